From an optimization exercise on the open Yosys and OpenROAD flow, aimed at small area; shortcuts taken in it are not production practice. At most, simulation tests tie the RTL to the original design; equivalence was not proved. Runs are listed by start time; runs that overlapped did not see each other's results, and the first one shown may already differ from the original design. The series may have gaps, and a smaller design here may also do less where the tests do not look. Function not checked in runs 1 to 4: the RTL went through the layout flow alone. Power is estimated from default activity; no workload was simulated.

===== run.sh =====
#!/bin/bash
# synth_recipe.tcl (not shown) runs the flow's synth.tcl, then flattens the netlist and writes it again
# the make line also repeats each setting of config.mk as NAME=value (left out here)
make -C /OpenROAD-flow-scripts/flow DESIGN_CONFIG=/design/flow/config.mk WORK_HOME=/design/flow/orfs CLKGATE_MAP_FILE= SYNTH_SCRIPT=/design/flow/synth_recipe.tcl finish

===== config.mk =====
export PLATFORM = sky130hd
export DESIGN_NAME = dmaController
export DESIGN_NICKNAME = dmaController
export VERILOG_FILES = /design/flow/design.v
export SDC_FILE = /design/flow/constraint.sdc
export NUM_CORES = 4
export LEC_CHECK = 0
export CAP_MARGIN = 20
export CORE_MARGIN = 2
export CORE_UTILIZATION = 40
export GPL_TIMING_DRIVEN = 0
export SLEW_MARGIN = 20

===== constraint.sdc =====
create_clock -name core_clock -period 5.0 [get_ports {dma_if}]
set_input_delay 1.0000 -clock core_clock [delete_from_list [all_inputs] [get_ports {dma_if}]]
set_output_delay 1.0000 -clock core_clock [all_outputs]
set_load 0.01 [all_outputs]

===== design.v =====
package dmaPkg;
  typedef logic [$clog2(4)-1:0] channel_t;
  typedef logic [4-1:0] channelMask_t;
  typedef logic [7:0] regByte_t;
  typedef logic [3:0] regAddr_t;
  typedef logic [16-1:0] addrWord_t;
  typedef logic [16-1:0] countWord_t;
endpackage
module dmaController (
  input  logic dma_if,
  input  logic rst,
  input  logic cs,
  input  logic wr,
  input  logic rd,
  input  dmaPkg::regAddr_t regAddr,
  input  dmaPkg::regByte_t wrData,
  output dmaPkg::regByte_t rdData,
  input  dmaPkg::channelMask_t dreq,
  output logic memValid,
  output dmaPkg::addrWord_t memAddr,
  output dmaPkg::channel_t memChannel,
  output logic memTc,
  input  logic memCredit
);
  logic [3:0][15:0] addrBase, addrCur, countBase, countCur;
  logic [3:0] maskReg, softReq, autoInit, downReg, tcStatus;
  logic bytePtr;
  logic [2:0] owed;   
  logic writeEn, clear, ctrAccess, ctrWrite;
  assign writeEn = cs && wr;
  assign clear = rst || (writeEn && regAddr == 4'd13);
  assign ctrAccess = cs && (wr || rd) && !regAddr[3];
  assign ctrWrite = writeEn && !regAddr[3];
  logic [3:0] request;
  logic [1:0] winner;
  logic anyRequest, grant;
  assign request = (dreq | softReq) & ~maskReg;
  assign anyRequest = |request && !(writeEn && regAddr == 4'd13);
  assign winner = request[0] ? 2'd0 : request[1] ? 2'd1 : request[2] ? 2'd2 : 2'd3;
  assign grant = anyRequest && !owed[2];
  logic [15:0] addrNow, countNow, addrNext, countNext, addrStep, countStep;
  logic terminal;
  logic [3:0] winHot;
  assign winHot = request & ~(request << 1) & ~(request << 2) & ~(request << 3);
  always_comb
  begin
    addrNow = '0;
    countNow = '0;
    for (int i = 0; i < 4; i++)
    begin
      addrNow |= addrCur[i] & {16{winHot[i]}};
      countNow |= countCur[i] & {16{winHot[i]}};
    end
  end
  logic down;
  logic [16:0] addrCarry;
  assign down = downReg[winner];
  assign addrCarry[0] = 1'b1;
  for (genvar k = 0; k < 16; k++)
  begin : g_inc
    assign addrCarry[k+1] = addrCarry[k] && (addrNow[k] ^ down);
    assign addrStep[k] = addrNow[k] ^ addrCarry[k];
  end
  logic [16:0] countBorrow;
  assign countBorrow[0] = 1'b1;
  for (genvar k = 0; k < 16; k++)
  begin : g_dec
    assign countBorrow[k+1] = countBorrow[k] && !countNow[k];
    assign countStep[k] = countNow[k] ^ countBorrow[k];
  end
  assign terminal = countBorrow[16];
  logic reload;
  assign reload = terminal && autoInit[winner];
  assign addrNext = terminal ? 16'd0 : addrStep;
  assign countNext = terminal ? 16'd0 : countStep;
  logic [15:0] addrStepVal, countStepVal;
  logic [15:0] addrBaseNow, countBaseNow;
  always_comb
  begin
    addrBaseNow = '0;
    countBaseNow = '0;
    for (int i = 0; i < 4; i++)
    begin
      addrBaseNow |= addrBase[i] & {16{winHot[i]}};
      countBaseNow |= countBase[i] & {16{winHot[i]}};
    end
  end
  assign addrStepVal = reload ? addrBaseNow : addrNext;
  assign countStepVal = reload ? countBaseNow : countNext;
  for (genvar i = 0; i < 4; i++)
  begin : g_ch
    logic sel, step;
    logic [1:0] aLd, cLd, aStep, cStep, aHold, cHold, aBHold, cBHold;
    assign sel = ctrWrite && regAddr[2:1] == 2'(i) && !clear;
    assign step = grant && winner == 2'(i) && !clear;
    assign aLd = {sel && !regAddr[0] && bytePtr, sel && !regAddr[0] && !bytePtr};
    assign cLd = {sel && regAddr[0] && bytePtr, sel && regAddr[0] && !bytePtr};
    assign aStep = {2{step && !(sel && !regAddr[0])}};
    assign cStep = {2{step && !(sel && regAddr[0])}};
    assign aHold = ~(aLd | aStep) & {2{!clear}};
    assign cHold = ~(cLd | cStep) & {2{!clear}};
    assign aBHold = ~aLd & {2{!clear}};
    assign cBHold = ~cLd & {2{!clear}};
    for (genvar b = 0; b < 2; b++)
    begin : g_byte
      always_ff @(posedge dma_if)
      begin
        addrBase[i][8*b +: 8] <= ({8{aLd[b]}} & wrData) | ({8{aBHold[b]}} & addrBase[i][8*b +: 8]);
        countBase[i][8*b +: 8] <= ({8{cLd[b]}} & wrData) | ({8{cBHold[b]}} & countBase[i][8*b +: 8]);
        addrCur[i][8*b +: 8] <= ({8{aLd[b]}} & wrData) | ({8{aStep[b]}} & addrStepVal[8*b +: 8])
                              | ({8{aHold[b]}} & addrCur[i][8*b +: 8]);
        countCur[i][8*b +: 8] <= ({8{cLd[b]}} & wrData) | ({8{cStep[b]}} & countStepVal[8*b +: 8])
                              | ({8{cHold[b]}} & countCur[i][8*b +: 8]);
      end
    end
  end
  always_ff @(posedge dma_if)
  begin
    if (clear || (writeEn && regAddr == 4'd12))
      bytePtr <= 1'b0;
    else if (ctrAccess)
      bytePtr <= !bytePtr;
  end
  always_ff @(posedge dma_if)
  begin
    if (rst)
    begin
      autoInit <= '0;
      downReg <= '0;
    end
    else if (writeEn && regAddr == 4'd11)
    begin
      autoInit[wrData[1:0]] <= wrData[4];
      downReg[wrData[1:0]] <= wrData[5];
    end
  end
  always_ff @(posedge dma_if)
  begin
    if (clear)
    begin
      maskReg <= '1;
      softReq <= '0;
      tcStatus <= '0;
    end
    else
    begin
      if (writeEn)
      begin
        case (regAddr)
          4'd9: softReq[wrData[1:0]] <= wrData[2];
          4'd10: maskReg[wrData[1:0]] <= wrData[2];
          4'd14: maskReg <= '0;
          4'd15: maskReg <= wrData[3:0];
          default: ;
        endcase
      end
      if (cs && rd && regAddr == 4'd8)
        tcStatus <= '0;
      if (grant && terminal)
      begin
        tcStatus[winner] <= 1'b1;
        softReq[winner] <= 1'b0;
        if (!autoInit[winner])
          maskReg[winner] <= 1'b1;
      end
    end
  end
  always_ff @(posedge dma_if)
  begin
    if (rst)
      owed <= '0;
    else
      owed <= owed + 3'(grant) - 3'(memCredit);
  end
  always_ff @(posedge dma_if)
  begin
    memValid <= grant && !rst;
    memAddr <= addrNow;
    memChannel <= winner;
    memTc <= terminal;
  end
  logic [15:0] readWord;
  assign readWord = regAddr[0] ? countCur[regAddr[2:1]] : addrCur[regAddr[2:1]];
  always_ff @(posedge dma_if)
  begin
    if (!regAddr[3])
      rdData <= bytePtr ? readWord[15:8] : readWord[7:0];
    else if (regAddr[2:0] == 3'd0)
      rdData <= {dreq | softReq, tcStatus};
    else
      rdData <= '0;
  end
endmodule

==> results of run 1 <==
-- synthesized netlist by cell type (40+ instances only) --
library cell / number
a22o_1: 121
nor3_1: 45
mux4_2: 40
inv_1: 88
nor2_1: 83
a222oi_1: 69
a22oi_1: 137
clkbuf_1: 104
a21oi_1: 65
nand2_1: 41
dfxtp_1: 308
o21ai_0: 94
-- cell families after synthesis --
| logic type | after synthesis |
|---|---|
| flops | 308 |
| fa+ha+maj | 20 |
| xor+xnor | 19 |
| mux | 43 |
| simple gates | 250 |
| buf+inv | 221 |
| compound gates | 610 |
-- through the flow --
stage / hold slack [ns] / power, W
3_3_place_gp: 0.435 / 0.00294
4_1_cts: 0.455 / 0.00581
6_report: 0.464 / 0.00584
5_1_grt: 0.475 / 0.00598
2_1_floorplan: 0.425 / 0.00278
3_5_place_dp: 0.440 / 0.00295
-- layout make-up --
class                      count  share of cell area (%)
tap                          455                    3.06
sequential                   308                    33.1
multi-input combinational    942                    44.5
clock buffer                  45                    5.13
timing repair buffer         116                    6.68
inverter                      88                    1.80
buffer                       121                    4.21
clock inverter                14                    1.51
-- power groups by stage --
stage          Combinational, W  Sequential, W  Clock [W]
2_1_floorplan          0.000234        0.00254          0
3_3_place_gp           0.000394        0.00255          0
3_5_place_dp           0.000397        0.00255          0
4_1_cts                0.000477        0.00250    0.00284
5_1_grt                0.000531        0.00250    0.00295
6_report               0.000516        0.00250    0.00283
-- registers in the layout, summed over array words and instances, names as in the netlist --
name	cells
bytePtr	1
owed	3
autoInit	4
softReq	4
memAddr	16
downReg	4
rdData	8
countCur	64
memTc	1
countBase	64
memChannel	2
addrCur	64
maskReg	4
addrBase	64
memValid	1
tcStatus	4
-- path summary, 6_finish.rpt --
check,start,to,slack [ns],cells past startpoint
min reg2reg,addrBase[35]$_DFF_P_,addrBase[35]$_DFF_P_,0.46,1
max,dreq[2],addrCur[16]$_DFF_P_,-0.28,30
max reg2reg,softReq[2]$_SDFF_PP0_,addrCur[16]$_DFF_P_,-0.06,29
min,addrBase[35]$_DFF_P_,addrBase[35]$_DFF_P_,0.46,1
-- routing by layer --
layer	vias to the layer above	global-route usage, %
met5	-	0
met2	1106	50.8
met4	2	23.1
met3	251	8.84
met1	7063	43.9
li1	6056	-
-- repair_timing --
action / in CTS / in global routing
pin swaps: 58 / 42
endpoints found under the setup margin: 141 / 141
setup buffers: 41 / 23
cloned: 8 / 1
gates resized for setup: 202 / 60
==> flow_summary.ini, run 1 <==
[status]
status = complete, but fails checks
check-failures = negative setup slack

[yosys]
synth_area_leaders = dfxtp_1, a22o_1, a22oi_1, mux4_2, a222oi_1
synth_area_um2 = 14200
synth_compound_area_share_pct = 32.4
synth_edf_count = 0
synth_fa_ha_area_share_pct = 1.82
yosysUniqueCellTypes = 59
syn_nets = 1513
synth_top_area_share_pct = 43.5
synth_xor_xnor_area_share_pct = 1.17
synth_top_cell_by_area = dfxtp_1
syn_area_per_cell_um2 = 9.63
synth_top_flop_cell = dfxtp_1
synthSimpleGateAreaFrac_pct = 8.61
synthArstFlopShare_pct = 0
postSynthCellCount = 1471
yosysSeqAreaShare_pct = 43.5
synth-seq-cells = 308
ys_warn_count = 1
muxShareOfSynthArea_pct = 6.61
synth_comb_area_leader = compound AO/OA/AOI/OAI gates

[setup_path]
cp_common_cell = ha_4
crit_family = adder cells
end_kind = flop
worstSetupPathType = input port to flop
worst_path_largest_cell_delay_ns = 0.32
cp_slowest_cell = nor4_4
critPathLaunchType = input port
arrival_ns = 5.67
worstPathMaxFanout = 7
critical_path_buf_inv_count = 9
cp.required_ns = 5.40

[floorplanning]
die_x_um = 192
chipHeight_um = 192
ioPinCount = 50
core_area_um2 = 34700
start_util_pct = 40.8
dieArea_um2 = 37000
placementRows = 68

[timing]
tns_ns = -15.73
layout_setup_ws_ns = -0.277
relSlewSlack_pct = 16.2
setup_viol = 125
fmax_ghz = 0.190
hold_viol = 0
fin_skew_ns = 0.0108
grt_setup_unrepaired = true
maxSlewViolCount = 0
layout_worst_path_cycle_share_pct = 106
period_minus_slack_ns = 5.28
worst_pin_slew_ns = 1.26

[placement]
placed_area_um2 = 15700
dp_hpwl_um = 44700
place_inst = 1971
numPortBuffers = 43
place_ws_ns = -2.27
place.gp.congestion = 1.07

[drt]
drc = 0
wl_um = 64100
num_vias = 14500
wl_met1_um = 24400
wl_met2_um = 27300
met3_length_um = 7390
wire_per_inst_um = 30.7
antenna_left = 0
dr.pass1.iters = 9
drt-initial-drc-count = 2788
viasPerCell = 6.93
top_layer = met5

[clock_network]
cts_tree = done
cts-root-buf = clkbuf_16
clk_path_buf_depth = 3
clkSinkCount = 308
cts.reportedPaths.clkPinSlew_ns = 0.06
h-tree-depth = 2
cts_buffers = 35
insertion_delay_ns = 0.52
ctsHoldBuffers = 0

[global_routing]
grt_pass1_vias = 13400
grtUsageTotal_pct = 34.3
grt_max_degree = 24
grt-ovfl-total = 0
grt_pass1_wl_um = 92100
grt_antenna_before_repair = 1

[final_layout]
regArea_um2 = 6170
stdcell_area_um2 = 18600
multi_input_area_um2 = 8270
n_antenna_cell = 0
nFillCells = 3104
final_cell_mix = dfxtp_1, a22oi_1, a22o_1, clkbuf_1, inv_1
stdcell_count = 2089
nets = 1654
final_util_pct = 53.6
syn2layout_area_growth_pct = 31.3
drive_gt1_share_pct = 20.3
final_common_cell = dfxtp_1

[pwr]
p_switching_w = 0.00143
pwr-share-comb_pct = 8.8
p_per_area_nw_per_um2 = 314
seq_power_share_pct = 42.7
clkPwrFrac_pct = 48.4
leakage_nw = 6.87
sw_frac_of_total_pct = 24.5
p_int_w = 0.00441
irDropWorstVdd_v = 0.000240

[run]
drv_cap = 0

[worst_hold_path]
hold_class = flop to flop
==> run 2: changes to the inputs <==
--- a/config.mk
+++ b/config.mk
@@ -8,5 +8,8 @@
 export CAP_MARGIN = 20
 export CORE_MARGIN = 2
 export CORE_UTILIZATION = 40
+export CTS_BUF_LIST = sky130_fd_sc_hd__clkbuf_8
+export CTS_CLUSTER_DIAMETER = 60
+export CTS_CLUSTER_SIZE = 16
 export GPL_TIMING_DRIVEN = 0
 export SLEW_MARGIN = 20
==> run 2 against run 1 <==
  * The layout still fails its checks (negative setup slack)
  * Sequential share of layout area is 1.2 points higher
  * Non-clock buffer count is 1 lower
  * Worst hold slack better by 0.0051 ns
  * Maximum frequency is 0.14% higher
  * Clock skew is 0.041 ns higher
  * Combinational power is 1% higher
  * Power is 20% lower
  * Critical path depth stayed put
==> flow_summary.ini, run 2 <==
[status]
status = complete, but fails checks
check-failures = negative setup slack

[timing]
tns_ns = -19.95
worst_pin_slew_ns = 1.20
fin_skew_ns = 0.0521
hold_ws_ns = 0.469
layout_worst_path_cycle_share_pct = 105
relSlewSlack_pct = 19.7
layout_setup_ws_ns = -0.270
setup_viol = 132
period_minus_slack_ns = 5.27
hold_viol = 0
fmax_ghz = 0.190
maxSlewViolCount = 0
grt_setup_unrepaired = true

[placement]
place.gp.congestion = 1.07
dp_hpwl_um = 44700
numPortBuffers = 43

[final_layout]
final_cell_mix = dfxtp_1, a22oi_1, a22o_1, clkbuf_1, inv_1
drive_gt1_share_pct = 20.0
nets = 1647
final_common_cell = dfxtp_1
final_util_pct = 51.7
syn2layout_area_growth_pct = 26.7

[clock_network]
clkSinkCount = 308
cts_tree = done
clk_path_buf_depth = 3
ctsHoldBuffers = 0
cts-root-buf = clkbuf_8
cts_buffers = 29
cts.reportedPaths.clkPinSlew_ns = 0.10
h-tree-depth = 1
insertion_delay_ns = 0.65

[yosys]
muxShareOfSynthArea_pct = 6.61
synth_top_area_share_pct = 43.5
ys_warn_count = 1
ys_top_cells_by_count = dfxtp_1, a22oi_1, a22o_1
synth-seq-cells = 308
synth_comb_area_leader = compound AO/OA/AOI/OAI gates
synth_top_cell_by_area = dfxtp_1
synthArstFlopShare_pct = 0
yosysUniqueCellTypes = 59
synth_fa_ha_area_share_pct = 1.82
syn_area_per_cell_um2 = 9.63
postSynthCellCount = 1471
synthSimpleGateAreaFrac_pct = 8.61
synth_most_common_cell = dfxtp_1
syn_nets = 1513
synth_compound_area_share_pct = 32.4
synth_edf_count = 0
synth_area_um2 = 14200
yosysSeqAreaShare_pct = 43.5
synth_area_leaders = dfxtp_1, a22o_1, a22oi_1, mux4_2, a222oi_1
synth_xor_xnor_area_share_pct = 1.17
synth_top_flop_cell = dfxtp_1

[pwr]
p_per_area_nw_per_um2 = 262
p_int_w = 0.00333
pwr-share-comb_pct = 11.1
p_switching_w = 0.00137
seq_power_share_pct = 53.1
irDropWorstVdd_v = 0.000201
sw_frac_of_total_pct = 29.1
leakage_nw = 6.59
clkPwrFrac_pct = 35.8

[floorplanning]
chipHeight_um = 192
placementRows = 68
ioPinCount = 50
die_x_um = 192
start_util_pct = 40.8
dieArea_um2 = 37000
core_area_um2 = 34700

[worst_hold_path]
hold_class = flop to flop
holdCritStartpoint = addrBase[19]$_DFF_P_
hold_depth = 1
hold_path_end = addrBase[19]$_DFF_P_

[global_routing]
grt_pass1_vias = 13200
grt_antenna_before_repair = 0
grt_pass1_wl_um = 90700
grt_max_degree = 24
grt-ovfl-total = 0
grtUsageTotal_pct = 33.7

[drt]
wire_per_inst_um = 30.7
dr.pass1.iters = 10
drt-initial-drc-count = 2530
wl_um = 63800
antenna_left = 0
num_vias = 14300
viasPerCell = 6.90
drc = 0

[setup_path]
r2r_end = addrCur[21]$_DFF_P_
critPathLaunchType = input port
reg2reg_depth = 29
cp_slowest_cell = nor4_4
cp.required_ns = 5.49
worstSetupPathType = input port to flop
end_kind = flop
cp_common_cell = ha_4
worstPathMaxFanout = 6
worst_path_largest_cell_delay_ns = 0.39
regToRegSetupSlack_ns = -0.17
r2r_start = softReq[2]$_SDFF_PP0_
arrival_ns = 5.76

[run]
drv_cap = 0
run 2: cell counts after synthesis:
No cell type changed its count.
run 2: metal layers:
layer | up-vias | GRT usage (%) | routed length, um
li1 | 6016 | - | -
met1 | 6967 | 44.0 | 23900
met2 | 1129 | 50.4 | 27100
met3 | 229 | 7.45 | 8170
met4 | 0 | 21.4 | 4640
met5 | - | 0 | 0
run 2: kinds of logic after synthesis:
| kind of cell | after synthesis |
|---|---|
| AND/OR/NAND/NOR | 250 |
| XOR/XNOR | 19 |
| buffers and inverters | 221 |
| multiplexers | 43 |
| flip-flops | 308 |
| AO/OA/AOI/OAI | 610 |
| adder cells (fa/ha/maj) | 20 |
run 2: power by group through the flow:
stage	Sequential, W	Clock [W]	Combinational, W
6_report	0.00249	0.00168	0.000522
5_1_grt	0.00250	0.00177	0.000537
4_1_cts	0.00249	0.00167	0.000455
3_5_place_dp	0.00255	0	0.000397
3_3_place_gp	0.00255	0	0.000394
2_1_floorplan	0.00254	0	0.000234
run 2: final cells by class:
class,count,area (um2)
antenna,1,2.50
buffer,123,815
clock buffer,32,440
clock inverter,17,171
fill,3177,16800
inverter,88,334
multi-input combinational,942,8220
sequential,308,6170
tap,455,569
timing repair buffer,113,1230
run 2: repair_timing:
action                                 in CTS  in global routing
pin swaps                                  36                 61
gates cloned                                6                  2
resized for setup                         161                 91
setup endpoints to repair                 141                141
setup buffers                              38                 22
endpoints found under the hold margin       0                  0
run 2: how the worst max path moves through the flow:
stage,depth (start not counted),end,from,slack (ns)
detailed placement,29,addrCur[9]$_DFF_P_,dreq[0],-2.27
global placement,30,countCur[26]$_DFF_P_,dreq[0],-2.26
CTS,30,countCur[42]$_DFF_P_,dreq[2],-0.17
global route,30,addrCur[16]$_DFF_P_,dreq[2],-0.36
finish,30,addrCur[21]$_DFF_P_,dreq[2],-0.27
floorplan,30,countCur[12]$_DFF_P_,dreq[0],-0.53
run 2: critical path: cells and delay by family:
| family | cells | cell delay (ns) |
|---|---|---|
| fa+ha+maj | 13 | 2.09 |
| buf+inv | 10 | 1.50 |
| compound gates | 5 | 0.57 |
| simple gates | 2 | 0.56 |
run 2: through the flow:
step | std cells | setup slack, ns | cell area, um2 | total power, W
global placement | 1969 | -2.26 | 15600 | 0.00294
detailed placement | 1971 | -2.27 | 15700 | 0.00295
finish | 2079 | -0.270 | 17900 | 0.00470
floorplan | 1471 | -0.525 | 14600 | 0.00278
CTS | 2056 | -0.169 | 17400 | 0.00462
global route | 2078 | -0.358 | 17900 | 0.00480
==> run 3: changes to the inputs <==
--- a/design.v
+++ b/design.v
@@ -52,25 +52,42 @@
       countNow |= countCur[i] & {16{winHot[i]}};
     end
   end
-  logic down;
+  logic down, reloadMode;
+  assign down = |(downReg & winHot);
+  assign reloadMode = |(autoInit & winHot);
+  logic [15:0] addrProp;
   logic [16:0] addrCarry;
-  assign down = downReg[winner];
-  assign addrCarry[0] = 1'b1;
-  for (genvar k = 0; k < 16; k++)
-  begin : g_inc
-    assign addrCarry[k+1] = addrCarry[k] && (addrNow[k] ^ down);
-    assign addrStep[k] = addrNow[k] ^ addrCarry[k];
-  end
+  logic [4:0] addrGroupCarry;
+  assign addrProp = addrNow ^ {16{down}};
+  assign addrGroupCarry[0] = 1'b1;
+  for (genvar g = 0; g < 4; g++)
+  begin : g_incGroup
+    assign addrGroupCarry[g+1] = addrGroupCarry[g] && &addrProp[4*g +: 4];
+    assign addrCarry[4*g] = addrGroupCarry[g];
+    for (genvar k = 1; k < 4; k++)
+    begin : g_bit
+      assign addrCarry[4*g+k] = addrCarry[4*g+k-1] && addrProp[4*g+k-1];
+    end
+  end
+  assign addrStep = addrNow ^ addrCarry[15:0];
+  logic [15:0] countZero;
   logic [16:0] countBorrow;
-  assign countBorrow[0] = 1'b1;
-  for (genvar k = 0; k < 16; k++)
-  begin : g_dec
-    assign countBorrow[k+1] = countBorrow[k] && !countNow[k];
-    assign countStep[k] = countNow[k] ^ countBorrow[k];
-  end
-  assign terminal = countBorrow[16];
+  logic [4:0] countGroupBorrow;
+  assign countZero = ~countNow;
+  assign countGroupBorrow[0] = 1'b1;
+  for (genvar g = 0; g < 4; g++)
+  begin : g_decGroup
+    assign countGroupBorrow[g+1] = countGroupBorrow[g] && &countZero[4*g +: 4];
+    assign countBorrow[4*g] = countGroupBorrow[g];
+    for (genvar k = 1; k < 4; k++)
+    begin : g_bit
+      assign countBorrow[4*g+k] = countBorrow[4*g+k-1] && countZero[4*g+k-1];
+    end
+  end
+  assign countStep = countNow ^ countBorrow[15:0];
+  assign terminal = countNow == 16'd0;
   logic reload;
-  assign reload = terminal && autoInit[winner];
+  assign reload = terminal && reloadMode;
   assign addrNext = terminal ? 16'd0 : addrStep;
   assign countNext = terminal ? 16'd0 : countStep;
   logic [15:0] addrStepVal, countStepVal;
==> run 3 against run 2 <==
  * The layout still fails its checks (negative setup slack)
  * Maximum frequency grew 4.7%
  * Synthesized cell count up 7.3%
  * Wire length grew 3.0%
  * Combinational power grew 14%
  * Sequential power about the same
  * Non-clock buffer count is 56 lower
  * Sequential cell count unchanged
  * Critical path type unchanged
  * Largest power group unchanged
  * Highest routed layer unchanged
==> flow_summary.ini, run 3 <==
[run]
drv_cap = 0

[global_routing]
grt-ovfl-total = 0
grtUsageTotal_pct = 33.7
grt_max_degree = 29
grt_pass1_wl_um = 94300
grt_pass1_vias = 13700
grt_antenna_before_repair = 0

[drt]
wl_um = 65700
num_vias = 14900
drt-initial-drc-count = 2120
viasPerCell = 6.92
drc = 0
dr.pass1.iters = 8
wire_per_inst_um = 30.6
antenna_left = 0

[final_layout]
nets = 1700
n_antenna_cell = 0
drive_gt1_share_pct = 11.9
syn2layout_area_growth_pct = 13.6
final_cell_mix = dfxtp_1, a22oi_1, nand2_1, o21ai_0, a22o_1
final_common_cell = dfxtp_1
stdcell_count = 2148
nFillCells = 3604
stdcell_area_um2 = 16600

[clock_network]
clkSinkCount = 308
h-tree-depth = 1
cts_tree = done
cts-root-buf = clkbuf_8
ctsHoldBuffers = 0
clk_path_buf_depth = 3
cts.reportedPaths.clkPinSlew_ns = 0.11
cts_buffers = 31
insertion_delay_ns = 0.63

[pwr]
leakage_nw = 5.94
p_per_area_nw_per_um2 = 297
power_w = 0.00492
irDropWorstVdd_v = 0.000181

[timing]
relSlewSlack_pct = 7.04
fin_skew_ns = 0.0242
setup_viol = 1
maxSlewViolCount = 0
worst_pin_slew_ns = 1.38
period_minus_slack_ns = 5.03
hold_ws_ns = 0.462
hold_viol = 0
fmax_ghz = 0.199
layout_setup_ws_ns = -0.0309
layout_worst_path_cycle_share_pct = 101
grt_setup_unrepaired = false
tns_ns = -0.0309

[worst_hold_path]
hold_path_end = countBase[61]$_DFF_P_
hold_class = flop to flop
holdCritStartpoint = countBase[61]$_DFF_P_
hold_depth = 1

[yosys]
synth-seq-cells = 308
syn_area_per_cell_um2 = 9.26
syn_nets = 1619
synth_top_cell_by_area = dfxtp_1
synth_area_leaders = dfxtp_1, a22oi_1, a22o_1, mux4_2, o21ai_0
synthSimpleGateAreaFrac_pct = 12.4
synth_top_flop_cell = dfxtp_1
synth_xor_xnor_area_share_pct = 1.20
synth_edf_count = 0
synth_compound_area_share_pct = 31.6
synth_comb_area_leader = compound AO/OA/AOI/OAI gates
ys_top_cells_by_count = dfxtp_1, a22oi_1, nand2_1
synth_most_common_cell = dfxtp_1
yosysUniqueCellTypes = 75
synth_fa_ha_area_share_pct = 1.59
synth_area_um2 = 14600
synth_top_area_share_pct = 42.2
muxShareOfSynthArea_pct = 6.51
synthArstFlopShare_pct = 0
postSynthCellCount = 1579
ys_warn_count = 1
yosysSeqAreaShare_pct = 42.2

[status]
check-failures = negative setup slack
status = complete, but fails checks

[setup_path]
critPathLaunchType = input port
critical_path_buf_inv_count = 4
r2r_end = countCur[57]$_DFF_P_
arrival_ns = 5.56
worstSetupPathType = input port to flop
regToRegSetupSlack_ns = 0.45
cp_cell_sequence = clkdlybuf4s50_1 -> o21bai_2 -> buf_2 -> clkbuf_1 -> nor2_1 -> a22oi_1 -> nand2_1 -> clkbuf_1 -> a211oi_1 -> a21oi_1 -> a221o_1
cp.required_ns = 5.53
end_kind = flop
worst_path_largest_cell_delay_ns = 0.61
crit_family = compound AO/OA/AOI/OAI gates
cp_slowest_cell = a211oi_1
worstPathMaxFanout = 10
cp_common_cell = clkbuf_1
reg2reg_depth = 10
r2r_start = softReq[1]$_SDFF_PP0_

[placement]
numPortBuffers = 44
dp_hpwl_um = 48900
place_inst = 2094
place.gp.congestion = 1.03
placed_area_um2 = 15800

[floorplanning]
chipHeight_um = 195
placementRows = 70
dieArea_um2 = 38100
ioPinCount = 50
core_area_um2 = 36300
die_x_um = 195
start_util_pct = 40.3
[run 3: how the worst max path moves through the flow]
stage | startpoint | endpoint | cells after the start
after floorplan | dreq[0] | countCur[62]$_DFF_P_ | 20
after global placement | dreq[0] | addrCur[24]$_DFF_P_ | 20
after detailed placement | dreq[0] | addrCur[24]$_DFF_P_ | 20
after CTS | dreq[0] | addrCur[39]$_DFF_P_ | 19
after global routing | dreq[0] | addrCur[39]$_DFF_P_ | 18
final | dreq[1] | countCur[57]$_DFF_P_ | 11
[run 3: cell type report]
class | count | area [um2] | share of cell area (%)
multi-input combinational | 1111 | 7970 | 48.0
sequential | 308 | 6170 | 37.1
tap | 468 | 586 | 3.53
buffer | 126 | 579 | 3.49
timing repair buffer | 54 | 514 | 3.10
clock buffer | 33 | 454 | 2.74
clock inverter | 20 | 225 | 1.36
inverter | 28 | 105 | 0.633
[run 3: metrics by stage]
| step | setup slack [ns] | util, % |
|---|---|---|
| floorplan | 0.0841 | - |
| global placement | -3.12 | 43.1 |
| detailed placement | -3.11 | 43.5 |
| CTS | 0.0116 | 45.6 |
| global route | 0.0186 | 45.8 |
| finish | -0.0309 | 45.8 |
[run 3: timing repair]
item | 4_1_cts | 5_1_grt
resized for setup | 22 | 11
pin swaps | 1 | 2
hold endpoints to repair | 0 | 0
setup buffers | 2 | 4
endpoints found under the setup margin | 141 | 101
[run 3: cells by family (layout without fill, tap and decap cells)]
kind of cell / Yosys count / in the layout
AOI/OAI and AO/OA: 636 / 636
and+or+nand+nor: 392 / 392
DFF: 308 / 308
buffers and inverters: 160 / 261
muxes: 45 / 45
xor gates and xnor gates: 20 / 20
adders and majority gates: 18 / 18
[run 3: per-layer routing]
layer | vias to the layer above | global-route usage (%) | wire, um
li1 | 6227 | - | -
met4 | 0 | 16.9 | 3790
met1 | 7240 | 46.7 | 26500
met5 | - | 0 | 0
met3 | 230 | 9.84 | 8990
met2 | 1166 | 47.4 | 26500
[run 3: report_power, final]
part	switching [W]	internal (W)
registers	0.0000267	0.00248
clock network	0.00106	0.000764
logic	0.000434	0.000162
total	0.00152	0.00341
==> run 4: changes to the inputs <==
==> flow/run.sh (new file) <==
#!/bin/bash
# Standard layout with an area-oriented ABC mapping in place of the speed script, small port
# buffers, and a clock tree of clkbuf_8 without dummy loads.
# The synthesis script is synth_recipe.tcl with only the abc command's -script argument replaced.
set -uo pipefail
W=$(pwd)
{
  cat <<EOF
proc abc {args} {
  set i [lsearch -exact \$args -script]
  if { \$i >= 0 } { set args [lreplace \$args [expr {\$i + 1}] [expr {\$i + 1}] $W/flow/area.abc] }
  yosys abc {*}\$args
}
EOF
  cat "$W/synth_recipe.tcl"
} > "$W/area_synth.tcl"
bash "$W/standard.sh" SYNTH_SCRIPT="$W/area_synth.tcl" \
  "BUFFER_PORTS_ARGS=-buffer_cell sky130_fd_sc_hd__buf_2" \
  "CTS_ARGS=-sink_clustering_enable -repair_clock_nets -dont_use_dummy_load -buf_list sky130_fd_sc_hd__clkbuf_8 -sink_clustering_size 16 -sink_clustering_max_diameter 60" \
  finish > "$W/standard_make.log" 2>&1
status=$?
cp -f "$W"/orfs/logs/*/dmaController/base/*.log "$W"/ 2>/dev/null
exit $status
==> flow/area.abc (new file) <==
&get -n
&st
&dch
&nf -a -R 1000
&put
topo
==> standard.sh (new file) <==
#!/bin/bash
# synth_recipe.tcl (not shown) runs the flow's synth.tcl, then flattens the netlist and writes it again
# the make line also repeats each setting of config.mk as NAME=value (left out here)
make -C /OpenROAD-flow-scripts/flow DESIGN_CONFIG=/design/flow/config.mk WORK_HOME=/design/flow/orfs CLKGATE_MAP_FILE= SYNTH_SCRIPT=/design/flow/synth_recipe.tcl "${@:-finish}"
--- a/config.mk
+++ b/config.mk
@@ -8,8 +8,4 @@
 export CAP_MARGIN = 20
 export CORE_MARGIN = 2
 export CORE_UTILIZATION = 40
-export CTS_BUF_LIST = sky130_fd_sc_hd__clkbuf_8
-export CTS_CLUSTER_DIAMETER = 60
-export CTS_CLUSTER_SIZE = 16
-export GPL_TIMING_DRIVEN = 0
 export SLEW_MARGIN = 20
removed: run.sh
==> run 4 against run 3 <==
  * Now clean on timing, DRC and antenna
  * Setup slack better by 0.76 ns
  * Non-clock buffer count down 64
  * Final cell count decreased by 3.9%
  * Critical endpoint is now addrCur[15]$_DFF_P_
  * Largest power group unchanged
  * Highest routed layer unchanged
==> flow_summary.ini, run 4 <==
[status]
status = complete, no violations

[placement]
place_ws_ns = 0.217
placed_area_um2 = 14400
numPortBuffers = 49
place.gp.congestion = 0.964
dp_hpwl_um = 33100

[yosys]
synth-seq-cells = 308
syn_area_per_cell_um2 = 8.54
synth_most_common_cell = nand2_1
ys_top_cells_by_count = nand2_1, dfxtp_1, a22oi_1
synth_edf_count = 0
synth_area_um2 = 13000
synth_top_cell_by_area = dfxtp_1
postSynthCellCount = 1517
syn_nets = 1557
synth_top_flop_cell = dfxtp_1
synth_top_area_share_pct = 47.6
ys_warn_count = 1
yosysUniqueCellTypes = 38
synth_area_leaders = dfxtp_1, nand2_1, a222oi_1, a22oi_1, a21boi_0
yosysSeqAreaShare_pct = 47.6
synthArstFlopShare_pct = 0

[pwr]
seq_power_share_pct = 60.0
leakage_nw = 6.31
p_switching_w = 0.00108
p_int_w = 0.00307
irDropWorstVdd_v = 0.000209
sw_frac_of_total_pct = 26.1
pwr-share-comb_pct = 7.7
clkPwrFrac_pct = 32.3
p_per_area_nw_per_um2 = 280
power_w = 0.00416

[setup_path]
crit_family = simple AND/OR/NAND/NOR gates
worstPathMaxFanout = 7
regToRegSetupSlack_ns = 0.85
cp_cell_sequence = buf_2 -> nor2_4 -> nor2_4 -> nor3_4 -> o21bai_2 -> nor3_4 -> a222oi_1 -> a21boi_4 -> xnor2_2 -> nand4_1 -> nor4_2 -> buf_4 -> nand2_1 -> nor3_2 -> nand2_1 -> xor2_1 -> o21ai_0 -> a22oi_1 -> nand2_1
critical_path_buf_inv_count = 2
cp.required_ns = 5.51
r2r_end = addrCur[15]$_DFF_P_
critPathLaunchType = input port
reg2reg_depth = 18
cp_slowest_cell = a21boi_4
worstSetupPathType = input port to flop
r2r_start = softReq[0]$_SDFF_PP0_
end_kind = flop
cp_common_cell = nand2_1
worst_path_largest_cell_delay_ns = 0.47
arrival_ns = 4.78

[floorplanning]
die_x_um = 184
start_util_pct = 40.8
ioPinCount = 50
chipHeight_um = 184
dieArea_um2 = 33800
placementRows = 65
core_area_um2 = 31700

[global_routing]
grt-ovfl-total = 0
grt_pass1_vias = 12600
grt_antenna_before_repair = 0
grt_pass1_wl_um = 73400
grtUsageTotal_pct = 28.1
grt_max_degree = 71

[clock_network]
h-tree-depth = 1
cts_buffers = 29
post-cts-setup-buffer-count = 0
ctsResizeCount = 0
clk_path_buf_depth = 3
cts.reportedPaths.clkPinSlew_ns = 0.10
ctsHoldBuffers = 0
insertion_delay_ns = 0.63
cts-root-buf = clkbuf_8
cts_tree = done
clkSinkCount = 308

[timing]
relSlewSlack_pct = 18.2
layout_setup_ws_ns = 0.728
period_minus_slack_ns = 4.27
hold_viol = 0
maxSlewViolCount = 0
fmax_ghz = 0.234
worst_pin_slew_ns = 1.22
grt_setup_unrepaired = false
fin_skew_ns = 0.0644
layout_worst_path_cycle_share_pct = 85.4
setup_viol = 0

[worst_hold_path]
hold_class = flop to flop
holdCritStartpoint = addrBase[63]$_DFF_P_
hold_path_end = addrBase[63]$_DFF_P_
hold_depth = 2

[drt]
num_vias = 13000
drt-initial-drc-count = 1659
drc = 0
viasPerCell = 6.28
antenna_left = 0
wire_per_inst_um = 23.4
wl_um = 48400
dr.pass1.iters = 9

[final_layout]
drive_gt1_share_pct = 10.5
final_common_cell = nand2_1
final_cell_mix = nand2_1, dfxtp_1, a22oi_1, a222oi_1, buf_4
nets = 1704
syn2layout_area_growth_pct = 14.5
n_antenna_cell = 0
stdcell_area_um2 = 14800

[run]
drv_cap = 0
[run 4: cell count changes after synthesis, moves of 40 or more]
cell	previous run	this run
a22o_1	112	25
mux4_2	40	0
a21boi_0	2	44
a222oi_1	8	95
o21ai_0	113	20
nor2_1	104	55
clkbuf_1	90	0
nand2_1	122	563
[run 4: power by group through the flow]
stage                     clock, W  combinational [W]  sequential (W)
after floorplan                  0           0.000142         0.00255
after global placement           0           0.000308         0.00255
after detailed placement         0           0.000308         0.00255
after CTS                  0.00136           0.000310         0.00249
after global routing       0.00146           0.000338         0.00250
final                      0.00134           0.000322         0.00249
[run 4: cell families (layout without fill, tap and decap cells)]
| logic type | after synthesis | count (layout) | share of synthesized area [%] |
|---|---|---|---|
| XOR/XNOR | 36 | 36 | 2.43 |
| flip-flops | 308 | 308 | 47.6 |
| AND/OR/NAND/NOR | 722 | 722 | 22.5 |
| AO/OA/AOI/OAI | 418 | 418 | 25.1 |
| multiplexers | 3 | 3 | 0.232 |
| buffers and inverters | 12 | 157 | 0.348 |
| adder cells (fa/ha/maj) | 18 | 18 | 1.80 |
[run 4: cell type report]
cell class | instances | area [um2]
Clock buffer | 29 | 399
Inverter | 12 | 45.0
Timing Repair Buffer | 116 | 796
Fill cell | 3193 | 16900
Tap cell | 402 | 503
Multi-Input combinational cell | 1197 | 6920
Sequential cell | 308 | 6170
[run 4: worst max-delay path by stage]
stage / cells after the start / slack (ns) / start / to
after floorplan: 17 / -1.59 / dreq[0] / addrCur[14]$_DFF_P_
after global placement: 19 / 0.30 / dreq[0] / addrCur[31]$_DFF_P_
after detailed placement: 20 / 0.22 / dreq[0] / countCur[31]$_DFF_P_
after CTS: 19 / 0.83 / dreq[0] / addrCur[15]$_DFF_P_
after global routing: 21 / 0.49 / dreq[0] / addrCur[31]$_DFF_P_
final: 19 / 0.73 / dreq[0] / addrCur[15]$_DFF_P_
[run 4: worst reg2reg max path: cells and delay by family (launching register included)]
kind,cells,cell delay [ns]
AND/OR/NAND/NOR,10,1.62
AO/OA/AOI/OAI,5,1.54
flip-flops,1,0.35
XOR/XNOR,2,0.35
buffers and inverters,1,0.18
[run 4: metrics by stage]
step	hold slack, ns	TNS, ns	std cells	util (%)
5_1_grt	0.459	0	2064	46.7
3_3_place_gp	0.427	0	2034	45.4
3_5_place_dp	0.428	0	2035	45.4
6_report	0.440	0	2064	46.7
2_1_floorplan	0.415	-192.50	1517	-
4_1_cts	0.441	0	2064	46.7
[run 4: per-layer routing]
layer	wire length (um)	global-route usage, %	up-vias
li1	-	-	5937
met1	19900	37.3	6222
met2	22000	45.5	688
met3	4570	5.13	110
met4	1900	10.2	0
met5	0	0	-
==> run 5: changes to the inputs <==
--- a/design.v
+++ b/design.v
@@ -91,42 +91,39 @@
   assign addrNext = terminal ? 16'd0 : addrStep;
   assign countNext = terminal ? 16'd0 : countStep;
   logic [15:0] addrStepVal, countStepVal;
-  logic [15:0] addrBaseNow, countBaseNow;
-  always_comb
-  begin
-    addrBaseNow = '0;
-    countBaseNow = '0;
-    for (int i = 0; i < 4; i++)
-    begin
-      addrBaseNow |= addrBase[i] & {16{winHot[i]}};
-      countBaseNow |= countBase[i] & {16{winHot[i]}};
-    end
-  end
-  assign addrStepVal = reload ? addrBaseNow : addrNext;
-  assign countStepVal = reload ? countBaseNow : countNext;
+  assign addrStepVal = addrStep;
+  assign countStepVal = countStep;
   for (genvar i = 0; i < 4; i++)
   begin : g_ch
     logic sel, step;
-    logic [1:0] aLd, cLd, aStep, cStep, aHold, cHold, aBHold, cBHold;
+    logic [1:0] aLd, cLd, aStep, cStep, aHold, cHold, aBHold, cBHold, aRe, cRe;
     assign sel = ctrWrite && regAddr[2:1] == 2'(i) && !clear;
     assign step = grant && winner == 2'(i) && !clear;
     assign aLd = {sel && !regAddr[0] && bytePtr, sel && !regAddr[0] && !bytePtr};
     assign cLd = {sel && regAddr[0] && bytePtr, sel && regAddr[0] && !bytePtr};
-    assign aStep = {2{step && !(sel && !regAddr[0])}};
-    assign cStep = {2{step && !(sel && regAddr[0])}};
-    assign aHold = ~(aLd | aStep) & {2{!clear}};
-    assign cHold = ~(cLd | cStep) & {2{!clear}};
+    assign aStep = {2{step && !(sel && !regAddr[0]) && !terminal}};
+    assign cStep = {2{step && !(sel && regAddr[0]) && !terminal}};
+    assign aRe = {2{step && !(sel && !regAddr[0]) && reload}};
+    assign cRe = {2{step && !(sel && regAddr[0]) && reload}};
+    assign aHold = ~(aLd | {2{step && !(sel && !regAddr[0])}}) & {2{!clear}};
+    assign cHold = ~(cLd | {2{step && !(sel && regAddr[0])}}) & {2{!clear}};
     assign aBHold = ~aLd & {2{!clear}};
     assign cBHold = ~cLd & {2{!clear}};
+    logic [1:0] aFromBase, cFromBase;
+    assign aFromBase = aLd | aRe;
+    assign cFromBase = cLd | cRe;
     for (genvar b = 0; b < 2; b++)
     begin : g_byte
+      logic [7:0] aBaseNext, cBaseNext;
+      assign aBaseNext = ({8{aLd[b]}} & wrData) | ({8{aBHold[b]}} & addrBase[i][8*b +: 8]);
+      assign cBaseNext = ({8{cLd[b]}} & wrData) | ({8{cBHold[b]}} & countBase[i][8*b +: 8]);
       always_ff @(posedge dma_if)
       begin
-        addrBase[i][8*b +: 8] <= ({8{aLd[b]}} & wrData) | ({8{aBHold[b]}} & addrBase[i][8*b +: 8]);
-        countBase[i][8*b +: 8] <= ({8{cLd[b]}} & wrData) | ({8{cBHold[b]}} & countBase[i][8*b +: 8]);
-        addrCur[i][8*b +: 8] <= ({8{aLd[b]}} & wrData) | ({8{aStep[b]}} & addrStepVal[8*b +: 8])
+        addrBase[i][8*b +: 8] <= aBaseNext;
+        countBase[i][8*b +: 8] <= cBaseNext;
+        addrCur[i][8*b +: 8] <= ({8{aFromBase[b]}} & aBaseNext) | ({8{aStep[b]}} & addrStepVal[8*b +: 8])
                               | ({8{aHold[b]}} & addrCur[i][8*b +: 8]);
-        countCur[i][8*b +: 8] <= ({8{cLd[b]}} & wrData) | ({8{cStep[b]}} & countStepVal[8*b +: 8])
+        countCur[i][8*b +: 8] <= ({8{cFromBase[b]}} & cBaseNext) | ({8{cStep[b]}} & countStepVal[8*b +: 8])
                               | ({8{cHold[b]}} & countCur[i][8*b +: 8]);
       end
     end
==> run 5 against run 4 <==
  * Still clean on timing, DRC and antenna
  * Sequential cell count stayed put
  * Clock skew decreased by 0.0052 ns
  * Count of clock-buffer cells in the layout down 2
  * Sequential share of layout area grew 1.9 points
  * First-iteration DRC count is 12% higher
  * Combinational power is 13% lower
  * Final area down 4.4%
  * Wire length barely moved
  * Power down 2.7%
  * Global-route usage increased by 0.64 points
  * Synthesized cell count decreased by 14%
  * Clock power decreased by 4%
  * Critical endpoint is now addrCur[29]$_DFF_P_
  * Highest routed layer unchanged
==> flow_summary.ini, run 5 <==
[status]
status = complete, no violations

[drt]
drt-initial-drc-count = 1865
num_vias = 11700
dr.pass1.iters = 13
antenna_left = 0
drc = 0
wire_per_inst_um = 26.4
viasPerCell = 6.39
wl_um = 48300

[timing]
layout_setup_ws_ns = 0.486
layout_worst_path_cycle_share_pct = 90.3
period_minus_slack_ns = 4.51
hold_viol = 0
relSlewSlack_pct = 25.8
fmax_ghz = 0.222
grt_setup_unrepaired = false
hold_ws_ns = 0.439
setup_viol = 0
fin_skew_ns = 0.0592
worst_pin_slew_ns = 1.11
maxSlewViolCount = 0

[clock_network]
clk_path_buf_depth = 3
post-cts-setup-buffer-count = 0
h-tree-depth = 1
clkSinkCount = 308
cts-root-buf = clkbuf_8
insertion_delay_ns = 0.61
cts.reportedPaths.clkPinSlew_ns = 0.08
cts_tree = done
cts_buffers = 27
ctsResizeCount = 0
ctsHoldBuffers = 0

[pwr]
irDropWorstVdd_v = 0.000193
p_per_area_nw_per_um2 = 285
leakage_nw = 5.42

[setup_path]
critPathLaunchType = input port
worstPathMaxFanout = 10
regToRegSetupSlack_ns = 0.63
arrival_ns = 5.01
r2r_end = addrCur[29]$_DFF_P_
critPathLaunch = dreq[1]
cp_slowest_cell = a21boi_1
cp_common_cell = nand2_1
worst_path_largest_cell_delay_ns = 0.58
cp_cell_sequence = buf_2 -> nor2_1 -> o21ai_0 -> nor4_4 -> a222oi_1 -> a21boi_1 -> ha_1 -> nand3_1 -> nor4_1 -> and3_2 -> nand2_1 -> buf_4 -> o21bai_1 -> a22oi_1 -> nand2_1
r2r_start = softReq[1]$_SDFF_PP0_
cp.required_ns = 5.49
reg2reg_depth = 14
end_kind = flop
worstSetupPathType = input port to flop

[global_routing]
grt-ovfl-total = 0
grt_antenna_before_repair = 0
grtUsageTotal_pct = 28.7
grt_max_degree = 39
grt_pass1_vias = 10900
grt_pass1_wl_um = 70900

[yosys]
ys_warn_count = 1
postSynthCellCount = 1298
ys_top_cells_by_count = dfxtp_1, nand2_1, a22oi_1
synth-seq-cells = 308
synth_area_um2 = 12400
synth_area_leaders = dfxtp_1, a22o_1, a22oi_1, nand2_1, a222oi_1
synth_top_cell_by_area = dfxtp_1
yosysSeqAreaShare_pct = 49.6
synth_top_flop_cell = dfxtp_1
syn_area_per_cell_um2 = 9.58
synth_most_common_cell = dfxtp_1
yosysUniqueCellTypes = 39
synth_top_area_share_pct = 49.6
synthArstFlopShare_pct = 0
syn_nets = 1338
synth_edf_count = 0

[placement]
dp_hpwl_um = 34300
place_ws_ns = -0.239
numPortBuffers = 49
place.gp.congestion = 0.972

[floorplanning]
start_util_pct = 40.6
chipHeight_um = 180
core_area_um2 = 30600
placementRows = 64
dieArea_um2 = 32500
ioPinCount = 50
die_x_um = 180

[worst_hold_path]
hold_class = flop to flop
hold_path_end = rdData[0]$_DFF_P_
holdCritStartpoint = tcStatus[0]$_SDFF_PP0_
hold_depth = 2

[final_layout]
final_cell_mix = dfxtp_1, nand2_1, a22oi_1, a22o_1, o21ai_0
syn2layout_area_growth_pct = 14.0
n_antenna_cell = 0
drive_gt1_share_pct = 11.1
nets = 1478
final_common_cell = dfxtp_1

[run]
drv_cap = 0
-- run 5: area by class of cell --
| cell class | count | area [um2] |
|---|---|---|
| inverters | 21 | 78.8 |
| multi-input cells | 969 | 6320 |
| clock buffers | 27 | 372 |
| fillers | 2958 | 16400 |
| repair buffers | 111 | 739 |
| well taps | 396 | 495 |
| flip-flops and latches | 308 | 6170 |
-- run 5: logic make-up (layout without fill, tap and decap cells) --
logic type                 Yosys count  after routing  synth area share [%]
xor gates and xnor gates            37             37                  2.61
AOI/OAI and AO/OA                  514            514                  31.7
adders and majority gates           18             18                  1.87
buffers and inverters               21            159                 0.634
DFF                                308            308                  49.6
and+or+nand+nor                    399            399                  13.5
muxes                                1              1                0.0805
-- run 5: routing by layer --
metal | global-route usage, % | share of wire [%] | vias up
met3 | 7.17 | 10 | 136
met1 | 40.3 | 43 | 5603
met4 | 10.3 | 4.0 | 0
li1 | - | - | 5327
met5 | 0 | 0 | -
met2 | 42.7 | 43 | 640
-- run 5: worst max-delay path: cells and delay by family --
family | cells | cell delay, ns
compound gates | 5 | 2.01
simple gates | 7 | 1.42
fa+ha+maj | 1 | 0.29
buf+inv | 2 | 0.28
-- run 5: where the power goes --
| group | internal [W] | switching, W |
|---|---|---|
| registers | 0.00247 | 0.0000155 |
| logic | 0.0000754 | 0.000206 |
| clock network | 0.000479 | 0.000797 |
| total | 0.00303 | 0.00102 |
-- run 5: worst max path at each step --
| stage | cells past startpoint | to |
|---|---|---|
| final | 15 | addrCur[29]$_DFF_P_ |
| after global routing | 17 | addrCur[29]$_DFF_P_ |
| after CTS | 15 | addrCur[29]$_DFF_P_ |
| after detailed placement | 15 | addrCur[63]$_DFF_P_ |
| after global placement | 15 | addrCur[47]$_DFF_P_ |
| after floorplan | 16 | addrCur[62]$_DFF_P_ |
-- run 5: per-stage QoR --
step,cells,setup TNS [ns],cell area (um2),utilization (%),total power [W]
after global placement,1804,-0.0291,13800,45.0,0.00281
after floorplan,1298,-38.51,12500,-,0.00267
after detailed placement,1804,-13.37,13800,45.0,0.00281
after CTS,1831,0,14100,46.2,0.00405
after global routing,1832,0,14200,46.3,0.00418
final,1832,0,14200,46.3,0.00404
==> run 6: changes to the inputs <==
--- a/design.v
+++ b/design.v
@@ -26,22 +26,20 @@
   logic [3:0] maskReg, softReq, autoInit, downReg, tcStatus;
   logic bytePtr;
   logic [2:0] owed;   
-  logic writeEn, clear, ctrAccess, ctrWrite;
+  logic writeEn, masterClear, clear, ctrAccess, ctrWrite;
   assign writeEn = cs && wr;
-  assign clear = rst || (writeEn && regAddr == 4'd13);
+  assign masterClear = writeEn && regAddr == 4'd13;
+  assign clear = rst || masterClear;
   assign ctrAccess = cs && (wr || rd) && !regAddr[3];
   assign ctrWrite = writeEn && !regAddr[3];
-  logic [3:0] request;
+  logic [3:0] request, winHot;
   logic [1:0] winner;
-  logic anyRequest, grant;
+  logic grant;
   assign request = (dreq | softReq) & ~maskReg;
-  assign anyRequest = |request && !(writeEn && regAddr == 4'd13);
-  assign winner = request[0] ? 2'd0 : request[1] ? 2'd1 : request[2] ? 2'd2 : 2'd3;
-  assign grant = anyRequest && !owed[2];
-  logic [15:0] addrNow, countNow, addrNext, countNext, addrStep, countStep;
-  logic terminal;
-  logic [3:0] winHot;
   assign winHot = request & ~(request << 1) & ~(request << 2) & ~(request << 3);
+  assign winner = {!request[0] && !request[1], !request[0] && (request[1] || !request[2])};
+  assign grant = |request && !masterClear && !owed[2];
+  logic [15:0] addrNow, countNow;
   always_comb
   begin
     addrNow = '0;
@@ -53,11 +51,11 @@
     end
   end
   logic down, reloadMode;
+  logic [15:0] addrProp, addrStep;
+  logic [15:0] addrCarry;
+  logic [4:0] addrGroupCarry;
   assign down = |(downReg & winHot);
   assign reloadMode = |(autoInit & winHot);
-  logic [15:0] addrProp;
-  logic [16:0] addrCarry;
-  logic [4:0] addrGroupCarry;
   assign addrProp = addrNow ^ {16{down}};
   assign addrGroupCarry[0] = 1'b1;
   for (genvar g = 0; g < 4; g++)
@@ -69,10 +67,10 @@
       assign addrCarry[4*g+k] = addrCarry[4*g+k-1] && addrProp[4*g+k-1];
     end
   end
-  assign addrStep = addrNow ^ addrCarry[15:0];
-  logic [15:0] countZero;
-  logic [16:0] countBorrow;
+  assign addrStep = addrNow ^ addrCarry;
+  logic [15:0] countZero, countStep, countBorrow;
   logic [4:0] countGroupBorrow;
+  logic terminal, reload;
   assign countZero = ~countNow;
   assign countGroupBorrow[0] = 1'b1;
   for (genvar g = 0; g < 4; g++)
@@ -84,47 +82,40 @@
       assign countBorrow[4*g+k] = countBorrow[4*g+k-1] && countZero[4*g+k-1];
     end
   end
-  assign countStep = countNow ^ countBorrow[15:0];
+  assign countStep = countNow ^ countBorrow;
   assign terminal = countNow == 16'd0;
-  logic reload;
   assign reload = terminal && reloadMode;
-  assign addrNext = terminal ? 16'd0 : addrStep;
-  assign countNext = terminal ? 16'd0 : countStep;
-  logic [15:0] addrStepVal, countStepVal;
-  assign addrStepVal = addrStep;
-  assign countStepVal = countStep;
   for (genvar i = 0; i < 4; i++)
   begin : g_ch
-    logic sel, step;
-    logic [1:0] aLd, cLd, aStep, cStep, aHold, cHold, aBHold, cBHold, aRe, cRe;
-    assign sel = ctrWrite && regAddr[2:1] == 2'(i) && !clear;
-    assign step = grant && winner == 2'(i) && !clear;
-    assign aLd = {sel && !regAddr[0] && bytePtr, sel && !regAddr[0] && !bytePtr};
-    assign cLd = {sel && regAddr[0] && bytePtr, sel && regAddr[0] && !bytePtr};
-    assign aStep = {2{step && !(sel && !regAddr[0]) && !terminal}};
-    assign cStep = {2{step && !(sel && regAddr[0]) && !terminal}};
-    assign aRe = {2{step && !(sel && !regAddr[0]) && reload}};
-    assign cRe = {2{step && !(sel && regAddr[0]) && reload}};
-    assign aHold = ~(aLd | {2{step && !(sel && !regAddr[0])}}) & {2{!clear}};
-    assign cHold = ~(cLd | {2{step && !(sel && regAddr[0])}}) & {2{!clear}};
-    assign aBHold = ~aLd & {2{!clear}};
-    assign cBHold = ~cLd & {2{!clear}};
-    logic [1:0] aFromBase, cFromBase;
-    assign aFromBase = aLd | aRe;
-    assign cFromBase = cLd | cRe;
+    logic sel, step, aStepAny, cStepAny;
+    logic [1:0] aLd, cLd, aFromBase, cFromBase, aStep, cStep, aHold, cHold, aBaseHold, cBaseHold;
+    assign sel = ctrWrite && regAddr[2:1] == 2'(i) && !rst;
+    assign step = grant && winHot[i] && !rst;
+    assign aLd = {2{sel && !regAddr[0]}} & {bytePtr, !bytePtr};
+    assign cLd = {2{sel && regAddr[0]}} & {bytePtr, !bytePtr};
+    assign aStepAny = step && !(sel && !regAddr[0]);
+    assign cStepAny = step && !(sel && regAddr[0]);
+    assign aStep = {2{aStepAny && !terminal}};
+    assign cStep = {2{cStepAny && !terminal}};
+    assign aFromBase = aLd | {2{aStepAny && reload}};
+    assign cFromBase = cLd | {2{cStepAny && reload}};
+    assign aHold = ~(aLd | {2{aStepAny}}) & {2{!clear}};
+    assign cHold = ~(cLd | {2{cStepAny}}) & {2{!clear}};
+    assign aBaseHold = ~aLd & {2{!clear}};
+    assign cBaseHold = ~cLd & {2{!clear}};
     for (genvar b = 0; b < 2; b++)
     begin : g_byte
       logic [7:0] aBaseNext, cBaseNext;
-      assign aBaseNext = ({8{aLd[b]}} & wrData) | ({8{aBHold[b]}} & addrBase[i][8*b +: 8]);
-      assign cBaseNext = ({8{cLd[b]}} & wrData) | ({8{cBHold[b]}} & countBase[i][8*b +: 8]);
+      assign aBaseNext = ({8{aLd[b]}} & wrData) | ({8{aBaseHold[b]}} & addrBase[i][8*b +: 8]);
+      assign cBaseNext = ({8{cLd[b]}} & wrData) | ({8{cBaseHold[b]}} & countBase[i][8*b +: 8]);
       always_ff @(posedge dma_if)
       begin
         addrBase[i][8*b +: 8] <= aBaseNext;
         countBase[i][8*b +: 8] <= cBaseNext;
-        addrCur[i][8*b +: 8] <= ({8{aFromBase[b]}} & aBaseNext) | ({8{aStep[b]}} & addrStepVal[8*b +: 8])
+        addrCur[i][8*b +: 8] <= ({8{aFromBase[b]}} & aBaseNext) | ({8{aStep[b]}} & addrStep[8*b +: 8])
                               | ({8{aHold[b]}} & addrCur[i][8*b +: 8]);
-        countCur[i][8*b +: 8] <= ({8{cFromBase[b]}} & cBaseNext) | ({8{cStep[b]}} & countStepVal[8*b +: 8])
-                              | ({8{cHold[b]}} & countCur[i][8*b +: 8]);
+        countCur[i][8*b +: 8] <= ({8{cFromBase[b]}} & cBaseNext) | ({8{cStep[b]}} & countStep[8*b +: 8])
+                               | ({8{cHold[b]}} & countCur[i][8*b +: 8]);
       end
     end
   end
==> flow/area.abc (replaced) <==
&get -n
&st
&dch -f
&nf -a -F 10 -A 10
&put
topo
==> run 6 against run 5 <==
  * Power fell by 0.81%
  * Final area fell by 2.8%
  * Combinational power fell by 7%
  * Die area fell by 0.73%
  * Final cell count fell by 4.3%
  * Clock skew rose by 0.023 ns
  * Critical path depth fell by 1
  * Count of clock-buffer cells in the layout did not move
  * Critical endpoint is now countCur[38]$_DFF_P_
  * Sequential cell count did not move
  * Wire length fell by 4.7%
  * Non-clock buffer count fell by 26
  * Global-route usage fell by 1.2 points
==> flow_summary.ini, run 6 <==
[setup_path]
worstPathMaxFanout = 27
worst_path_largest_cell_delay_ns = 0.73
arrival_ns = 5.03
cp_slowest_cell = o22ai_1
regToRegSetupSlack_ns = 0.54
r2r_start = maskReg[0]$_SDFF_PP1_
r2r_end = countCur[38]$_DFF_P_
cp.required_ns = 5.49
cp_cell_sequence = buf_2 -> o21ba_2 -> nor2b_2 -> buf_4 -> a222oi_1 -> nand2_1 -> clkinv_1 -> ha_1 -> nand3_1 -> or4_1 -> a31o_1 -> o22ai_1 -> a22oi_1 -> o21ai_0
crit_family = compound AO/OA/AOI/OAI gates
worstSetupPathType = input port to flop
end_kind = flop
reg2reg_depth = 13
critPathLaunchType = input port
critPathLaunch = dreq[0]
critical_path_buf_inv_count = 3

[clock_network]
cts_tree = done
insertion_delay_ns = 0.60
clk_path_buf_depth = 3
h-tree-depth = 1
post-cts-setup-buffer-count = 0
cts.reportedPaths.clkPinSlew_ns = 0.10
ctsResizeCount = 0
cts-root-buf = clkbuf_8
clkSinkCount = 308
ctsHoldBuffers = 0
cts_buffers = 27

[yosys]
yosysUniqueCellTypes = 40
synth_area_leaders = dfxtp_1, a22o_1, a22oi_1, nand2_1, a222oi_1
synth_comb_area_leader = compound AO/OA/AOI/OAI gates
synth_compound_area_share_pct = 33.0
muxShareOfSynthArea_pct = 0.324
postSynthCellCount = 1246
yosysSeqAreaShare_pct = 50.0
synthSimpleGateAreaFrac_pct = 11.7
synth_top_flop_cell = dfxtp_1
synth_edf_count = 0
synth_most_common_cell = dfxtp_1
synth_xor_xnor_area_share_pct = 2.63
synth_top_area_share_pct = 50.0
synthArstFlopShare_pct = 0
ys_top_cells_by_count = dfxtp_1, nand2_1, a22o_1
syn_nets = 1286
syn_area_per_cell_um2 = 9.90
synth_area_um2 = 12300
synth-seq-cells = 308
synth_fa_ha_area_share_pct = 1.89
synth_top_cell_by_area = dfxtp_1
ys_warn_count = 1

[placement]
dp_hpwl_um = 33200
place.gp.congestion = 0.932
numPortBuffers = 49

[timing]
layout_worst_path_cycle_share_pct = 90.8
maxSlewViolCount = 0
hold_viol = 0
relSlewSlack_pct = 26.3
grt_setup_unrepaired = false
fmax_ghz = 0.220
hold_ws_ns = 0.458
fin_skew_ns = 0.0824
tns_ns = 0
setup_viol = 0
worst_pin_slew_ns = 1.10
period_minus_slack_ns = 4.54

[final_layout]
drive_gt1_share_pct = 8.91
final_util_pct = 45.1
n_antenna_cell = 0
final_common_cell = dfxtp_1
multi_input_area_um2 = 6160
nets = 1400
syn2layout_area_growth_pct = 11.6
regArea_um2 = 6170
final_cell_mix = dfxtp_1, nand2_1, a22o_1, a22oi_1, o21ai_0
nFillCells = 2945

[drt]
wire_per_inst_um = 26.3
dr.pass1.iters = 12
num_vias = 11400
antenna_left = 0
drc = 0
viasPerCell = 6.52
wl_um = 46100
drt-initial-drc-count = 1662

[worst_hold_path]
holdCritStartpoint = tcStatus[2]$_SDFF_PP0_
hold_path_end = tcStatus[2]$_SDFF_PP0_
hold_class = flop to flop
hold_depth = 2

[global_routing]
grt_antenna_before_repair = 0
grt_max_degree = 40
grt_pass1_vias = 10700
grt-ovfl-total = 0
grtUsageTotal_pct = 27.5
grt_pass1_wl_um = 68400

[status]
status = complete, no violations

[floorplanning]
start_util_pct = 40.4
placementRows = 64
core_area_um2 = 30500
chipHeight_um = 180
die_x_um = 180
dieArea_um2 = 32300
ioPinCount = 50

[run]
drv_cap = 0

[pwr]
leakage_nw = 5.06
irDropWorstVdd_v = 0.000188
p_per_area_nw_per_um2 = 291
[run 6: kinds of logic (layout without fill, tap and decap cells)]
family,after synthesis,after routing
AO/OA/AOI/OAI,538,538
AND/OR/NAND/NOR,324,324
flip-flops,308,308
XOR/XNOR,37,37
adder cells (fa/ha/maj),18,18
buffers and inverters,17,129
multiplexers,4,4
[run 6: area by class of cell]
type | instances | share of cell area, %
well taps | 396 | 3.60
flip-flops and latches | 308 | 44.8
multi-input cells | 921 | 44.7
repair buffers | 85 | 3.74
clock buffers | 27 | 2.70
inverters | 17 | 0.463
[run 6: how the worst max path moves through the flow]
stage / endpoint / slack [ns] / cells past startpoint
finish: countCur[38]$_DFF_P_ / 0.46 / 14
global route: countCur[54]$_DFF_P_ / 0.1 / 12
CTS: countCur[14]$_DFF_P_ / 0.60 / 14
detailed placement: countCur[46]$_DFF_P_ / 0.02 / 12
global placement: countCur[46]$_DFF_P_ / 0.09 / 12
floorplan: countCur[43]$_DFF_P_ / 0.13 / 11
[run 6: metal layers]
metal | wire, um | vias up | global-route usage, %
met5 | 0 | - | 0
met4 | 1890 | 0 | 11.1
met3 | 3550 | 117 | 3.79
met2 | 20600 | 617 | 42.9
met1 | 20000 | 5520 | 38.3
li1 | - | 5190 | -
[run 6: per-stage QoR]
| step | cells | instance area, um2 | worst slack (ns) | total power, W |
|---|---|---|---|---|
| 5_1_grt | 1754 | 13800 | 0.0951 | 0.00415 |
| 3_5_place_dp | 1727 | 13400 | 0.0153 | 0.00279 |
| 4_1_cts | 1754 | 13800 | 0.602 | 0.00402 |
| 3_3_place_gp | 1727 | 13400 | 0.0867 | 0.00279 |
| 6_report | 1754 | 13800 | 0.462 | 0.00401 |
| 2_1_floorplan | 1246 | 12400 | 0.133 | 0.00266 |
[run 6: where the power goes]
| group | total [W] | switching [W] | internal [W] | leakage (nW) |
|---|---|---|---|---|
| Combinational | 0.000262 | 0.000195 | 0.0000666 | 2.38 |
| Clock | 0.00127 | 0.000787 | 0.000480 | 0.194 |
| Sequential | 0.00248 | 0.0000114 | 0.00247 | 2.48 |
[run 6: tightest hold or removal path, cell delays in order (launching register included)]
cell	delay [ns]
dfxtp_1	0.32
nand2_1	0.05
a21oi_1	0.05
==> run 7: changes to the inputs <==
--- a/config.mk
+++ b/config.mk
@@ -7,5 +7,5 @@
 export LEC_CHECK = 0
 export CAP_MARGIN = 20
 export CORE_MARGIN = 2
-export CORE_UTILIZATION = 40
+export CORE_UTILIZATION = 60
 export SLEW_MARGIN = 20
==> run 7 against run 6 <==
  * Sequential power is essentially flat
  * Maximum frequency up 11%
  * Non-clock buffer count decreased by 4
  * Critical path depth shrank 2
  * Sequential cell count unchanged
  * Final area fell by 1.5%
  * Utilization up 22 points
  * Via count shrank 0.69%
  * Synthesized cell count is the same
==> flow_summary.ini, run 7 <==
[yosys]
ys_warn_count = 1
syn_nets = 1286
synth_area_um2 = 12300
synth_edf_count = 0
syn_area_per_cell_um2 = 9.90
synth-seq-cells = 308
synth_most_common_cell = dfxtp_1
synth_top_area_share_pct = 50.0
postSynthCellCount = 1246
yosysSeqAreaShare_pct = 50.0
synthArstFlopShare_pct = 0
yosysUniqueCellTypes = 40
synth_top_cell_by_area = dfxtp_1
synth_area_leaders = dfxtp_1, a22o_1, a22oi_1, nand2_1, a222oi_1
ys_top_cells_by_count = dfxtp_1, nand2_1, a22o_1
synth_top_flop_cell = dfxtp_1

[pwr]
leakage_nw = 5.03
p_per_area_nw_per_um2 = 293
irDropWorstVdd_v = 0.000257

[final_layout]
n_antenna_cell = 0
stdcell_count = 1622
syn2layout_area_growth_pct = 9.93
stdcell_area_um2 = 13600
final_common_cell = dfxtp_1
drive_gt1_share_pct = 8.51
final_cell_mix = dfxtp_1, nand2_1, a22o_1, a22oi_1, o21ai_0
nets = 1394
regArea_um2 = 6170
multi_input_area_um2 = 6170
nFillCells = 1666

[drt]
viasPerCell = 7.01
dr.pass1.iters = 12
num_vias = 11400
wl_um = 41200
antenna_left = 0
wire_per_inst_um = 25.4
drt-initial-drc-count = 1529
drc = 0

[placement]
numPortBuffers = 49
dp_hpwl_um = 29400
placed_area_um2 = 13200
place.gp.congestion = 0.995
place_inst = 1597

[setup_path]
worstPathMaxFanout = 21
worstSetupPathType = input port to flop
end_kind = flop
critPathLaunchType = input port
regToRegSetupSlack_ns = 1.11
r2r_end = addrCur[46]$_DFF_P_
arrival_ns = 4.62
reg2reg_depth = 11
cp.required_ns = 5.51
r2r_start = maskReg[1]$_SDFF_PP1_

[timing]
maxSlewViolCount = 0
setup_viol = 0
worst_pin_slew_ns = 1.13
period_minus_slack_ns = 4.10
hold_viol = 0
fmax_ghz = 0.244
tns_ns = 0
layout_worst_path_cycle_share_pct = 82.1
grt_setup_unrepaired = false
fin_skew_ns = 0.0787
relSlewSlack_pct = 24.3

[clock_network]
ctsResizeCount = 0
cts_buffers = 25
clk_path_buf_depth = 3
cts-root-buf = clkbuf_8
cts_tree = done
insertion_delay_ns = 0.60
cts.reportedPaths.clkPinSlew_ns = 0.09
post-cts-setup-buffer-count = 0
clkSinkCount = 308
h-tree-depth = 1
ctsHoldBuffers = 0

[floorplanning]
die_x_um = 147
ioPinCount = 50
core_area_um2 = 20200
placementRows = 52
chipHeight_um = 147
dieArea_um2 = 21700
start_util_pct = 61.0

[global_routing]
grtUsageTotal_pct = 36.9
grt_antenna_before_repair = 0
grt-ovfl-total = 0
grt_pass1_vias = 10500
grt_max_degree = 34
grt_pass1_wl_um = 62000

[worst_hold_path]
holdCritStartpoint = tcStatus[2]$_SDFF_PP0_
hold_path_end = rdData[2]$_DFF_P_
hold_class = flop to flop
hold_depth = 2

[status]
status = complete, no violations

[run]
drv_cap = 0
run 7: power breakdown:
part	switching, W	internal, W	total (W)
clock network	0.000786	0.000447	0.00123
registers	0.0000151	0.00247	0.00249
logic	0.000188	0.0000650	0.000253
total	0.000989	0.00298	0.00397
run 7: cell type report:
class                      count  area share (%)
tap                          270            2.49
multi-input combinational    921            45.5
clock buffer                  25            2.54
sequential                   308            45.5
inverter                      17           0.470
timing repair buffer          81            3.58
run 7: per-layer routing:
layer / vias up / track usage (%) / wire (um)
met2: 654 / 58.8 / 18500
met5: - / 0 / 0
met1: 5394 / 50.6 / 17000
met3: 145 / 5.40 / 3590
met4: 0 / 15.6 / 2010
li1: 5172 / - / -
run 7: worst max path at each step:
stage | end | from | cells after the start | slack [ns]
floorplan | countCur[43]$_DFF_P_ | dreq[0] | 11 | 0.13
global placement | addrCur[14]$_DFF_P_ | dreq[1] | 14 | 0.41
detailed placement | addrCur[38]$_DFF_P_ | dreq[1] | 13 | 0.32
CTS | addrCur[22]$_DFF_P_ | dreq[1] | 13 | 0.93
global route | countCur[54]$_DFF_P_ | dreq[1] | 12 | 0.64
finish | addrCur[46]$_DFF_P_ | dreq[1] | 12 | 0.90
run 7: metrics by stage:
step | total power, W | hold WS, ns | worst slack [ns] | utilization [%]
after global routing | 0.00408 | 0.446 | 0.640 | 67.0
final | 0.00397 | 0.427 | 0.896 | 67.0
after floorplan | 0.00266 | 0.425 | 0.133 | -
after detailed placement | 0.00278 | 0.445 | 0.324 | 65.3
after global placement | 0.00278 | 0.442 | 0.410 | 65.3
after CTS | 0.00397 | 0.424 | 0.930 | 67.0
run 7: cell families after synthesis:
group	Yosys count	share of synthesized area, %
XOR/XNOR	37	2.63
flip-flops	308	50.0
AND/OR/NAND/NOR	324	11.7
AO/OA/AOI/OAI	538	33.0
buffers and inverters	17	0.517
adder cells (fa/ha/maj)	18	1.89
multiplexers	4	0.324
run 7: worst max-delay path, cell delays in order:
cell and delay (ns):
buf_2 0.10, o21ba_1 0.21, nor2b_2 0.16, buf_4 0.21, a222oi_1 0.30, a21boi_0 0.34
nand3_1 0.23, or4_1 0.60, a31o_1 0.45, o21bai_1 0.69, a22o_1 0.23, a21o_1 0.08
==> run 8: changes to the inputs <==
--- a/design.v
+++ b/design.v
@@ -37,7 +37,7 @@
   logic grant;
   assign request = (dreq | softReq) & ~maskReg;
   assign winHot = request & ~(request << 1) & ~(request << 2) & ~(request << 3);
-  assign winner = {!request[0] && !request[1], !request[0] && (request[1] || !request[2])};
+  assign winner = {winHot[2] || winHot[3], winHot[1] || winHot[3]};
   assign grant = |request && !masterClear && !owed[2];
   logic [15:0] addrNow, countNow;
   always_comb
@@ -83,7 +83,7 @@
     end
   end
   assign countStep = countNow ^ countBorrow;
-  assign terminal = countNow == 16'd0;
+  assign terminal = countGroupBorrow[4];
   assign reload = terminal && reloadMode;
   for (genvar i = 0; i < 4; i++)
   begin : g_ch
@@ -126,48 +126,29 @@
     else if (ctrAccess)
       bytePtr <= !bytePtr;
   end
-  always_ff @(posedge dma_if)
-  begin
-    if (rst)
+  logic tcEvent, statusRead;
+  logic [3:0] chHot;
+  assign tcEvent = grant && terminal;
+  assign statusRead = cs && rd && regAddr == 4'd8;
+  assign chHot = 4'b0001 << wrData[1:0];
+  for (genvar i = 0; i < 4; i++)
+  begin : g_ctl
+    logic modeLd, reqLd, maskLd, tcHere;
+    assign modeLd = writeEn && regAddr == 4'd11 && chHot[i];
+    assign reqLd = writeEn && regAddr == 4'd9 && chHot[i];
+    assign maskLd = writeEn && regAddr == 4'd10 && chHot[i];
+    assign tcHere = tcEvent && winHot[i];
+    always_ff @(posedge dma_if)
     begin
-      autoInit <= '0;
-      downReg <= '0;
-    end
-    else if (writeEn && regAddr == 4'd11)
-    begin
-      autoInit[wrData[1:0]] <= wrData[4];
-      downReg[wrData[1:0]] <= wrData[5];
-    end
-  end
-  always_ff @(posedge dma_if)
-  begin
-    if (clear)
-    begin
-      maskReg <= '1;
-      softReq <= '0;
-      tcStatus <= '0;
-    end
-    else
-    begin
-      if (writeEn)
-      begin
-        case (regAddr)
-          4'd9: softReq[wrData[1:0]] <= wrData[2];
-          4'd10: maskReg[wrData[1:0]] <= wrData[2];
-          4'd14: maskReg <= '0;
-          4'd15: maskReg <= wrData[3:0];
-          default: ;
-        endcase
-      end
-      if (cs && rd && regAddr == 4'd8)
-        tcStatus <= '0;
-      if (grant && terminal)
-      begin
-        tcStatus[winner] <= 1'b1;
-        softReq[winner] <= 1'b0;
-        if (!autoInit[winner])
-          maskReg[winner] <= 1'b1;
-      end
+      autoInit[i] <= !rst && (modeLd ? wrData[4] : autoInit[i]);
+      downReg[i] <= !rst && (modeLd ? wrData[5] : downReg[i]);
+      softReq[i] <= !clear && !tcHere && (reqLd ? wrData[2] : softReq[i]);
+      tcStatus[i] <= !clear && (tcHere || (tcStatus[i] && !statusRead));
+      maskReg[i] <= clear || (tcHere && !autoInit[i])
+                    || (maskLd ? wrData[2]
+                        : (writeEn && regAddr == 4'd15) ? wrData[i]
+                        : (writeEn && regAddr == 4'd14) ? 1'b0
+                        : maskReg[i]);
     end
   end
   always_ff @(posedge dma_if)
@@ -184,15 +165,19 @@
     memChannel <= winner;
     memTc <= terminal;
   end
-  logic [15:0] readWord;
-  assign readWord = regAddr[0] ? countCur[regAddr[2:1]] : addrCur[regAddr[2:1]];
+  logic [7:0] readByte;
+  always_comb
+  begin
+    readByte = '0;
+    for (int i = 0; i < 4; i++)
+      for (int b = 0; b < 2; b++)
+      begin
+        readByte |= addrCur[i][8*b +: 8] & {8{regAddr == {1'b0, 2'(i), 1'b0} && bytePtr == 1'(b)}};
+        readByte |= countCur[i][8*b +: 8] & {8{regAddr == {1'b0, 2'(i), 1'b1} && bytePtr == 1'(b)}};
+      end
+    if (regAddr == 4'd8)
+      readByte = {dreq | softReq, tcStatus};
+  end
   always_ff @(posedge dma_if)
-  begin
-    if (!regAddr[3])
-      rdData <= bytePtr ? readWord[15:8] : readWord[7:0];
-    else if (regAddr[2:0] == 3'd0)
-      rdData <= {dreq | softReq, tcStatus};
-    else
-      rdData <= '0;
-  end
+    rdData <= readByte;
 endmodule
==> run 8 against run 7 <==
  * Synthesized cell count fell by 2.9%
  * Power fell by 1.4%
  * Non-clock buffer count increased by 5
  * Still clean on timing, DRC and antenna
  * Largest power group unchanged
  * Via count up 2.6%
==> flow_summary.ini, run 8 <==
[final_layout]
n_antenna_cell = 0
final_common_cell = dfxtp_1
final_cell_mix = dfxtp_1, a22o_1, a22oi_1, nand2_1, o21ai_0
regArea_um2 = 6170
final_util_pct = 67.0
drive_gt1_share_pct = 8.93
nets = 1360
syn2layout_area_growth_pct = 10.5
nFillCells = 1668
multi_input_area_um2 = 6000

[pwr]
irDropWorstVdd_v = 0.000281
p_per_area_nw_per_um2 = 292
leakage_nw = 4.96

[timing]
hold_ws_ns = 0.443
fmax_ghz = 0.248
layout_worst_path_cycle_share_pct = 80.6
layout_setup_ws_ns = 0.972
relSlewSlack_pct = 22.7
hold_viol = 0
fin_skew_ns = 0.0565
grt_setup_unrepaired = false
period_minus_slack_ns = 4.03
setup_viol = 0
maxSlewViolCount = 0
worst_pin_slew_ns = 1.15
tns_ns = 0

[yosys]
synth_comb_area_leader = compound AO/OA/AOI/OAI gates
synthArstFlopShare_pct = 0
synth_top_cell_by_area = dfxtp_1
synth_area_um2 = 12200
synth_most_common_cell = dfxtp_1
synthSimpleGateAreaFrac_pct = 11.7
synth_top_flop_cell = dfxtp_1
syn_area_per_cell_um2 = 10.0
yosysSeqAreaShare_pct = 50.7
ys_warn_count = 1
synth_edf_count = 0
synth-seq-cells = 308
postSynthCellCount = 1210
synth_compound_area_share_pct = 32.6
muxShareOfSynthArea_pct = 0.494
synth_xor_xnor_area_share_pct = 2.67
syn_nets = 1246
synth_top_area_share_pct = 50.7
synth_area_leaders = dfxtp_1, a22o_1, a22oi_1, a222oi_1, o21ai_0
yosysUniqueCellTypes = 41
synth_fa_ha_area_share_pct = 1.50
ys_top_cells_by_count = dfxtp_1, a22o_1, a22oi_1

[placement]
numPortBuffers = 49
place_ws_ns = 0.547
dp_hpwl_um = 33200
place.gp.congestion = 1.05

[drt]
drt-initial-drc-count = 2640
dr.pass1.iters = 14
wire_per_inst_um = 28.7
antenna_left = 0
drc = 0
num_vias = 11700
wl_um = 45700
viasPerCell = 7.33

[setup_path]
cp.required_ns = 5.50
end_kind = flop
arrival_ns = 4.53
worstSetupPathType = input port to flop
worstPathMaxFanout = 24
critPathLaunchType = input port
cp_cell_sequence = buf_2 -> o21ba_2 -> nor4_4 -> buf_4 -> a222oi_1 -> a21boi_0 -> nand4_1 -> nor3_1 -> nand4_1 -> buf_4 -> o22ai_1 -> a22oi_1 -> o21ai_0
cp_slowest_cell = o22ai_1
worst_path_largest_cell_delay_ns = 0.61

[floorplanning]
placementRows = 52
ioPinCount = 50
dieArea_um2 = 21400
start_util_pct = 60.7
die_x_um = 146
core_area_um2 = 20000
chipHeight_um = 146

[worst_hold_path]
hold_class = flop to flop

[clock_network]
clk_path_buf_depth = 3
cts_tree = done
post-cts-setup-buffer-count = 0
clkSinkCount = 308
cts_buffers = 26
cts.reportedPaths.clkPinSlew_ns = 0.11
cts-root-buf = clkbuf_8
h-tree-depth = 1
ctsHoldBuffers = 0
insertion_delay_ns = 0.59
ctsResizeCount = 0

[global_routing]
grt_max_degree = 25
grtUsageTotal_pct = 41.8
grt_pass1_wl_um = 68400
grt_pass1_vias = 10700
grt_antenna_before_repair = 1
grt-ovfl-total = 0

[run]
drv_cap = 0

[status]
status = complete, no violations
-- run 8: area by class of cell --
class	count	area share, %
flip-flops and latches	308	45.9
multi-input cells	891	44.6
repair buffers	86	3.99
clock buffers	26	2.66
well taps	270	2.51
inverters	11	0.307
-- run 8: worst paths after layout --
| check | startpoint | to | slack (ns) | cells past startpoint |
|---|---|---|---|---|
| setup / recovery | dreq[0] | countCur[6]$_DFF_P_ | 0.97 | 13 |
| hold / removal | autoInit[0]$_DFF_P_ | maskReg[0]$_DFF_P_ | 0.44 | 1 |
| setup reg to reg | maskReg[0]$_DFF_P_ | countCur[6]$_DFF_P_ | 1.06 | 12 |
| hold reg to reg | autoInit[0]$_DFF_P_ | maskReg[0]$_DFF_P_ | 0.44 | 1 |
-- run 8: cells by family after synthesis --
family / count (synthesis)
xor gates and xnor gates: 37
muxes: 6
DFF: 308
adders and majority gates: 14
buffers and inverters: 11
and+or+nand+nor: 310
AOI/OAI and AO/OA: 524
-- run 8: through the flow --
stage	instances	cell area [um2]	power, W
finish	1592	13400	0.00392
global route	1592	13400	0.00401
CTS	1592	13400	0.00391
detailed placement	1566	13100	0.00273
global placement	1566	13100	0.00272
floorplan	1210	12200	0.00263
-- run 8: worst max-delay path: cells and delay by family --
family	cells	cell delay (ns)
buffers and inverters	3	0.56
AO/OA/AOI/OAI	6	2.00
AND/OR/NAND/NOR	4	0.95
-- run 8: per-layer routing --
layer	vias up	wire, um	part of all wire (%)	global-route usage (%)
met3	190	6330	14	10.7
met2	934	19100	42	61.3
li1	5079	-	-	-
met4	2	2320	5.1	17.4
met1	5460	18000	39	58.9
met5	-	10	0.022	0
-- run 8: power by group --
group	internal [W]	total [W]	switching, W
Combinational	0.0000492	0.000203	0.000154
Sequential	0.00247	0.00248	0.00000931
Clock	0.000463	0.00124	0.000776
==> run 9: changes to the inputs <==
--- a/flow/run.sh
+++ b/flow/run.sh
@@ -17,7 +17,7 @@
 bash "$W/standard.sh" SYNTH_SCRIPT="$W/area_synth.tcl" \
   "BUFFER_PORTS_ARGS=-buffer_cell sky130_fd_sc_hd__buf_2" \
   "CTS_ARGS=-sink_clustering_enable -repair_clock_nets -dont_use_dummy_load -buf_list sky130_fd_sc_hd__clkbuf_8 -sink_clustering_size 16 -sink_clustering_max_diameter 60" \
-  finish > "$W/standard_make.log" 2>&1
+  RECOVER_POWER=100 finish > "$W/standard_make.log" 2>&1
 status=$?
 cp -f "$W"/orfs/logs/*/dmaController/base/*.log "$W"/ 2>/dev/null
 exit $status
--- a/config.mk
+++ b/config.mk
@@ -7,5 +7,5 @@
 export LEC_CHECK = 0
 export CAP_MARGIN = 20
 export CORE_MARGIN = 2
-export CORE_UTILIZATION = 60
+export CORE_UTILIZATION = 70
 export SLEW_MARGIN = 20
==> run 9 against run 8 <==
  * Utilization is 10 points higher
  * Highest routed layer is now met4
  * Via count up 3.4%
  * Count of clock-buffer cells in the layout is 3 lower
  * Wire length decreased by 0.26%
  * Worst hold slack improved by 0.028 ns
  * Sequential cell count did not move
  * Critical endpoint is now addrCur[62]$_DFF_P_
  * Clock power shrank 5%
  * Register-to-register slack got worse by 0.26 ns
  * Synthesized cell count is the same
  * The layout now fails its checks (max-capacitance violations, max-slew violations)
  * Sequential share of layout area grew 0.69 points
  * Non-clock buffer count fell by 2
==> flow_summary.ini, run 9 <==
[yosys]
postSynthCellCount = 1210
ys_top_cells_by_count = dfxtp_1, a22o_1, a22oi_1
yosysSeqAreaShare_pct = 50.7
yosysUniqueCellTypes = 41
synthArstFlopShare_pct = 0
syn_nets = 1246
synth_most_common_cell = dfxtp_1
synth_top_area_share_pct = 50.7
synth_area_um2 = 12200
synth-seq-cells = 308
syn_area_per_cell_um2 = 10.0
synth_area_leaders = dfxtp_1, a22o_1, a22oi_1, a222oi_1, o21ai_0
ys_warn_count = 1
synth_top_cell_by_area = dfxtp_1
synth_top_flop_cell = dfxtp_1
synth_edf_count = 0

[setup_path]
cp.required_ns = 5.47
critical_path_buf_inv_count = 1
worstSetupPathType = input port to flop
worstPathMaxFanout = 24
arrival_ns = 5.15
crit_family = simple AND/OR/NAND/NOR gates
cp_slowest_cell = or2_0
cp_cell_sequence = buf_2 -> nor2b_1 -> and3_1 -> or2_0 -> nor2_1 -> and2_0 -> a22o_1 -> a21o_1
critPathLaunchType = input port
r2r_start = softReq[0]$_DFF_P_
worst_path_largest_cell_delay_ns = 1.62
regToRegSetupSlack_ns = 0.80
reg2reg_depth = 12
r2r_end = addrCur[44]$_DFF_P_
end_kind = flop

[floorplanning]
ioPinCount = 50
core_area_um2 = 17100
die_x_um = 136
placementRows = 48
start_util_pct = 71.0
dieArea_um2 = 18400
chipHeight_um = 136

[timing]
layout_worst_path_cycle_share_pct = 93.7
fin_skew_ns = 0.0534
fmax_ghz = 0.213
hold_viol = 0
worst_pin_slew_ns = 2.23
setup_viol = 0
grt_setup_unrepaired = false
period_minus_slack_ns = 4.69
maxSlewViolCount = 25
tns_ns = 0
relSlewSlack_pct = -48.3

[global_routing]
grtUsageTotal_pct = 48.8
grt_antenna_before_repair = 0
grt_pass1_vias = 11000
grt_pass1_wl_um = 67600
grt-ovfl-total = 0
grt_max_degree = 28

[clock_network]
post-cts-setup-buffer-count = 0
clk_path_buf_depth = 3
ctsHoldBuffers = 0
ctsResizeCount = 0
cts_buffers = 23
cts.reportedPaths.clkPinSlew_ns = 0.10
insertion_delay_ns = 0.57
clkSinkCount = 308
cts-root-buf = clkbuf_8
h-tree-depth = 1
cts_tree = done

[drt]
wl_um = 45600
antenna_left = 0
drt-initial-drc-count = 2742
wire_per_inst_um = 29.6
viasPerCell = 7.82
dr.pass1.iters = 14
num_vias = 12100
drc = 0

[final_layout]
stdcell_count = 1542
n_antenna_cell = 0
final_cell_mix = dfxtp_1, a22o_1, a22oi_1, nand2_1, o21ai_0
drive_gt1_share_pct = 5.69
nets = 1355
final_common_cell = dfxtp_1
syn2layout_area_growth_pct = 8.85

[placement]
place_inst = 1519
numPortBuffers = 49
place.gp.congestion = 1.09
dp_hpwl_um = 32200

[worst_hold_path]
hold_path_end = tcStatus[0]$_DFF_P_
hold_depth = 2
hold_class = flop to flop
holdCritStartpoint = tcStatus[0]$_DFF_P_

[run]
drv_cap = 1

[pwr]
irDropWorstVdd_v = 0.000306
p_per_area_nw_per_um2 = 291
leakage_nw = 4.78

[status]
status = complete, but fails checks
check-failures = max-capacitance violations, max-slew violations
==> run 9: how the worst max path moves through the flow <==
stage / start / to / slack, ns / cells after the start
after CTS: dreq[0] / countCur[13]$_DFF_P_ / 0.92 / 15
final: regAddr[0] / addrCur[62]$_DFF_P_ / 0.31 / 8
after detailed placement: dreq[0] / countCur[13]$_DFF_P_ / 0.47 / 15
after global placement: dreq[0] / countCur[14]$_DFF_P_ / 0.64 / 15
after global routing: regAddr[0] / addrCur[62]$_DFF_P_ / 0.38 / 8
after floorplan: dreq[0] / addrCur[63]$_DFF_P_ / 0.13 / 10
==> run 9: cells by family (layout without fill, tap and decap cells) <==
| group | count (synthesis) | count (layout) | share of synthesized area, % |
|---|---|---|---|
| compound gates | 524 | 524 | 32.6 |
| xor+xnor | 37 | 37 | 2.67 |
| fa+ha+maj | 14 | 14 | 1.50 |
| buf+inv | 11 | 118 | 0.340 |
| flops | 308 | 308 | 50.7 |
| mux | 6 | 6 | 0.494 |
| simple gates | 310 | 310 | 11.7 |
==> run 9: area by class of cell <==
cell class                      count  area [um2]
Timing Repair Buffer               84         448
Multi-Input combinational cell    891        5980
Tap cell                          225         282
Sequential cell                   308        6170
Fill cell                        1175        3880
Clock buffer                       23         317
Inverter                           11        41.3
==> run 9: where the power goes <==
group          switching [W]  total [W]  internal [W]  leakage (nW)
clock               0.000763    0.00118      0.000413         0.165
sequential         0.0000108    0.00248       0.00247          2.48
combinational       0.000156   0.000203     0.0000462          2.13
total               0.000930    0.00386       0.00293          4.78
==> run 9: through the flow <==
| step | hold WS [ns] | setup WS [ns] | utilization, % | total power, W | cell area (um2) |
|---|---|---|---|---|---|
| after CTS | 0.471 | 0.919 | 77.8 | 0.00382 | 13300 |
| final | 0.471 | 0.314 | 77.3 | 0.00386 | 13200 |
| after floorplan | 0.428 | 0.125 | - | 0.00263 | 12200 |
| after global routing | 0.489 | 0.382 | 77.3 | 0.00392 | 13200 |
| after detailed placement | 0.452 | 0.474 | 75.9 | 0.00273 | 13000 |
| after global placement | 0.443 | 0.636 | 75.9 | 0.00272 | 13000 |
==> run 9: per-layer routing <==
metal  vias up  global-route usage, %  wire [um]
met1      5474                   66.0      16500
met4         0                   25.8       3180
met5         -                      0          0
met3       292                   13.2       7450
li1       5036                      -          -
met2      1254                   71.3      18500
==> run 9: worst min-delay path, cell delays in order (launching register included) <==
cell and delay, ns:
dfxtp_1 0.33, nand2_1 0.05, a21oi_1 0.06
==> run 10: changes to the inputs <==
--- a/flow/run.sh
+++ b/flow/run.sh
@@ -17,7 +17,7 @@
 bash "$W/standard.sh" SYNTH_SCRIPT="$W/area_synth.tcl" \
   "BUFFER_PORTS_ARGS=-buffer_cell sky130_fd_sc_hd__buf_2" \
   "CTS_ARGS=-sink_clustering_enable -repair_clock_nets -dont_use_dummy_load -buf_list sky130_fd_sc_hd__clkbuf_8 -sink_clustering_size 16 -sink_clustering_max_diameter 60" \
-  RECOVER_POWER=100 finish > "$W/standard_make.log" 2>&1
+  finish > "$W/standard_make.log" 2>&1
 status=$?
 cp -f "$W"/orfs/logs/*/dmaController/base/*.log "$W"/ 2>/dev/null
 exit $status
==> run 10 against run 9 <==
  * Setup slack gained 0.45 ns
  * Critical endpoint is now countCur[13]$_DFF_P_
  * Final cell count unchanged
  * Sequential share of layout area is 0.26 points lower
  * Synthesized area unchanged
  * Global-route usage unchanged
  * Final area increased by 0.57%
  * Now clean on timing, DRC and antenna
  * Die area unchanged
  * Largest cell class unchanged
==> flow_summary.ini, run 10 <==
[worst_hold_path]
hold_depth = 2
hold_class = flop to flop
holdCritStartpoint = tcStatus[0]$_DFF_P_

[placement]
placed_area_um2 = 13000
dp_hpwl_um = 32200
place_inst = 1519
place.gp.congestion = 1.09
numPortBuffers = 49

[drt]
wire_per_inst_um = 29.6
wl_um = 45600
viasPerCell = 7.83
drt-initial-drc-count = 2702
drc = 0
dr.pass1.iters = 12
num_vias = 12100
antenna_left = 0

[yosys]
syn_area_per_cell_um2 = 10.0
synth_top_flop_cell = dfxtp_1
synth_area_leaders = dfxtp_1, a22o_1, a22oi_1, a222oi_1, o21ai_0
syn_nets = 1246
ys_warn_count = 1
synthArstFlopShare_pct = 0
synth_top_area_share_pct = 50.7
synth_top_cell_by_area = dfxtp_1
postSynthCellCount = 1210
ys_top_cells_by_count = dfxtp_1, a22o_1, a22oi_1
synth_area_um2 = 12200
synth-seq-cells = 308
yosysSeqAreaShare_pct = 50.7
synth_most_common_cell = dfxtp_1
yosysUniqueCellTypes = 41
synth_edf_count = 0

[timing]
fin_skew_ns = 0.0501
maxSlewViolCount = 0
hold_viol = 0
period_minus_slack_ns = 4.24
relSlewSlack_pct = 24.6
worst_pin_slew_ns = 1.13
hold_ws_ns = 0.471
fmax_ghz = 0.236
grt_setup_unrepaired = false
setup_viol = 0
layout_worst_path_cycle_share_pct = 84.8
tns_ns = 0

[clock_network]
clkSinkCount = 308
insertion_delay_ns = 0.56
ctsHoldBuffers = 0
ctsResizeCount = 0
cts.reportedPaths.clkPinSlew_ns = 0.10
clk_path_buf_depth = 3
cts_buffers = 23
post-cts-setup-buffer-count = 0
cts_tree = done
h-tree-depth = 1
cts-root-buf = clkbuf_8

[final_layout]
stdcell_area_um2 = 13300
n_antenna_cell = 0
nets = 1355
final_util_pct = 77.8
final_common_cell = dfxtp_1
syn2layout_area_growth_pct = 9.47
final_cell_mix = dfxtp_1, a22o_1, a22oi_1, nand2_1, o21ai_0
stdcell_count = 1542
multi_input_area_um2 = 6000
drive_gt1_share_pct = 8.58
nFillCells = 1152
regArea_um2 = 6170

[setup_path]
cp_cell_sequence = buf_2 -> o21ba_2 -> nor4_4 -> buf_4 -> a222oi_1 -> nand2_1 -> clkinv_1 -> ha_1 -> nand3_1 -> nor3_1 -> nand4_1 -> buf_4 -> o22ai_1 -> a22oi_1 -> o21ai_0
cp.required_ns = 5.45
worstSetupPathType = input port to flop
cp_slowest_cell = o22ai_1
cp_common_cell = buf_4
worst_path_largest_cell_delay_ns = 0.61
critPathLaunch = dreq[0]
critPathLaunchType = input port
r2r_start = maskReg[0]$_DFF_P_
end_kind = flop
reg2reg_depth = 14
worstPathMaxFanout = 22
arrival_ns = 4.69

[floorplanning]
dieArea_um2 = 18400
start_util_pct = 71.0
core_area_um2 = 17100
placementRows = 48
die_x_um = 136
chipHeight_um = 136
ioPinCount = 50

[run]
drv_cap = 0

[global_routing]
grt_pass1_vias = 11000
grt_antenna_before_repair = 0
grtUsageTotal_pct = 48.8
grt_pass1_wl_um = 67600
grt-ovfl-total = 0
grt_max_degree = 28

[status]
status = complete, no violations

[pwr]
irDropWorstVdd_v = 0.000302
leakage_nw = 4.93
p_per_area_nw_per_um2 = 290
-- run 10: cell counts after synthesis --
Identical to the previous run, type by type.
-- run 10: cell families (layout without fill, tap and decap cells) --
| family | Yosys count | count (layout) | synth area share [%] |
|---|---|---|---|
| AO/OA/AOI/OAI | 524 | 524 | 32.6 |
| AND/OR/NAND/NOR | 310 | 310 | 11.7 |
| flip-flops | 308 | 308 | 50.7 |
| XOR/XNOR | 37 | 37 | 2.67 |
| adder cells (fa/ha/maj) | 14 | 14 | 1.50 |
| buffers and inverters | 11 | 118 | 0.340 |
| multiplexers | 6 | 6 | 0.494 |
-- run 10: metrics by stage --
step | setup WS [ns] | power [W]
6_report | 0.762 | 0.00385
5_1_grt | 0.598 | 0.00392
2_1_floorplan | 0.125 | 0.00263
3_3_place_gp | 0.636 | 0.00272
4_1_cts | 0.919 | 0.00382
3_5_place_dp | 0.474 | 0.00273
-- run 10: final timing paths --
path                     endpoint  slack (ns)
max reg2reg  countCur[13]$_DFF_P_        0.87
min           tcStatus[0]$_DFF_P_        0.47
min reg2reg   tcStatus[0]$_DFF_P_        0.47
max          countCur[13]$_DFF_P_        0.76
-- run 10: per-layer routing --
layer / share of wire (%) / track usage [%] / vias up
li1: - / - / 5041
met5: 0 / 0 / -
met4: 6.7 / 25.8 / 0
met3: 16 / 13.2 / 270
met2: 41 / 71.3 / 1202
met1: 36 / 66.0 / 5557
-- run 10: report_power, final --
group / total, W / switching, W / internal, W
clock: 0.00117 / 0.000759 / 0.000413
combinational: 0.000204 / 0.000156 / 0.0000479
sequential: 0.00248 / 0.0000116 / 0.00247
total: 0.00385 / 0.000927 / 0.00293
-- run 10: worst max-delay path, delay by kind of cell --
family / cells / cell delay [ns]
adders and majority gates: 1 / 0.16
and+or+nand+nor: 5 / 1.18
buffers and inverters: 4 / 0.66
AOI/OAI and AO/OA: 5 / 1.68
-- run 10: cell type report --
class,instances,area share [%]
multi-input cells,891,45.1
flip-flops and latches,308,46.3
repair buffers,84,3.82
inverters,11,0.310
clock buffers,23,2.38
well taps,225,2.12
==> run 11: changes to the inputs <==
--- a/config.mk
+++ b/config.mk
@@ -7,5 +7,5 @@
 export LEC_CHECK = 0
 export CAP_MARGIN = 20
 export CORE_MARGIN = 2
-export CORE_UTILIZATION = 70
+export CORE_UTILIZATION = 65
 export SLEW_MARGIN = 20
==> run 11 against run 10 <==
  * Still clean on timing, DRC and antenna
  * Global-route usage down 4.1 points
  * Final cell count up 0.84%
  * Count of clock-buffer cells in the layout unchanged
  * Via count down 3.1%
  * Power down 0.41%
  * Clock power about the same
  * Critical endpoint is now addrCur[39]$_DFF_P_
  * Highest routed layer is now met5
==> flow_summary.ini, run 11 <==
[status]
status = complete, no violations

[setup_path]
end_kind = flop
reg2reg_depth = 12
cp_common_cell = buf_4
worstPathMaxFanout = 18
cp_slowest_cell = nor3_4
critical_path_buf_inv_count = 3
critPathLaunchType = input port
regToRegSetupSlack_ns = 1.12
arrival_ns = 4.49
r2r_end = addrCur[58]$_DFF_P_
cp.required_ns = 5.46
cp_cell_sequence = buf_2 -> o21ba_2 -> nor3_4 -> buf_4 -> a222oi_1 -> a21boi_0 -> xnor2_1 -> nor4_1 -> buf_4 -> and2_0 -> nand3_1 -> xor2_1 -> o21ai_0
worstSetupPathType = input port to flop
worst_path_largest_cell_delay_ns = 0.70
r2r_start = maskReg[0]$_DFF_P_
crit_family = simple AND/OR/NAND/NOR gates

[pwr]
power_w = 0.00384
leakage_nw = 4.95
p_per_area_nw_per_um2 = 287
irDropWorstVdd_v = 0.000265

[floorplanning]
die_x_um = 141
placementRows = 50
core_area_um2 = 18500
start_util_pct = 65.7
ioPinCount = 50
dieArea_um2 = 19800
chipHeight_um = 141

[yosys]
synth_comb_area_leader = compound AO/OA/AOI/OAI gates
ys_warn_count = 1
synth_top_area_share_pct = 50.7
synth-seq-cells = 308
synth_area_leaders = dfxtp_1, a22o_1, a22oi_1, a222oi_1, o21ai_0
synth_xor_xnor_area_share_pct = 2.67
synth_top_flop_cell = dfxtp_1
muxShareOfSynthArea_pct = 0.494
yosysSeqAreaShare_pct = 50.7
synth_edf_count = 0
postSynthCellCount = 1210
yosysUniqueCellTypes = 41
synth_compound_area_share_pct = 32.6
synth_fa_ha_area_share_pct = 1.50
synth_top_cell_by_area = dfxtp_1
synthSimpleGateAreaFrac_pct = 11.7
synth_area_um2 = 12200
synth_most_common_cell = dfxtp_1
syn_area_per_cell_um2 = 10.0
syn_nets = 1246
synthArstFlopShare_pct = 0
ys_top_cells_by_count = dfxtp_1, a22o_1, a22oi_1

[placement]
dp_hpwl_um = 32700
place.gp.congestion = 1.14
numPortBuffers = 49
placed_area_um2 = 13000
place_inst = 1532
place_ws_ns = 0.446

[drt]
dr.pass1.iters = 10
drc = 0
wire_per_inst_um = 29.1
drt-initial-drc-count = 2417
wl_um = 45300
num_vias = 11700
viasPerCell = 7.52
antenna_left = 0

[clock_network]
ctsHoldBuffers = 0
clkSinkCount = 308
cts-root-buf = clkbuf_8
cts_buffers = 23
insertion_delay_ns = 0.60
cts_tree = done
post-cts-setup-buffer-count = 0
h-tree-depth = 1
ctsResizeCount = 0
clk_path_buf_depth = 3
cts.reportedPaths.clkPinSlew_ns = 0.09

[timing]
period_minus_slack_ns = 4.03
tns_ns = 0
worst_pin_slew_ns = 1.14
setup_viol = 0
relSlewSlack_pct = 23.2
grt_setup_unrepaired = false
maxSlewViolCount = 0
fin_skew_ns = 0.0667
layout_worst_path_cycle_share_pct = 80.6
fmax_ghz = 0.248
layout_setup_ws_ns = 0.970
hold_viol = 0

[worst_hold_path]
hold_path_end = tcStatus[2]$_DFF_P_
hold_depth = 2
holdCritStartpoint = tcStatus[2]$_DFF_P_
hold_class = flop to flop

[final_layout]
nets = 1359
syn2layout_area_growth_pct = 9.85
stdcell_count = 1555
drive_gt1_share_pct = 8.93
nFillCells = 1459
final_common_cell = dfxtp_1
final_cell_mix = dfxtp_1, a22o_1, a22oi_1, nand2_1, o21ai_0
n_antenna_cell = 0
stdcell_area_um2 = 13400

[global_routing]
grt_pass1_wl_um = 66800
grtUsageTotal_pct = 44.6
grt_antenna_before_repair = 1
grt_pass1_vias = 10800
grt-ovfl-total = 0
grt_max_degree = 25

[run]
drv_cap = 0
## run 11: logic make-up (layout without fill, tap and decap cells)
kind of cell	after synthesis	count (layout)
AOI/OAI and AO/OA	524	524
xor gates and xnor gates	37	37
adders and majority gates	14	14
buffers and inverters	11	122
DFF	308	308
muxes	6	6
and+or+nand+nor	310	310
## run 11: worst max path at each step
stage	from	to	slack, ns	cells after the start
2_1_floorplan	dreq[0]	addrCur[63]$_DFF_P_	0.13	10
3_3_place_gp	dreq[0]	addrCur[6]$_DFF_P_	0.52	13
3_5_place_dp	dreq[0]	addrCur[23]$_DFF_P_	0.45	13
4_1_cts	dreq[0]	addrCur[7]$_DFF_P_	1.06	13
5_1_grt	dreq[0]	countCur[22]$_DFF_P_	0.74	14
6_report	dreq[0]	addrCur[39]$_DFF_P_	0.97	13
## run 11: power by group
group	internal, W	switching, W	leakage [nW]	total, W
registers	0.00247	0.00000907	2.48	0.00248
logic	0.0000489	0.000153	2.30	0.000202
clock network	0.000412	0.000749	0.165	0.00116
total	0.00293	0.000911	4.95	0.00384
## run 11: layout make-up
cell class	count	area [um2]	share of cell area, %
multi-input cells	891	6000	44.9
flip-flops and latches	308	6170	46.2
well taps	234	293	2.19
inverters	11	41.3	0.309
repair buffers	88	538	4.03
clock buffers	23	317	2.37
## run 11: through the flow
step,util (%),hold WS (ns)
2_1_floorplan,-,0.428
3_3_place_gp,70.4,0.445
3_5_place_dp,70.4,0.453
4_1_cts,72.1,0.466
5_1_grt,72.1,0.484
6_report,72.1,0.469
## run 11: worst min-delay path, delay by kind of cell (launching register included)
kind | cells | cell delay [ns]
AND/OR/NAND/NOR | 1 | 0.05
flip-flops | 1 | 0.32
AO/OA/AOI/OAI | 1 | 0.05
## run 11: layer usage
layer	share of wire [%]	vias to the layer above	GRT usage, %
li1	-	5061	-
met1	39	5441	62.0
met2	41	992	64.9
met3	15	204	12.5
met4	5.5	2	20.3
met5	0.035	-	0
==> run 12: changes to the inputs <==
==> run.sh (new file) <==
#!/bin/bash
# synth_recipe.tcl (not shown) runs the flow's synth.tcl, then flattens the netlist and writes it again
# the make line also repeats each setting of config.mk as NAME=value (left out here)
make -C /OpenROAD-flow-scripts/flow DESIGN_CONFIG=/design/flow/config.mk WORK_HOME=/design/flow/orfs CLKGATE_MAP_FILE= SYNTH_SCRIPT=/design/flow/synth_recipe.tcl finish
--- a/config.mk
+++ b/config.mk
@@ -7,5 +7,8 @@
 export LEC_CHECK = 0
 export CAP_MARGIN = 20
 export CORE_MARGIN = 2
-export CORE_UTILIZATION = 65
+export CORE_UTILIZATION = 70
+export CTS_BUF_LIST = sky130_fd_sc_hd__clkbuf_8
+export CTS_CLUSTER_DIAMETER = 60
+export CTS_CLUSTER_SIZE = 16
 export SLEW_MARGIN = 20
removed: flow/run.sh
removed: flow/area.abc
removed: standard.sh
==> run 12 against run 11 <==
  * Still clean on timing, DRC and antenna
  * Clock skew fell by 0.036 ns
  * Setup slack got worse by 0.29 ns
  * Die area grew 7.7%
  * Wire length increased by 15%
  * First-iteration DRC count fell by 7.6%
  * Via count grew 24%
  * Sequential cell count is the same
  * Worst hold slack gained 0.0022 ns
  * Synthesized cell count is 44% higher
  * Critical path depth is 1 higher
  * Sequential power about the same
  * Critical endpoint is now addrCur[54]$_DFF_P_
  * Largest cell class is now multi-input gates
==> flow_summary.ini, run 12 <==
[status]
status = complete, no violations

[setup_path]
critPathLaunchType = input port
worstPathMaxFanout = 22
critPathLaunch = dreq[2]
worst_path_largest_cell_delay_ns = 0.84
cp.required_ns = 5.50
crit_family = compound AO/OA/AOI/OAI gates
worstSetupPathType = input port to flop
cp_cell_sequence = clkdlybuf4s50_1 -> o21ba_2 -> buf_4 -> nor4_4 -> buf_4 -> a221oi_1 -> ha_1 -> nand3_1 -> nor3_1 -> nand3_1 -> buf_4 -> o21ai_1 -> o21ai_0 -> a21o_1
r2r_start = maskReg[2]$_DFF_P_
critical_path_buf_inv_count = 4
cp_slowest_cell = o21ai_1
cp_common_cell = buf_4
end_kind = flop
arrival_ns = 4.82

[global_routing]
grt-ovfl-total = 0
grt_pass1_vias = 13500
grtUsageTotal_pct = 47.1
grt_pass1_wl_um = 78700
grt_max_degree = 81
grt_antenna_before_repair = 1

[floorplanning]
chipHeight_um = 146
core_area_um2 = 19700
placementRows = 51
start_util_pct = 71.9
ioPinCount = 50
dieArea_um2 = 21400
die_x_um = 146

[clock_network]
cts-root-buf = clkbuf_8
post-cts-setup-buffer-count = 0
ctsHoldBuffers = 0
cts_tree = done
clkSinkCount = 308
cts_buffers = 25
ctsResizeCount = 0
cts.reportedPaths.clkPinSlew_ns = 0.10
h-tree-depth = 1
clk_path_buf_depth = 3
insertion_delay_ns = 0.60

[timing]
setup_viol = 0
maxSlewViolCount = 0
tns_ns = 0
hold_ws_ns = 0.471
fin_skew_ns = 0.0306
grt_setup_unrepaired = false
relSlewSlack_pct = 16.9
hold_viol = 0
fmax_ghz = 0.232
worst_pin_slew_ns = 1.24
period_minus_slack_ns = 4.32
layout_worst_path_cycle_share_pct = 86.4

[yosys]
ys_warn_count = 1
synth_area_leaders = dfxtp_1, nand2_1, nand3_1, a21oi_1, nor2_1
syn_nets = 1776
synth_top_cell_by_area = dfxtp_1
postSynthCellCount = 1740
synth_most_common_cell = nand2_1
synth_top_flop_cell = dfxtp_1
ys_top_cells_by_count = nand2_1, dfxtp_1, nor2_1
syn_area_per_cell_um2 = 8.13
yosysUniqueCellTypes = 69
synth_top_area_share_pct = 43.6
yosysSeqAreaShare_pct = 43.6
synth_area_um2 = 14100
synthArstFlopShare_pct = 0
synth_edf_count = 0
synth-seq-cells = 308

[pwr]
pwr-share-comb_pct = 7.3
sw_frac_of_total_pct = 26.1
leakage_nw = 6.08
irDropWorstVdd_v = 0.000287
p_int_w = 0.00305
clkPwrFrac_pct = 32.4
p_per_area_nw_per_um2 = 270
seq_power_share_pct = 60.3
p_switching_w = 0.00108

[drt]
dr.pass1.iters = 7
num_vias = 14500
top_layer = met5
wire_per_inst_um = 25.6
met3_length_um = 8060
wl_met1_um = 18900
antenna_left = 0
drt-initial-drc-count = 2234
wl_met2_um = 21300
drc = 0
wl_um = 51800
viasPerCell = 7.15

[final_layout]
syn2layout_area_growth_pct = 8.01
drive_gt1_share_pct = 6.25
multi_input_area_um2 = 7460
regArea_um2 = 6170
final_common_cell = nand2_1
n_antenna_cell = 0
nets = 1791
nFillCells = 1373
final_cell_mix = nand2_1, dfxtp_1, nor2_1, nand3_1, a21oi_1

[placement]
dp_hpwl_um = 37100
place.gp.congestion = 1.08
numPortBuffers = 49

[worst_hold_path]
holdCritStartpoint = addrBase[39]$_DFF_P_
hold_class = flop to flop

[run]
drv_cap = 0
## run 12: changes by cell type in the layout (fill, tap and decap cells not counted), moves of 36 or more
cell             change
clkdlybuf4s50_1     +48
buf_2               -48
a222oi_1            -58
a22o_1             -102
nand2b_1            +51
o21ai_0             -36
o211ai_1            +58
nand3_1            +108
a22oi_1            -102
nand2_1            +242
nor2_1              +68
a21oi_1             +99
## run 12: kinds of logic (layout without fill, tap and decap cells)
group,Yosys count,after routing,share of synthesized area (%)
and+or+nand+nor,789,789,25.4
AOI/OAI and AO/OA,479,479,23.8
DFF,308,308,43.6
buffers and inverters,118,138,3.75
xor gates and xnor gates,25,25,1.55
adders and majority gates,14,14,1.29
muxes,7,7,0.584
## run 12: worst paths after layout
| kind | slack (ns) | cells past startpoint | endpoint |
|---|---|---|---|
| worst max-delay path | 0.68 | 14 | addrCur[54]$_DFF_P_ |
| worst min-delay path | 0.47 | 2 | addrBase[39]$_DFF_P_ |
| worst max register to register | 1.19 | 13 | addrCur[54]$_DFF_P_ |
| worst min register to register | 0.47 | 2 | addrBase[39]$_DFF_P_ |
## run 12: routing by layer
layer / track usage (%) / vias up
met3: 11.9 / 301
li1: - / 6263
met4: 24.9 / 2
met2: 70.1 / 1301
met1: 63.5 / 6603
met5: 0 / -
## run 12: worst register-to-register path: stages, from the launching register on
cell	delay, ns
dfxtp_1	0.32
o21ba_2	0.26
buf_4	0.30
nor4_4	0.10
buf_4	0.19
a221oi_1	0.27
ha_1	0.23
nand3_1	0.08
nor3_1	0.27
nand3_1	0.18
buf_4	0.23
o21ai_1	0.84
o21ai_0	0.25
a21o_1	0.20
## run 12: final cells by class
| cell class | count | area share, % |
|---|---|---|
| Multi-Input combinational cell | 1314 | 48.9 |
| Sequential cell | 308 | 40.4 |
| Timing Repair Buffer | 93 | 5.51 |
| Clock buffer | 26 | 2.34 |
| Tap cell | 265 | 2.17 |
| Clock inverter | 6 | 0.426 |
| Inverter | 13 | 0.320 |
## run 12: through the flow
step                util, %  total power (W)  setup WS, ns  area, um2  std cells
floorplan                 -          0.00270         0.576      14100       1740
global placement       75.6          0.00282         0.409      14900       1993
detailed placement     75.6          0.00283         0.251      14900       1993
CTS                    77.7          0.00409         0.831      15300       2025
global route           77.7          0.00421         0.446      15300       2025
finish                 77.7          0.00413         0.682      15300       2025
## run 12: power by group through the flow
stage / clock, W / sequential [W] / combinational [W]
2_1_floorplan: 0 / 0.00254 / 0.000159
3_3_place_gp: 0 / 0.00254 / 0.000279
3_5_place_dp: 0 / 0.00254 / 0.000285
4_1_cts: 0.00131 / 0.00249 / 0.000286
5_1_grt: 0.00141 / 0.00249 / 0.000311
6_report: 0.00134 / 0.00249 / 0.000301

[static timing again, ports no longer ideal]
Ports are ideal in the flow. The routed layouts listed here were re-timed in OpenROAD. Step 1: set_driving_cell puts a clkbuf_16 on dma_if and a buf_2 on each other input, an assumption about the parent block. Step 2 also shifts input and output timing later by t, the mid clock arrival at the registers, as if the neighbouring blocks saw the same clock. a / b / c = ideal ports / drivers / drivers and shift; a / b = the first two.
| run | t (ns) | setup WS [ns] | hold WS [ns] | slew at the worst register clock pin (ns) | worst slew at a driven data input, ns |
|---|---|---|---|---|---|
| run 1 | 0.559 | -0.277 / -0.260 / -0.820 | 0.464 / 0.464 / 0.464 | 0.06 / 0.06 | 0.04 |
| run 2 | 0.678 | -0.270 / -0.249 / -0.927 | 0.469 / 0.469 / 0.469 | 0.12 / 0.12 | 0.04 |
| run 3 | 0.672 | -0.031 / -0.002 / -0.674 | 0.462 / 0.462 / 0.462 | 0.11 / 0.11 | 0.05 |
| run 4 | 0.639 | 0.728 / 0.750 / 0.110 | 0.440 / 0.440 / 0.440 | 0.11 / 0.11 | 0.03 |
| run 5 | 0.629 | 0.486 / 0.516 / -0.112 | 0.439 / 0.439 / 0.439 | 0.11 / 0.11 | 0.03 |
| run 6 | 0.604 | 0.462 / 0.490 / -0.113 | 0.458 / 0.458 / 0.458 | 0.10 / 0.10 | 0.06 |
| run 7 | 0.607 | 0.896 / 0.918 / 0.311 | 0.427 / 0.427 / 0.427 | 0.11 / 0.11 | 0.04 |
| run 8 | 0.607 | 0.972 / 0.990 / 0.384 | 0.443 / 0.443 / 0.443 | 0.11 / 0.11 | 0.04 |
| run 9 | 0.595 | 0.314 / 0.329 / -0.266 | 0.471 / 0.471 / 0.471 | 0.11 / 0.11 | 0.04 |
| run 10 | 0.586 | 0.762 / 0.786 / 0.201 | 0.471 / 0.471 / 0.471 | 0.11 / 0.11 | 0.04 |
| run 11 | 0.605 | 0.970 / 0.993 / 0.388 | 0.469 / 0.469 / 0.469 | 0.10 / 0.10 | 0.03 |
| run 12 | 0.629 | 0.682 / 0.688 / 0.059 | 0.471 / 0.471 / 0.471 | 0.11 / 0.11 | 0.04 |
The setup slack of run 2, which loses most, moves by +0.021 ns with the drivers and by -0.657 ns with both steps.
